Source: an optimization exercise on an open RTL-to-GDS flow (aim: a short achievable clock period and few clock cycles). Production flows keep margins and buffers that such runs may drop. Function was checked by simulation only, so behaviour that the tests miss may differ from the original. The runs stand in the order in which they began. Some may have run side by side, so a run need not build on the results above it, and the first need not be the original design. Some runs may be left out. An edit can pass the tests and still lose a function that they never use. Power and IR drop assume default switching activity.

$ cat flow/config.mk
export PLATFORM = sky130hd
export DESIGN_NAME = cpu_top
export DESIGN_NICKNAME = cpu_top
export VERILOG_FILES = /design/flow/design.v
export SDC_FILE = /design/flow/constraint.sdc
export NUM_CORES = 4
export LEC_CHECK = 0
export CAP_MARGIN = 20
export CORE_MARGIN = 2
export CORE_UTILIZATION = 30
export SLEW_MARGIN = 20
$ cat flow/constraint.sdc
create_clock -name core_clock -period 10.0 [get_ports {clk}]
set_input_delay 2.0000 -clock core_clock [delete_from_list [all_inputs] [get_ports {clk}]]
set_output_delay 2.0000 -clock core_clock [all_outputs]
set_load 0.01 [all_outputs]
$ cat flow/design.v
package cpu_isa_pkg;
  localparam int word_w     = 8;     
  localparam int reg_addr_w = 2;     
  localparam int num_regs   = 4;
  localparam int opcode_w   = 4;
  localparam int imm_w      = 4;     
  localparam int imem_depth = 256;
  localparam int dmem_depth = 256;
  localparam int opcode_lsb = 4;     
  localparam int rd_lsb     = 2;     
  localparam int rs_lsb     = 0;     
  typedef enum logic [opcode_w-1:0] {
    op_halt = 4'd0,
    op_add  = 4'd1,
    op_sub  = 4'd2,
    op_and  = 4'd3,
    op_or   = 4'd4,
    op_xor  = 4'd5,
    op_li   = 4'd6,                  
    op_mov  = 4'd7,
    op_lw   = 4'd10,                 
    op_sw   = 4'd11,                 
    op_beq  = 4'd12,
    op_bne  = 4'd13,
    op_jmp  = 4'd14,
    op_out  = 4'd15                  
  } opcode_e;
endpackage
package cpu_ctrl_pkg;
  localparam int phase_w = 4;
  typedef enum logic [phase_w-1:0] {
    ph_idle,                         
    ph_fetch,
    ph_decode,                       
    ph_read,
    ph_execute,                      
    ph_memory,
    ph_writeback,
    ph_pc_update,
    ph_halted
  } phase_e;
  typedef enum logic {
    wsrc_alu,
    wsrc_mem
  } wsrc_e;
endpackage
`timescale 1ns/100ps
import cpu_isa_pkg::*;
module instruction_mem
(
  input  logic              clk,
  input  logic              load_en,
  input  logic [word_w-1:0] load_addr,
  input  logic [word_w-1:0] load_data,
  input  logic              rd_en,
  input  logic [word_w-1:0] addr,
  output logic [word_w-1:0] data
);
  logic [word_w-1:0] mem [imem_depth];
  always_ff @(posedge clk)
  begin
    if (load_en)
    begin
      mem[load_addr] <= load_data;
    end
  end
  always_ff @(posedge clk)
  begin
    if (rd_en)
    begin
      data <= mem[addr];
    end
  end
endmodule
`timescale 1ns/100ps
import cpu_isa_pkg::*;
import cpu_ctrl_pkg::*;
module control_unit
(
  input  logic [word_w-1:0]     instruction,
  output logic [opcode_w-1:0]     opcode,
  output logic [reg_addr_w-1:0] rd_addr,
  output logic [reg_addr_w-1:0] rs_addr,
  output logic                  reg_w_en,
  output logic                  mem_w_en,
  output logic                  mem_r_en,
  output logic                  is_out,
  output logic                  is_branch,
  output cpu_ctrl_pkg::wsrc_e               wsrc
);
  assign opcode  = instruction[opcode_lsb +: opcode_w];
  assign rs_addr = instruction[rs_lsb +: reg_addr_w];
  assign rd_addr = (opcode == op_li) ? '0 : instruction[rd_lsb +: reg_addr_w];
  always_comb
  begin
    reg_w_en  = 1'b0;
    mem_w_en  = 1'b0;
    mem_r_en  = 1'b0;
    is_out    = 1'b0;
    is_branch = 1'b0;
    wsrc      = wsrc_alu;
    case (opcode)
      op_add, op_sub, op_and, op_or, op_xor, op_li, op_mov:
      begin
        reg_w_en = 1'b1;
      end
      op_lw:
      begin
        reg_w_en = 1'b1;
        mem_r_en = 1'b1;
        wsrc     = wsrc_mem;     
      end
      op_sw:
      begin
        mem_w_en = 1'b1;
      end
      op_beq, op_bne, op_jmp:
      begin
        is_branch = 1'b1;
      end
      op_out:
      begin
        is_out = 1'b1;
      end
      default:
      begin
      end
    endcase
  end
endmodule
`timescale 1ns/100ps
import cpu_isa_pkg::*;
module alu
(
  input  logic [opcode_w-1:0] opcode,
  input  logic [word_w-1:0] op_a,       
  input  logic [word_w-1:0] op_b,       
  input  logic [imm_w-1:0]  imm,
  output logic [word_w-1:0] result,
  output logic              branch_taken
);
  always_comb
  begin
    case (opcode)
      op_add:  result = op_a + op_b;     
      op_sub:  result = op_a - op_b;
      op_and:  result = op_a & op_b;
      op_or:   result = op_a | op_b;
      op_xor:  result = op_a ^ op_b;
      op_mov:  result = op_b;
      op_li:   result = {{(word_w-imm_w){1'b0}}, imm};
      default: result = '0;
    endcase
  end
  always_comb
  begin
    case (opcode)
      op_beq:
      begin
        branch_taken = (op_a == op_b);
      end
      op_bne:
      begin
        branch_taken = (op_a != op_b);
      end
      op_jmp:
      begin
        branch_taken = 1'b1;             
      end
      default:
      begin
        branch_taken = 1'b0;
      end
    endcase
  end
endmodule
`timescale 1ns/100ps
import cpu_isa_pkg::*;
module data_mem
(
  input  logic              clk,
  input  logic              rst_n,
  input  logic [word_w-1:0] addr,
  input  logic [word_w-1:0] wr_data,
  input  logic              wr_en,
  input  logic              rd_en,
  output logic [word_w-1:0] rd_data
);
  logic [word_w-1:0] mem [dmem_depth];
  always_ff @(posedge clk)
  begin
    if (wr_en)
    begin
      mem[addr] <= wr_data;
    end
  end
  always_ff @(posedge clk or negedge rst_n)
  begin
    if (!rst_n)
    begin
      rd_data <= '0;
    end
    else if (rd_en)
    begin
      rd_data <= mem[addr];
    end
  end
endmodule
`timescale 1ns/100ps
import cpu_isa_pkg::*;
import cpu_ctrl_pkg::*;
module cpu_core
(
  input  logic              clk,
  input  logic              rst_n,
  input  logic              start,
  output logic [word_w-1:0] imem_addr,
  output logic              imem_rd_en,
  input  logic [word_w-1:0] imem_data,
  output logic [word_w-1:0] dmem_addr,
  output logic [word_w-1:0] dmem_wr_data,
  output logic              dmem_wr_en,
  output logic              dmem_rd_en,
  input  logic [word_w-1:0] dmem_rd_data,
  output logic              out_valid,
  input  logic              out_ready,
  output logic [word_w-1:0] out_data,
  output logic              halted,
  output logic              idle
);
  cpu_ctrl_pkg::phase_e          phase;
  logic [word_w-1:0]     pc;
  logic [word_w-1:0]     ir;               
  logic [word_w-1:0]     op_a;             
  logic [word_w-1:0]     op_b;             
  logic [word_w-1:0]     offset;           
  logic [word_w-1:0]     rf [num_regs];
  logic [word_w-1:0]     wb_data;
  logic [opcode_w-1:0]   opcode;
  logic [reg_addr_w-1:0] rd_addr;
  logic [reg_addr_w-1:0] rs_addr;
  logic                  reg_w_en;
  logic                  mem_w_en;
  logic                  mem_r_en;
  logic                  is_out;
  logic                  is_branch;
  cpu_ctrl_pkg::wsrc_e          wsrc;
  logic [word_w-1:0]     alu_result;
  logic                  branch_taken;
  logic                  fetched_halt;
  control_unit u_ctrl (
    .instruction (ir),
    .opcode      (opcode),
    .rd_addr     (rd_addr),
    .rs_addr     (rs_addr),
    .reg_w_en    (reg_w_en),
    .mem_w_en    (mem_w_en),
    .mem_r_en    (mem_r_en),
    .is_out      (is_out),
    .is_branch   (is_branch),
    .wsrc        (wsrc)
  );
  alu u_alu (
    .opcode       (opcode),
    .op_a         (op_a),
    .op_b         (op_b),
    .imm          (ir[imm_w-1:0]),
    .result       (alu_result),
    .branch_taken (branch_taken)
  );
  assign fetched_halt = (imem_data[opcode_lsb +: opcode_w] == op_halt);
  assign wb_data      = (wsrc == wsrc_mem) ? dmem_rd_data : alu_result;
  always_ff @(posedge clk or negedge rst_n)
  begin
    if (!rst_n)
    begin
      phase <= ph_idle;
      pc    <= '0;
      ir    <= '0;
      for (int i = 0; i < num_regs; i++)
      begin
        rf[i] <= '0;
      end
    end
    else
    begin
      case (phase)
        ph_idle, ph_halted:
        begin
          if (start)
          begin
            pc    <= '0;                  
            phase <= ph_fetch;
          end
        end
        ph_fetch:      phase <= ph_decode;
        ph_decode:
        begin
          ir    <= imem_data;
          phase <= fetched_halt ? ph_halted : ph_read;
        end
        ph_read:       phase <= ph_execute;
        ph_execute:
        begin
          if (!is_out || out_ready)       
          begin
            phase <= ph_memory;
          end
        end
        ph_memory:     phase <= ph_writeback;
        ph_writeback:
        begin
          if (reg_w_en)
          begin
            rf[rd_addr] <= wb_data;
          end
          phase <= ph_pc_update;
        end
        ph_pc_update:
        begin
          pc    <= pc + 8'd1 + ((is_branch && branch_taken) ? offset : '0);
          phase <= ph_fetch;
        end
        default:       phase <= ph_idle;
      endcase
    end
  end
  always_ff @(posedge clk)
  begin
    if (phase == ph_read)
    begin
      op_a   <= rf[rd_addr];
      op_b   <= rf[rs_addr];
      offset <= rf[0];
    end
  end
  assign imem_addr    = pc;
  assign imem_rd_en   = (phase == ph_fetch);
  assign dmem_addr    = op_b;                 
  assign dmem_wr_data = op_a;
  assign dmem_wr_en   = (phase == ph_memory) && mem_w_en;
  assign dmem_rd_en   = (phase == ph_memory) && mem_r_en;
  assign out_valid    = (phase == ph_execute) && is_out;
  assign out_data     = op_a;
  assign halted       = (phase == ph_halted);
  assign idle         = (phase == ph_idle);
endmodule
`timescale 1ns/100ps
module cpu_top (
  input  logic       clk,
  input  logic       rst_n,
  input  logic       start,
  input  logic       load_valid,
  output logic       load_ready,
  input  logic [7:0] load_addr,
  input  logic [7:0] load_data,
  output logic       out_valid,
  input  logic       out_ready,
  output logic [7:0] out_data,
  output logic       halted
);
  logic [7:0] imem_addr;
  logic       imem_rd_en;
  logic [7:0] imem_data;
  logic [7:0] dmem_addr;
  logic [7:0] dmem_wr_data;
  logic       dmem_wr_en;
  logic       dmem_rd_en;
  logic [7:0] dmem_rd_data;
  logic       idle;
  assign load_ready = idle | halted;
  cpu_core u_core (
    .clk          (clk),
    .rst_n        (rst_n),
    .start        (start),
    .imem_addr    (imem_addr),
    .imem_rd_en   (imem_rd_en),
    .imem_data    (imem_data),
    .dmem_addr    (dmem_addr),
    .dmem_wr_data (dmem_wr_data),
    .dmem_wr_en   (dmem_wr_en),
    .dmem_rd_en   (dmem_rd_en),
    .dmem_rd_data (dmem_rd_data),
    .out_valid    (out_valid),
    .out_ready    (out_ready),
    .out_data     (out_data),
    .halted       (halted),
    .idle         (idle)
  );
  instruction_mem u_imem (
    .clk       (clk),
    .load_en   (load_valid & load_ready),
    .load_addr (load_addr),
    .load_data (load_data),
    .rd_en     (imem_rd_en),
    .addr      (imem_addr),
    .data      (imem_data)
  );
  data_mem u_dmem (
    .clk     (clk),
    .rst_n   (rst_n),
    .addr    (dmem_addr),
    .wr_data (dmem_wr_data),
    .wr_en   (dmem_wr_en),
    .rd_en   (dmem_rd_en),
    .rd_data (dmem_rd_data)
  );
endmodule
$ cat flow/run.sh
#!/bin/bash
# synth_recipe.tcl (not shown) runs the flow's synth.tcl, then flattens the netlist and writes it again
# the make line also repeats each setting of config.mk as NAME=value (left out here)
make -C /OpenROAD-flow-scripts/flow DESIGN_CONFIG=/design/flow/config.mk WORK_HOME=/design/flow/orfs CLKGATE_MAP_FILE= SYNTH_SCRIPT=/design/flow/synth_recipe.tcl finish
==> results of run 1 <==
[worst reg2reg max path: stages (launching register included)]
cell	delay, ns
edfxtp_1	0.43
buf_4	0.85
buf_4	0.78
buf_4	0.85
mux4_2	0.43
a22o_1	0.24
a221oi_1	0.39
o22ai_1	0.38
o21ai_1	0.28
nand2_1	0.24
o32a_1	0.41
[cell type report]
class | count | area (um2)
inverters | 33 | 126
repair buffers | 188 | 1750
clock inverters | 265 | 2930
multi-input cells | 2829 | 35700
well taps | 7208 | 9020
fillers | 49751 | 356000
clock buffers | 482 | 10600
diodes | 2 | 5.00
flip-flops and latches | 4188 | 125000
[synthesized netlist by cell type (32+ instances only)]
cell type  instances  share of area
mux2_2            32         0.0022
buf_2            123         0.0038
dfrtp_1           60         0.0092
o22ai_1           47         0.0018
a22oi_1           62         0.0029
edfxtp_1        4128           0.76
a22o_1            68         0.0037
a21oi_1          108         0.0033
buf_4             35         0.0016
nand2_1          155         0.0036
o21ai_0           99         0.0030
clkbuf_1         221         0.0051
buf_1             37        0.00085
mux2i_1          169          0.010
nor2_1           600          0.014
a221oi_1          74         0.0040
mux4_2          1127           0.16
[per-stage QoR]
stage	instances	setup WS, ns
floorplan	7479	3.56
global placement	14443	4.46
detailed placement	14444	4.47
CTS	15191	4.33
global route	15194	4.23
finish	15195	4.30
[state kept, by name (all words and copies together), names as in the netlist]
name            cells
u_dmem.mem       2048
u_imem.mem       2048
u_core.rf          32
u_core.ir           8
u_core.offset       8
u_core.op_a         8
u_core.op_b         8
u_core.pc           8
u_dmem.rd_data      8
u_imem.data         8
u_core.phase        4
[report_power, final]
| part | internal (mW) | switching [mW] |
|---|---|---|
| clock network | 8.87 | 6.69 |
| registers | 20.3 | 0.359 |
| logic | 4.08 | 6.07 |
| total | 33.2 | 13.1 |
[layout by cell type (no fill, tap or decap), types with 30 or more instances in the layout]
master / n
mux2i_1: 169
mux2_2: 32
edfxtp_1: 4128
clkbuf_16: 411
dfrtp_1: 54
clkbuf_1: 71
bufinv_16: 50
a22oi_1: 62
clkinvlp_4: 31
nor2b_1: 30
mux4_2: 1127
ha_1: 31
o22ai_1: 47
clkinv_1: 82
clkinv_2: 66
nand2_1: 153
nor2_1: 589
a21oi_1: 108
o21ai_0: 99
a221oi_1: 74
buf_4: 140
a22o_1: 68
[kinds of logic after synthesis]
| logic type | after synthesis |
|---|---|
| AO/OA/AOI/OAI | 552 |
| XOR/XNOR | 7 |
| adder cells (fa/ha/maj) | 34 |
| buffers and inverters | 462 |
| flip-flops | 4188 |
| multiplexers | 1328 |
| AND/OR/NAND/NOR | 908 |
[metal layers]
metal | routed length (um) | global-route usage | part of all wire
met1 | 169000 | 0.200 | 0.40
met2 | 202000 | 0.243 | 0.48
met3 | 32100 | 0.0250 | 0.077
met4 | 15200 | 0.0484 | 0.036
met5 | 40 | 0 | 0.000095
[how the worst max path moves through the flow]
stage / end / start / slack [ns] / cells past startpoint
floorplan: u_core.pc[7] / u_core.op_a[0] / 3.56 / 18
global placement: u_imem.mem[206][2] / load_valid / 4.46 / 5
detailed placement: u_imem.mem[207][3] / load_valid / 4.47 / 5
CTS: out_valid / u_core.phase[3] / 4.33 / 5
global route: out_valid / u_core.phase[2] / 4.23 / 5
finish: out_valid / u_core.phase[3] / 4.30 / 5
==> summary.md, run 1 <==
| Metric | Value |
|---|---|
| WS Path Type | reg2out |
| Setup TNS Final | 0 ns |
| Hold buffers post-CTS | 0 |
| Drt first pass iters | 6 |
| Area post-placement | roughly 170000 um2 |
| EDFF count, synth | around 4100 |
| Post-DP HPWL | 248000 um |
| H-Tree Depth | 5 |
| CTS buffer count | between 400 and 500 |
| Mapped Nets | 7534 |
| Ports | 32 |
| Fin util | 0.343 |
| Clk sinks | about 4200 |
| Clock tree root driver cell | clkbuf_16 |
| Iter 0 DRT Violations | 9957 |
| CTS tree | built |
| Crit-path max FO | 9 |
| WHS Endpoint | u_core.offset[1] |
| CTS max path bufs | 4 |
| # rows | 270 |
| Proportion of synthesized area in mux cells | 0.168 |
| WP data arrival | ~3.7 ns |
| CORE AREA | around 540000 um2 |
| Status | no timing/DRC/antenna violations |
| Port bufs | 31 |
| CP required | around 8.0 ns |
| Area growth syn-to-layout | 13.8% |
| Sequential share of the synthesized area | 0.769 |
| Final nets | just under 8000 |
| Initial antenna violation count | 14 |
| Total GRT Usage | 0.148 |
| Residual DRC | 0 |
| Routed wire length | 419000 um |
| Max Fclk | between 150 and 200 MHz |
| Final setup viols | 0 |
| XOR/XNOR Fraction of Synth Area | 0.000376 |
| Flop2flop setup slack | ~4.7 ns |
| Pwr per Cell Area | between 200 and 250 nW/um2 |
| Clk pin slew, worst setup/hold paths | approximately 0.070 ns |
| Main synth FF type | edfxtp_1 |
| Count of cell types in the netlist | 65 |
| Largest net degree at the start of global routing | approximately 170 |
| ANT nets after route | 0 |
| Synthesis-stage register bit count | roughly 4200 |
| Vias per cell | approximately 5.2 |
| Adder-cell area share of the yosys netlist | 0.00275 |
| Pleak | about 55 nW |
| Simple-gate portion of the synthesized area | 0.0230 |
| FFs w/ async S/R, synth | 0.0143 |
| Complex-gate fraction of the synthesized area | 0.0234 |
| Synth warnings | 6 |
| Mapped Area | 163000 um2 |
| R2r worst-path depth | 10 |
| CP startpoint kind | flop |
| CP max stage cell | nor2b_1 |
| RSZ-0062 raised after global routing | false |
| Critical Path, Cell by Cell | nor2b_1 > nand3_1 > nor4_2 > buf_4 > clkdlybuf4s50_1 |
| Post-cts sizing count | 0 |
| Synthesized instance count | around 7500 |
| Fin Clk Skew | between 0.08 and 0.09 ns |
| Design Power | around 46 mW |
| Final period util | 0.570 |
| First-pass GRT wire length | ~600000 um |
| Initial Util | 0.301 |
| Via count | roughly 79000 |
| Largest delay contributor family on the critical path | simple AND/OR/NAND/NOR gates |
| Number of global-route vias before repair | approximately 80000 |
| Die ar. | approximately 550000 um2 |
| Max_cap viols | 0 |
| CP max stage delay | 0.65 ns |
| Final hold violations | 0 |
| Reg2reg end | u_dmem.rd_data[6] |
| Routed len/inst | around 28 um |
| Pins Over Slew Limit | 0 |
| Postcts setup bufs | 0 |
| Worst reg2reg path startpoint | u_core.op_b[1] |
| Fin area | about 190000 um2 |
| Setup crit end kind | output port |
| Mean area per synthesized cell | around 22 um2 |
| Tmin final | approximately 5.7 ns |
| GR Overflow Total | 0 |
| HP Start | u_core.rf[0][1] |
| Share of post-route cells with drive strength above 1 | 0.247 |
| CP Buf/Inv Count | 2 |
| Die span in x | ~740 um |
| Largest family of logic cells by synthesized area | multiplexers |
| Worst hold margin | 0.480 ns |
| Worst Tran Pin Value | between 1 and 1.5 ns |
| Die H | around 740 um |
| Worst-Skew Late Latency | 1.02 ns |
| Max VDD drop | between 0.0002 and 0.00025 V |
| Routability congestion estimate | between 0.8 and 0.9 |
| Rel. slew slack | 0.202 |
| Path type of the worst min-delay path | reg2reg |
| Hold path depth | 0 |
Testbench counts, summed over its fixed seeds: cycles 45,502.
==> inputs of run 2 (changes only) <==
==> flow/design.v (replaced) <==
package cpu_isa_pkg;
  localparam int word_w     = 8;     
  localparam int reg_addr_w = 2;     
  localparam int num_regs   = 4;
  localparam int opcode_w   = 4;
  localparam int imm_w      = 4;     
  localparam int imem_depth = 256;
  localparam int dmem_depth = 256;
  localparam int opcode_lsb = 4;     
  localparam int rd_lsb     = 2;     
  localparam int rs_lsb     = 0;     
  typedef enum logic [opcode_w-1:0] {
    op_halt = 4'd0,
    op_add  = 4'd1,
    op_sub  = 4'd2,
    op_and  = 4'd3,
    op_or   = 4'd4,
    op_xor  = 4'd5,
    op_li   = 4'd6,                  
    op_mov  = 4'd7,
    op_lw   = 4'd10,                 
    op_sw   = 4'd11,                 
    op_beq  = 4'd12,
    op_bne  = 4'd13,
    op_jmp  = 4'd14,
    op_out  = 4'd15                  
  } opcode_e;
endpackage
package cpu_ctrl_pkg;
  localparam int phase_w = 4;
  typedef enum logic [phase_w-1:0] {
    ph_idle,                         
    ph_fetch,
    ph_decode,                       
    ph_read,
    ph_execute,                      
    ph_memory,
    ph_writeback,
    ph_pc_update,
    ph_halted
  } phase_e;
  typedef enum logic {
    wsrc_alu,
    wsrc_mem
  } wsrc_e;
endpackage
`timescale 1ns/100ps
module oh_add
(
  input  logic [15:0] x,
  input  logic [15:0] y,
  output logic [15:0] s,
  output logic        c
);
  logic [15:0] ge;                       
  always_comb
  begin
    s = '0;
    for (int k = 0; k < 16; k++)
    begin
      for (int j = 0; j < 16; j++)
      begin
        s[k] = s[k] | (x[j] & y[(k - j) & 15]);
      end
    end
  end
  always_comb
  begin
    ge[15] = y[15];
    for (int t = 14; t >= 0; t--)
    begin
      ge[t] = ge[t + 1] | y[t];
    end
    c = 1'b0;
    for (int j = 1; j < 16; j++)
    begin
      c = c | (x[j] & ge[16 - j]);
    end
  end
endmodule
`timescale 1ns/100ps
module reg_eq
(
  input  logic [7:0] r0,
  input  logic [7:0] r1,
  input  logic [7:0] r2,
  input  logic [7:0] r3,
  output logic [5:0] eq                  
);
  assign eq[0] = (r0 == r1);
  assign eq[1] = (r0 == r2);
  assign eq[2] = (r0 == r3);
  assign eq[3] = (r1 == r2);
  assign eq[4] = (r1 == r3);
  assign eq[5] = (r2 == r3);
endmodule
`timescale 1ns/100ps
module alu
(
  input  logic [3:0] op,
  input  logic [7:0] a,                  
  input  logic [7:0] b,                  
  input  logic [3:0] imm,
  output logic [7:0] res
);
  logic [7:0] bx;
  logic [7:0] p;
  logic [7:0] g;
  logic [8:0] c;
  logic       cin;
  assign cin = (op == 4'd2);
  assign bx  = cin ? ~b : b;
  assign p   = a ^ bx;
  assign g   = a & bx;
  always_comb
  begin
    c[0] = cin;
    for (int i = 0; i < 8; i++)
    begin
      c[i + 1] = g[i];
      for (int j = i - 1; j >= -1; j--)
      begin
        logic t;
        t = (j >= 0) ? g[j] : cin;
        for (int k = j + 1; k <= i; k++)
        begin
          t = t & p[k];
        end
        c[i + 1] = c[i + 1] | t;
      end
    end
  end
  always_comb
  begin
    case (op)
      4'd1,
      4'd2:    res = p ^ c[7:0];
      4'd3:    res = a & b;
      4'd4:    res = a | b;
      4'd5:    res = a ^ b;
      4'd6:    res = {4'd0, imm};
      default: res = b;                  
    endcase
  end
endmodule
`timescale 1ns/100ps
module oh_read
(
  input  logic [2047:0] m,               
  input  logic [15:0]   lo,
  input  logic [15:0]   hi,
  output logic [7:0]    d
);
  logic [127:0] rows;                    
  for (genvar h = 0; h < 16; h++)
  begin : g_row
    ao16 u_row (
      .w (m[h * 128 +: 128]),
      .s (lo),
      .d (rows[h * 8 +: 8])
    );
  end
  ao16 u_col (
    .w (rows),
    .s (hi),
    .d (d)
  );
endmodule
module ao16
(
  input  logic [127:0] w,                
  input  logic [15:0]  s,
  output logic [7:0]   d
);
  always_comb
  begin
    d = '0;
    for (int i = 0; i < 16; i++)
    begin
      d = d | (w[i * 8 +: 8] & {8{s[i]}});
    end
  end
endmodule
`timescale 1ns/100ps
module cpu_top (
  input  logic       clk,
  input  logic       rst_n,
  input  logic       start,
  input  logic       load_valid,
  output logic       load_ready,
  input  logic [7:0] load_addr,
  input  logic [7:0] load_data,
  output logic       out_valid,
  input  logic       out_ready,
  output logic [7:0] out_data,
  output logic       halted
);
  function automatic logic [15:0] dec4(input logic [3:0] v);
    for (int k = 0; k < 16; k++)
    begin
      dec4[k] = &(v ~^ k[3:0]);
    end
  endfunction
  function automatic logic [3:0] dec2(input logic [1:0] v);
    for (int k = 0; k < 4; k++)
    begin
      dec2[k] = &(v ~^ k[1:0]);
    end
  endfunction
  function automatic logic [15:0] rot1(input logic [15:0] v);
    rot1 = {v[14:0], v[15]};
  endfunction
  logic [2047:0] imem;                   
  logic [2047:0] dmem;
  logic [7:0]    rf    [4];
  logic [15:0]   rf_lo [4];              
  logic [15:0]   rf_hi [4];              
  logic          running;
  logic          halted_q;
  logic          load_ready_q;           
  logic [7:0]    ir;
  logic [3:0]    ir_rd;                  
  logic [3:0]    ir_rs;
  logic [15:0]   pc_lo;                  
  logic [15:0]   pc_hi;                  
  logic [3:0] op;
  logic [1:0] rd;
  logic [1:0] rs;
  logic [7:0] a;
  logic [7:0] b;
  assign op = ir[7:4];
  assign rd = ir[3:2];
  assign rs = ir[1:0];
  always_comb
  begin
    a = '0;
    b = '0;
    for (int k = 0; k < 4; k++)
    begin
      a = a | (rf[k] & {8{ir_rd[k]}});
      b = b | (rf[k] & {8{ir_rs[k]}});
    end
  end
  logic is_halt;
  logic is_out;
  logic is_sw;
  logic is_lw;
  logic is_li;
  logic is_alu;
  logic taken;
  assign is_halt = (op == 4'd0);
  assign is_out  = (op == 4'd15);
  assign is_sw   = (op == 4'd11);
  assign is_lw   = (op == 4'd10);
  assign is_li   = (op == 4'd6);
  assign is_alu  = (op >= 4'd1) && (op <= 4'd7) && !is_li;
  logic [5:0] eq6;
  logic [3:0] eq [4];
  logic       rd_eq_rs;
  reg_eq u_eq (
    .r0 (rf[0]),
    .r1 (rf[1]),
    .r2 (rf[2]),
    .r3 (rf[3]),
    .eq (eq6)
  );
  assign eq[0] = {eq6[2], eq6[1], eq6[0], 1'b1};
  assign eq[1] = {eq6[4], eq6[3], 1'b1,   eq6[0]};
  assign eq[2] = {eq6[5], 1'b1,   eq6[3], eq6[1]};
  assign eq[3] = {1'b1,   eq6[5], eq6[4], eq6[2]};
  always_comb
  begin
    rd_eq_rs = 1'b0;
    for (int i = 0; i < 4; i++)
    begin
      for (int j = 0; j < 4; j++)
      begin
        rd_eq_rs = rd_eq_rs | (ir_rd[i] & ir_rs[j] & eq[i][j]);
      end
    end
  end
  always_comb
  begin
    case (op)
      4'd12:   taken = rd_eq_rs;
      4'd13:   taken = !rd_eq_rs;
      4'd14:   taken = 1'b1;
      default: taken = 1'b0;
    endcase
  end
  logic       hd_valid;
  logic [7:0] hd_data;
  logic       tl_valid;
  logic [7:0] tl_data;
  logic       q_pop;
  logic       q_push;
  logic       out_stall;
  assign q_pop     = hd_valid && out_ready;
  assign out_stall = is_out && hd_valid && tl_valid && !out_ready;
  assign q_push    = running && is_out && !out_stall;
  always_ff @(posedge clk or negedge rst_n)
  begin
    if (!rst_n)
    begin
      hd_valid <= 1'b0;
      tl_valid <= 1'b0;
    end
    else
    begin
      if (!hd_valid || q_pop)
      begin
        hd_valid <= tl_valid || q_push;
        tl_valid <= tl_valid && q_push;
      end
      else if (q_push)
      begin
        tl_valid <= 1'b1;
      end
    end
  end
  always_ff @(posedge clk)
  begin
    if (!hd_valid || q_pop)
    begin
      hd_data <= tl_valid ? tl_data : a;
    end
    if (q_push && (tl_valid || (hd_valid && !q_pop)))
    begin
      tl_data <= a;
    end
  end
  assign out_valid = hd_valid;
  assign out_data  = hd_data;
  logic [15:0] da_lo;
  logic [15:0] da_hi;
  logic [7:0]  ld_data;
  always_comb
  begin
    da_lo = '0;
    da_hi = '0;
    for (int k = 0; k < 4; k++)
    begin
      da_lo = da_lo | (rf_lo[k] & {16{ir_rs[k]}});
      da_hi = da_hi | (rf_hi[k] & {16{ir_rs[k]}});
    end
  end
  oh_read u_ld (
    .m  (dmem),
    .lo (da_lo),
    .hi (da_hi),
    .d  (ld_data)
  );
  for (genvar i = 0; i < 256; i++)
  begin : g_dmem
    always_ff @(posedge clk)
    begin
      if (running && is_sw && da_lo[i % 16] && da_hi[i / 16])
      begin
        dmem[i * 8 +: 8] <= a;
      end
    end
  end
  logic       advance;                   
  logic       halt_now;
  logic [7:0] alu_res;
  logic [7:0] wb;
  assign advance  = running && !is_halt && !out_stall;
  assign halt_now = running && is_halt && (!hd_valid || (q_pop && !tl_valid));
  alu u_alu (
    .op  (op),
    .a   (a),
    .b   (b),
    .imm (ir[3:0]),
    .res (alu_res)
  );
  assign wb = is_lw ? ld_data : alu_res;
  for (genvar g = 0; g < 4; g++)
  begin : g_rf
    logic we;
    assign we = running && (is_li ? (g == 0) : ((is_alu || is_lw) && ir_rd[g]));
    always_ff @(posedge clk or negedge rst_n)
    begin
      if (!rst_n)
      begin
        rf[g]    <= '0;
        rf_lo[g] <= 16'd1;
        rf_hi[g] <= 16'd1;
      end
      else if (we)
      begin
        rf[g]    <= wb;
        rf_lo[g] <= dec4(wb[3:0]);
        rf_hi[g] <= dec4(wb[7:4]);
      end
    end
  end
  logic [7:0]  seq_word;
  logic [15:0] br_lo;
  logic [15:0] br_hi0;                   
  logic        br_c;                     
  logic [15:0] br_hi;
  logic [7:0]  br_word;
  oh_read u_seq (
    .m  (imem),
    .lo (pc_lo),
    .hi (pc_hi),
    .d  (seq_word)
  );
  oh_add u_br_lo (
    .x (pc_lo),
    .y (rf_lo[0]),
    .s (br_lo),
    .c (br_c)
  );
  oh_add u_br_hi (
    .x (pc_hi),
    .y (rf_hi[0]),
    .s (br_hi0),
    .c ()
  );
  assign br_hi = br_c ? rot1(br_hi0) : br_hi0;
  oh_read u_br (
    .m  (imem),
    .lo (br_lo),
    .hi (br_hi),
    .d  (br_word)
  );
  logic [15:0] nx_lo;
  logic [15:0] nx_hi;
  logic        br_c1;                    
  assign br_c1 = br_c | br_lo[15];
  assign nx_lo = taken ? rot1(br_lo) : rot1(pc_lo);
  assign nx_hi = taken ? (br_c1 ? rot1(br_hi0) : br_hi0)
                       : (pc_lo[15] ? rot1(pc_hi) : pc_hi);
  logic       ld_pend;
  logic [7:0] ld_addr_q;
  logic [7:0] ld_data_q;
  always_ff @(posedge clk)
  begin
    ld_pend   <= load_valid && load_ready_q;
    ld_addr_q <= load_addr;
    ld_data_q <= load_data;
  end
  logic [7:0] first_word;                 
  logic [7:0] next_word;
  assign first_word = (ld_pend && ld_addr_q == 8'd0) ? ld_data_q : imem[7:0];
  assign next_word  = taken ? br_word : seq_word;
  always_ff @(posedge clk)
  begin
    if (!running)
    begin
      ir    <= first_word;
      ir_rd <= dec2(first_word[3:2]);
      ir_rs <= dec2(first_word[1:0]);
      pc_lo <= 16'd2;
      pc_hi <= 16'd1;
    end
    else if (advance)
    begin
      ir    <= next_word;
      ir_rd <= dec2(next_word[3:2]);
      ir_rs <= dec2(next_word[1:0]);
      pc_lo <= nx_lo;
      pc_hi <= nx_hi;
    end
  end
  for (genvar i = 0; i < 256; i++)
  begin : g_imem
    always_ff @(posedge clk)
    begin
      if (ld_pend && ld_addr_q == i)
      begin
        imem[i * 8 +: 8] <= ld_data_q;
      end
    end
  end
  always_ff @(posedge clk or negedge rst_n)
  begin
    if (!rst_n)
    begin
      running      <= 1'b0;
      halted_q     <= 1'b0;
      load_ready_q <= 1'b1;
    end
    else if (!running)
    begin
      if (start)
      begin
        running      <= 1'b1;
        halted_q     <= 1'b0;
        load_ready_q <= 1'b0;
      end
    end
    else if (halt_now)
    begin
      running      <= 1'b0;
      halted_q     <= 1'b1;
      load_ready_q <= 1'b1;
    end
  end
  assign load_ready = load_ready_q;
  assign halted     = halted_q;
endmodule
--- a/flow/config.mk
+++ b/flow/config.mk
@@ -7,5 +7,8 @@
 export LEC_CHECK = 0
-export CAP_MARGIN = 20
+export ABC_CLOCK_PERIOD_IN_PS = 3500
+export CAP_MARGIN = 50
 export CORE_MARGIN = 2
-export CORE_UTILIZATION = 30
-export SLEW_MARGIN = 20
+export CORE_UTILIZATION = 50
+export SETUP_SLACK_MARGIN = 5
+export SLEW_MARGIN = 50
+export SYNTH_HIERARCHICAL = 1
==> summary.md, run 2 <==
| Metric | Value |
|---|---|
| Status | no timing/DRC/antenna violations |
| Pleak | 62.7 nW (+13%) |
| Max Fclk | 195 MHz (+11%) |
| Max VDD drop | 0.000498 V (+140%) |
| Area post-placement | 184000 um2 (+7.3%) |
| Filler cells | 27658 (-44%) |
| Tmin final | 5.12 ns (-0.582 ns) |
| Commonest non-fill, non-tap cell in the layout | edfxtp_1 |
| Residual DRC | 0 (unchanged) |
| H-Tree Depth | 5 (unchanged) |
| Clk pin slew, worst setup/hold paths | 0.06 ns (about the same) |
| Clock tree root driver cell | clkbuf_16 |
| Worst-Skew Late Latency | 1.01 ns (about the same) |
| Initial antenna violation count | 12 (-2) |
| Synth warnings | 18 (+12) |
| Final period util | 0.512 (-0.0582) |
| Path type of the worst min-delay path | reg2reg |
| Pins Over Slew Limit | 0 (unchanged) |
| CP required | 10.66 ns (+2.66 ns) |
| Final setup viols | 0 (unchanged) |
| Via count | 116397 (+48%) |
| Port bufs | 31 (unchanged) |
| RSZ-0062 raised after global routing | true |
| CTS tree | built |
| Placed cells | 15044 (+4.2%) |
| Routed len/inst | 37.7 um (+37%) |
| Routability congestion estimate | 0.955 (+10%) |
| CTS max path bufs | 4 (unchanged) |
| Fin Clk Skew | 0.0675 ns (-0.0165 ns) |
| Fin cells | 15940 (+4.9%) |
| Die span in x | 605 um (-18%) |
| Iter 0 DRT Violations | 17410 (+75%) |
| CTS buffer count | 438 (+7.4%) |
| Crit-path max FO | 53 (+44) |
| Initial Util | 0.502 (+0.201) |
| Max_cap viols | 0 (unchanged) |
| Number of global-route vias before repair | 112439 (+41%) |
| GR Overflow Total | 0 (unchanged) |
| Pwr per Cell Area | 319 nW/um2 (+28%) |
| Reg2reg end | ir[4] |
| Post-DP HPWL | 350000 um (+41%) |
| Design Power | 64.0 mW (+38%) |
| WHS Endpoint | rf_hi[1][15] |
| Biggest regs | dmem x2048, imem x2048 |
| Drt first pass iters | 9 (+3) |
| Setup crit end kind | flop |
| Mean area per synthesized cell | 16.3 um2 (-25%) |
| ANT nets after route | 0 (unchanged) |
| Fin area | 200000 um2 (+8.0%) |
| Die H | 605 um (-18%) |
| Final hold violations | 0 (unchanged) |
| Worst Tran Pin Value | 0.881 ns (-0.316 ns) |
| Clk sinks | 4342 (+3.7%) |
| Ports | 32 (unchanged) |
| WS Path Type | reg2reg |
| Mapped Area | 180000 um2 (+11%) |
| Setup TNS Final | 0 ns (unchanged) |
| Synthesized instance count | 11043 (+48%) |
| R2r worst-path depth | 12 (+2) |
| CP startpoint kind | flop |
| Area growth syn-to-layout | 11.1% |
| Total GRT Usage | 0.317 (+0.170) |
| First-pass GRT wire length | 838000 um (+40%) |
| Worst reg2reg path startpoint | pc_lo[11] |
| Largest net degree at the start of global routing | 118 (-32%) |
| Hold path depth | 2 (+2) |
| Flop2flop setup slack | 4.88 ns (+0.23 ns) |
| WP data arrival | 5.77 ns (+2.07 ns) |
| Die ar. | 366000 um2 (-33%) |
| Rel. slew slack | 0.412 (+0.211) |
| CORE AREA | 359000 um2 (-34%) |
| Share of post-route cells with drive strength above 1 | 0.192 (-0.0555) |
| # rows | 220 (-19%) |
| Mapped Nets | 11087 (+47%) |
| Vias per cell | 7.30 (+41%) |
| Routed wire length | 601000 um (+43%) |
| HP Start | rf_hi[1][15] |
| Final nets | 10837 (+41%) |
| Most frequent cells in the layout | edfxtp_1 (4120), a22o_1 (1721), a221oi_1 (1421), nor2_2 (499), nand4_1 (459) |
-- run 2: per-layer routing --
layer / GRT usage / wire [um] / vias up
met5: 0 / 20 / -
met4: 0.170 / 38100 / 4
met3: 0.0639 / 65500 / 1700
met2: 0.490 / 274000 / 7902
met1: 0.425 / 224000 / 59911
li1: - / - / 46880
-- run 2: how the worst max path moves through the flow --
| stage | from | to | slack [ns] | depth (start not counted) |
|---|---|---|---|---|
| after floorplan | ir_rd[0] | rf_lo[0][5] | 5.23 | 13 |
| after global placement | ir_rs[2] | rf_lo[0][13] | 3.72 | 14 |
| after detailed placement | ir_rs[2] | rf_hi[1][11] | 3.88 | 14 |
| after CTS | ir_rs[0] | rf_hi[0][1] | 4.98 | 14 |
| after global routing | pc_lo[9] | ir[2] | 4.95 | 16 |
| final | pc_lo[11] | ir[4] | 4.88 | 12 |
-- run 2: cell type report --
cell class	count	area (um2)	share of cell area
antenna	5	12.5	0.0000624
clock inverter	266	2180	0.0109
clock buffer	543	11600	0.0578
timing repair buffer	401	4490	0.0224
inverter	50	188	0.000936
tap	4773	5970	0.0298
sequential	4342	129000	0.644
multi-input combinational	5560	46900	0.234
-- run 2: critical path: stages (launching register included) --
cell      delay [ns]
dfxtp_4         0.37
buf_4           0.32
a22o_1          0.30
a221oi_1        0.22
nand4_1         0.26
buf_12          0.26
buf_6           0.38
a221oi_1        0.79
nand4_1         0.48
a221oi_1        0.75
nand4_1         0.16
nand2_1         0.10
a31oi_1         0.14
-- run 2: through the flow --
| step | setup slack (ns) | hold slack, ns | utilization |
|---|---|---|---|
| global placement | 3.72 | 0.463 | 0.507 |
| floorplan | 5.23 | 0.450 | - |
| CTS | 4.98 | 0.485 | 0.554 |
| global route | 4.95 | 0.505 | 0.558 |
| detailed placement | 3.88 | 0.470 | 0.514 |
| finish | 4.88 | 0.485 | 0.558 |
-- run 2: what timing repair did --
item,in CTS,in global routing
pin swaps,29,31
setup endpoints to repair,172,144
cloned,6,7
resized for setup,101,78
hold buffers,0,0
endpoints found under the hold margin,0,0
setup buffers,25,23
-- run 2: report_power, final --
part	switching (mW)	total, mW	leakage, nW	internal, mW
Sequential	0.772	22.3	40.4	21.5
Clock	6.98	16.0	6.77	8.99
Combinational	17.9	25.8	15.5	7.85
Total	25.7	64.0	62.7	38.4
Testbench counts for the RTL of run 2, summed over its fixed seeds: cycles 6,677.
==> inputs of run 3 (changes only) <==
==> flow/flow/run.sh (new file) <==
#!/bin/bash
set -euo pipefail
bash standard.sh synth > synth.log 2>&1
bash standard.sh SETUP_SLACK_MARGIN=7 finish > layout.log 2>&1
test -f out/final.def
==> flow/standard.sh (new file) <==
#!/bin/bash
# synth_recipe.tcl (not shown) runs the flow's synth.tcl, then flattens the netlist and writes it again
# the make line also repeats each setting of config.mk as NAME=value (left out here)
make -C /OpenROAD-flow-scripts/flow DESIGN_CONFIG=/design/flow/config.mk WORK_HOME=/design/flow/orfs CLKGATE_MAP_FILE= SYNTH_SCRIPT=/design/flow/synth_recipe.tcl "${@:-finish}"
--- a/flow/config.mk
+++ b/flow/config.mk
@@ -11,4 +11,4 @@
 export CORE_UTILIZATION = 50
-export SETUP_SLACK_MARGIN = 5
 export SLEW_MARGIN = 50
 export SYNTH_HIERARCHICAL = 1
+export TNS_END_PERCENT = 10
removed: flow/run.sh
==> summary.md, run 3 <==
| Metric | Value |
|---|---|
| Status | no timing/DRC/antenna violations |
| WP data arrival | 5.47 ns (-0.30 ns) |
| Mapped Area | 180000 um2 (unchanged) |
| Final nets | 11371 (+4.9%) |
| Sw frac | 0.410 (+0.00896) |
| Initial antenna violation count | 25 (+13) |
| Clk sinks | 4342 (unchanged) |
| Max_cap viols | 0 (unchanged) |
| Synthesized instance count | 11043 (unchanged) |
| Most frequent cells in the layout | edfxtp_1 (4120), a22o_1 (1692), a221oi_1 (1021), a221oi_2 (658), nor2_2 (483) |
| Drt first pass iters | 8 (-1) |
| WS Path Type | reg2reg |
| Routed wire length | 685000 um (+14%) |
| CTS tree | built |
| Iter 0 DRT Violations | 18663 (+7.2%) |
| Combinational share of power | 0.462 (+0.060) |
| Rel. slew slack | 0.388 (-0.0240) |
| CP max stage delay | 0.49 ns (-0.30 ns) |
| Post-DP HPWL | 355000 um (+1.4%) |
| Residual DRC | 0 (unchanged) |
| Mapped Nets | 11087 (unchanged) |
| Commonest non-fill, non-tap cell in the layout | edfxtp_1 |
| ANT nets after route | 0 (unchanged) |
| Cell internal pwr | 42.7 mW (+11%) |
| Number of global-route vias before repair | 116618 (+3.7%) |
| Worst reg2reg path startpoint | pc_lo[14] |
| Final setup viols | 0 (unchanged) |
| CTS buffer count | 443 (+1.1%) |
| Fin Clk Skew | 0.0747 ns (+0.00714 ns) |
| CORE AREA | 359000 um2 (unchanged) |
| CP required | 10.74 ns (+0.08 ns) |
| Max VDD drop | 0.000286 V (-43%) |
| Largest net degree at the start of global routing | 108 (-8.5%) |
| Ports | 32 (unchanged) |
| RSZ-0062 raised after global routing | true |
| Critical Path, Cell by Cell | buf_8 > buf_4 > buf_12 > a22o_1 > a221oi_1 > nand4_1 > a22o_1 > a221oi_4 > nand4_1 > mux2_4 > mux2_4 |
| Die ar. | 366000 um2 (unchanged) |
| CP startpoint kind | flop |
| Worst-Skew Late Latency | 1.02 ns (about the same) |
| Setup TNS Final | 0 ns (unchanged) |
| Share of post-route cells with drive strength above 1 | 0.284 (+0.0926) |
| Sw Pwr | 29.7 mW (+16%) |
| R2r worst-path depth | 11 (-1) |
| Die span in x | 605 um (unchanged) |
| # rows | 220 (unchanged) |
| Routability congestion estimate | 0.930 (-2.6%) |
| Final period util | 0.473 (-0.0384) |
| Max Fclk | 211 MHz (+8.1%) |
| Pwr per Cell Area | 338 nW/um2 (+5.8%) |
| Pleak | 69.0 nW (+10%) |
| Port bufs | 31 (unchanged) |
| Clk pin slew, worst setup/hold paths | 0.06 ns (about the same) |
| Mean area per synthesized cell | 16.3 um2 (unchanged) |
| Flop2flop setup slack | 5.27 ns (+0.38 ns) |
| Synth warnings | 18 (unchanged) |
| Vias per cell | 7.44 (+1.8%) |
| Biggest regs | dmem x2048, imem x2048 |
| First-pass GRT wire length | 926000 um (+11%) |
| Sequential Power Share | 0.307 (-0.041) |
| CP startpoint | pc_lo[14] |
| Setup crit end kind | flop |
| CP max stage cell | a221oi_1 |
| Tmin final | 4.73 ns (-0.384 ns) |
| Die H | 605 um (unchanged) |
| Final hold violations | 0 (unchanged) |
| Pins Over Slew Limit | 0 (unchanged) |
| Area post-placement | 185000 um2 (+0.42%) |
| Reg2reg end | ir[1] |
| Routed len/inst | 41.6 um (+10%) |
| Path type of the worst min-delay path | reg2reg |
| Via count | 122601 (+5.3%) |
| End of the critical path | ir[1] |
| Clock tree root driver cell | clkbuf_16 |
| Fin area | 214000 um2 (+6.9%) |
| Hold buffers post-CTS | 0 (unchanged) |
| Area growth syn-to-layout | 18.8% |
| Power share of the clock group | 0.231 (-0.018) |
| Crit-path max FO | 63 (+19%) |
| H-Tree Depth | 5 (unchanged) |
| GR Overflow Total | 0 (unchanged) |
| CP Buf/Inv Count | 3 (unchanged) |
| CTS max path bufs | 4 (unchanged) |
| Initial Util | 0.502 (unchanged) |
| Largest delay contributor family on the critical path | compound AO/OA/AOI/OAI gates |
| Total GRT Usage | 0.360 (+0.0428) |
| Worst Tran Pin Value | 0.914 ns (+0.0327 ns) |
| Cell depth of the worst setup path | 11 (-1) |
-- run 3: per-stage QoR --
stage	hold slack (ns)	total power [mW]	setup WS (ns)	util	std cells
after detailed placement	0.460	46.7	3.94	0.516	15074
after floorplan	0.442	37.1	6.00	-	11043
after CTS	0.474	68.9	5.61	0.586	16326
after global routing	0.498	73.0	5.34	0.596	16473
final	0.481	72.4	5.27	0.596	16489
after global placement	0.452	45.9	3.66	0.509	15019
-- run 3: area by class of cell --
class | instances | area [um2]
Timing Repair Buffer | 898 | 12400
Inverter | 50 | 213
Fill cell | 26254 | 145000
Multi-Input combinational cell | 5592 | 52000
Sequential cell | 4342 | 129000
Tap cell | 4773 | 5970
Clock inverter | 242 | 2600
Clock buffer | 573 | 11900
Antenna cell | 19 | 47.5
-- run 3: worst min path at each step --
| stage | from | end | cells past startpoint | slack [ns] |
|---|---|---|---|---|
| 2_1_floorplan | rf_lo[1][0] | rf_lo[1][0] | 2 | 0.44 |
| 3_3_place_gp | rf_lo[2][0] | rf_lo[2][0] | 2 | 0.45 |
| 3_5_place_dp | rf_lo[2][0] | rf_lo[2][0] | 2 | 0.46 |
| 4_1_cts | rf_lo[2][0] | rf_lo[2][0] | 2 | 0.47 |
| 5_1_grt | rf_hi[1][0] | rf_hi[1][0] | 2 | 0.50 |
| 6_report | rf_hi[1][0] | rf_hi[1][0] | 2 | 0.48 |
-- run 3: repair_timing --
action                      CTS  global route
setup endpoints to repair  2299          2223
setup buffers               324           111
pin swaps                   202           187
resized for setup           865           427
gates cloned                113            24
-- run 3: power groups by stage --
stage / clock [mW] / combinational, mW / sequential (mW)
3_5_place_dp: 0 / 24.0 / 22.7
3_3_place_gp: 0 / 23.2 / 22.7
5_1_grt: 17.4 / 33.4 / 22.2
2_1_floorplan: 0 / 14.8 / 22.3
6_report: 16.7 / 33.4 / 22.2
4_1_cts: 16.7 / 30.0 / 22.2
-- run 3: worst min-delay path, cell delays in order (launching register included) --
cell	delay (ns)
dfstp_2	0.37
nand2_1	0.06
o21ai_2	0.05
-- run 3: layer usage --
layer | vias to the layer above | GRT usage | routed length (um)
li1 | 48212 | - | -
met4 | 22 | 0.238 | 56300
met1 | 63055 | 0.455 | 239000
met3 | 2196 | 0.0904 | 82100
met5 | - | 0 | 178
met2 | 9116 | 0.553 | 308000
==> inputs of run 4 (changes only) <==
--- a/flow/design.v
+++ b/flow/design.v
@@ -434,23 +434,30 @@
                        : (pc_lo[15] ? rot1(pc_hi) : pc_hi);
-  logic       ld_pend;
-  logic [7:0] ld_addr_q;
-  logic [7:0] ld_data_q;
+  logic [7:0] next_word;
+  logic       take;
+  assign take      = running && taken;
+  assign next_word = take ? br_word : seq_word;
   always_ff @(posedge clk)
   begin
-    ld_pend   <= load_valid && load_ready_q;
-    ld_addr_q <= load_addr;
-    ld_data_q <= load_data;
+    if (!running || advance)
+    begin
+      ir    <= next_word;
+      ir_rd <= take ? dec2(br_word[3:2]) : dec2(seq_word[3:2]);
+      ir_rs <= take ? dec2(br_word[1:0]) : dec2(seq_word[1:0]);
+    end
   end
-  logic [7:0] first_word;                 
-  logic [7:0] next_word;
-  assign first_word = (ld_pend && ld_addr_q == 8'd0) ? ld_data_q : imem[7:0];
-  assign next_word  = taken ? br_word : seq_word;
-  always_ff @(posedge clk)
+  always_ff @(posedge clk or negedge rst_n)
   begin
-    if (!running)
+    if (!rst_n)
     begin
-      ir    <= first_word;
-      ir_rd <= dec2(first_word[3:2]);
-      ir_rs <= dec2(first_word[1:0]);
-      pc_lo <= 16'd2;
+      pc_lo <= 16'd1;
+      pc_hi <= 16'd1;
+    end
+    else if (!running)
+    begin
+      pc_lo <= start ? 16'd2 : 16'd1;
+      pc_hi <= 16'd1;
+    end
+    else if (halt_now)
+    begin
+      pc_lo <= 16'd1;
       pc_hi <= 16'd1;
@@ -459,5 +466,2 @@
     begin
-      ir    <= next_word;
-      ir_rd <= dec2(next_word[3:2]);
-      ir_rs <= dec2(next_word[1:0]);
       pc_lo <= nx_lo;
@@ -470,5 +474,5 @@
     begin
-      if (ld_pend && ld_addr_q == i)
+      if (load_valid && load_ready_q && load_addr == i)
       begin
-        imem[i * 8 +: 8] <= ld_data_q;
+        imem[i * 8 +: 8] <= load_data;
       end
==> flow/flow/run.sh (replaced) <==
#!/bin/bash
set -euo pipefail
bash standard.sh synth > synth.log 2>&1
bash standard.sh SETUP_SLACK_MARGIN=8 finish > layout.log 2>&1
test -f out/final.def
--- a/flow/config.mk
+++ b/flow/config.mk
@@ -13,2 +13,2 @@
 export SYNTH_HIERARCHICAL = 1
-export TNS_END_PERCENT = 10
+export TNS_END_PERCENT = 20
==> summary.md, run 4 <==
| Metric | Value |
|---|---|
| Area post-placement | 185000 um2 (+0.11%) |
| WHS Endpoint | rf_lo[2][0] |
| Max Fclk | 215 MHz (+1.6%) |
| ANT nets after route | 0 (unchanged) |
| # rows | 220 (unchanged) |
| Share of post-route cells with drive strength above 1 | 0.320 (+0.0356) |
| GR Util met2 | 0.558 (+0.00466) |
| CORE AREA | 359000 um2 (about the same) |
| Mapped Nets | 11047 (-0.36%) |
| Routability congestion estimate | 0.904 (-2.9%) |
| Ports | 32 (unchanged) |
| Pleak | 73.9 nW (+7.1%) |
| Worst reg2reg path startpoint | ir_rs[1] |
| CTS tree | built |
| GR Overflow Total | 0 (unchanged) |
| Final nets | 11831 (+4.0%) |
| Grt met1 use | 0.478 (+0.0228) |
| Via count | 126867 (+3.5%) |
| HP Start | rf_lo[2][0] |
| Largest delay contributor family on the critical path | compound AO/OA/AOI/OAI gates |
| Path type of the worst min-delay path | reg2reg |
| Critical Path, Cell by Cell | buf_6 > buf_12 > a22oi_2 > nand2_4 > buf_16 > buf_16 > a221oi_4 > nand4_1 > a22o_4 > a221oi_4 > nand4_1 > mux2i_4 > nor2b_4 > buf_12 > nand2_8 > o21ai_2 |
| Place WS | 4.36 ns (+0.419 ns) |
| Total GRT Usage | 0.372 (+0.0114) |
| Reg2reg end | rf_lo[0][14] |
| Initial Util | 0.502 (about the same) |
| Max_cap viols | 0 (unchanged) |
| WP data arrival | 5.60 ns (+0.13 ns) |
| Synthesized instance count | 11003 (-0.36%) |
| Iter 0 DRT Violations | 21290 (+14%) |
| Setup TNS Final | 0 ns (unchanged) |
| Commonest non-fill, non-tap cell in the layout | edfxtp_1 |
| Port bufs | 31 (unchanged) |
| Initial antenna violation count | 26 (+4.0%) |
| Drt first pass iters | 10 (+2) |
| Hold buffers post-CTS | 0 (unchanged) |
| Mean area per synthesized cell | 16.4 um2 (+0.22%) |
| Largest net degree at the start of global routing | 143 (+32%) |
| CP max stage cell | mux2i_4 |
| Area growth syn-to-layout | 24.8% |
| Rel. slew slack | 0.417 (+0.0286) |
| H-Tree Depth | 5 (unchanged) |
| Mapped Area | 180000 um2 (-0.14%) |
| Hold path depth | 2 (unchanged) |
| Vias per cell | 7.48 (+0.62%) |
| Residual DRC | 0 (unchanged) |
| CTS buffer count | 445 (+0.45%) |
| Number of global-route vias before repair | 119510 (+2.5%) |
| Clk sinks | 4325 (-0.39%) |
| Flop2flop setup slack | 5.34 ns (+0.08 ns) |
| Die span in x | 604 um (about the same) |
| WS Path Type | reg2reg |
| Biggest regs | dmem x2048, imem x2048 |
| Routed len/inst | 42.1 um (+1.2%) |
| CP Buf/Inv Count | 5 (+2) |
| CTS max path bufs | 4 (unchanged) |
| Post-route worst setup slack | 5.34 ns (+0.0762 ns) |
| Fin util | 0.626 (+0.0299) |
| Most frequent cells in the layout | edfxtp_1 (4128), a22o_1 (1688), a221oi_1 (964), a221oi_2 (694), buf_4 (528) |
| R2r worst-path depth | 16 (+5) |
| Met3 Use GR | 0.0962 (+0.00577) |
| Clock tree root driver cell | clkbuf_16 |
| Worst Tran Pin Value | 0.875 ns (-0.0395 ns) |
| Status | no timing/DRC/antenna violations |
| CP required | 10.94 ns (+0.20 ns) |
| First-pass GRT wire length | 953000 um (+2.9%) |
| Design Power | 67.0 mW (-7.4%) |
| Clk pin slew, worst setup/hold paths | 0.06 ns (about the same) |
| Crit-path max FO | 20 (-68%) |
| CP max stage delay | 0.50 ns (about the same) |
| Filler cells | 24932 (-5.0%) |
| Die ar. | 365000 um2 (-0.14%) |
| Pins Over Slew Limit | 0 (unchanged) |
| Synth warnings | 18 (unchanged) |
| Pwr per Cell Area | 298 nW/um2 (-12%) |
| Max VDD drop | 0.000219 V (-23%) |
| Final setup viols | 0 (unchanged) |
| Tmin final | 4.66 ns (-0.0762 ns) |
| Die H | 604 um (about the same) |
| Final period util | 0.466 (-0.00762) |
| Setup crit end kind | flop |
| Worst-Skew Late Latency | 1.05 ns (+0.03 ns) |
| CP startpoint kind | flop |
| Final hold violations | 0 (unchanged) |
| Fin area | 225000 um2 (+4.9%) |
| Gr busiest metal | met2 |
| Post-DP HPWL | 348000 um (-2.0%) |
| Fin Clk Skew | 0.0623 ns (-0.0124 ns) |
| Routed wire length | 713000 um (+4.1%) |
| RSZ-0062 raised after global routing | true |
## run 4: worst max-delay path by stage
stage,start,to,slack (ns),depth (start not counted)
after floorplan,pc_lo[15],ir[1],6.03,13
after global placement,ir_rs[3],rf_lo[0][6],4.05,13
after global routing,ir_rs[3],rf_lo[2][9],5.46,18
final,ir_rs[1],rf_lo[0][14],5.34,16
after CTS,ir_rs[3],rf_lo[0][13],5.68,17
after detailed placement,pc_lo[14],ir[0],4.36,11
## run 4: metrics by stage
step           cells  hold slack, ns
2_1_floorplan  11003           0.442
3_3_place_gp   14941           0.456
3_5_place_dp   15005           0.461
4_1_cts        16575           0.469
5_1_grt        16944           0.483
6_report       16957           0.473
## run 4: worst reg2reg max path, cell delays in order, from the launching register on
cell	delay [ns]
edfxtp_1	0.38
buf_6	0.16
buf_12	0.15
a22oi_2	0.20
nand2_4	0.18
buf_16	0.24
buf_16	0.21
a221oi_4	0.43
nand4_1	0.27
a22o_4	0.35
a221oi_4	0.38
nand4_1	0.48
mux2i_4	0.50
nor2b_4	0.25
buf_12	0.17
nand2_8	0.08
o21ai_2	0.14
## run 4: final cells by class
| cell class | count | area, um2 | area share |
|---|---|---|---|
| Clock inverter | 269 | 2660 | 0.0118 |
| Tap cell | 4773 | 5970 | 0.0266 |
| Clock buffer | 556 | 11800 | 0.0524 |
| Antenna cell | 19 | 47.5 | 0.000211 |
| Multi-Input combinational cell | 5554 | 54400 | 0.242 |
| Timing Repair Buffer | 1400 | 20700 | 0.0920 |
| Inverter | 61 | 244 | 0.00109 |
| Sequential cell | 4325 | 129000 | 0.574 |
## run 4: per-layer routing
metal  share of wire  routed length [um]
met5         0.00012                  86
met4           0.086               61100
met3            0.13               92900
met2            0.44              315000
met1            0.34              245000
## run 4: timing repair
action / 4_1_cts / 5_1_grt
setup endpoints to repair: 7632 / 7464
setup buffers: 591 / 316
pin swaps: 375 / 319
gates cloned: 154 / 32
gates resized for setup: 1428 / 611
endpoints found under the hold margin: 0 / 0
## run 4: report_power, final
group | switching, mW | internal, mW | leakage (nW) | total (mW)
sequential | 0.569 | 21.2 | 41.3 | 21.8
clock | 7.23 | 9.44 | 7.03 | 16.7
combinational | 18.6 | 9.95 | 25.6 | 28.6
total | 26.4 | 40.6 | 73.9 | 67.0
Testbench counts for the RTL of run 4, summed over its fixed seeds: cycles 6,677.
==> inputs of run 5 (changes only) <==
--- a/flow/design.v
+++ b/flow/design.v
@@ -220,2 +220,3 @@
   logic          load_ready_q;           
+  logic          first_q;                
   logic [7:0]    ir;
@@ -364,2 +365,4 @@
   logic       halt_now;
+  logic       halt_vis;                  
+  logic       restart;                   
   logic [7:0] alu_res;
@@ -367,3 +370,5 @@
   assign advance  = running && !is_halt && !out_stall;
-  assign halt_now = running && is_halt && (!hd_valid || (q_pop && !tl_valid));
+  assign halt_vis = running && is_halt && !hd_valid && !first_q;
+  assign halt_now = running && is_halt && (first_q || (!tl_valid && q_pop));
+  assign restart  = halt_vis && start;
   alu u_alu (
@@ -402,6 +407,10 @@
   logic [7:0]  br_word;
+  logic [15:0] seq_lo;
+  logic [15:0] seq_hi;
+  assign seq_lo = (running && !is_halt) ? pc_lo : 16'd1;
+  assign seq_hi = (running && !is_halt) ? pc_hi : 16'd1;
   oh_read u_seq (
     .m  (imem),
-    .lo (pc_lo),
-    .hi (pc_hi),
+    .lo (seq_lo),
+    .hi (seq_hi),
     .d  (seq_word)
@@ -440,3 +449,3 @@
   begin
-    if (!running || advance)
+    if (!running || advance || restart)
     begin
@@ -447,17 +456,7 @@
   end
-  always_ff @(posedge clk or negedge rst_n)
+  always_ff @(posedge clk)
   begin
-    if (!rst_n)
-    begin
-      pc_lo <= 16'd1;
-      pc_hi <= 16'd1;
-    end
-    else if (!running)
+    if (!running || restart)
     begin
-      pc_lo <= start ? 16'd2 : 16'd1;
-      pc_hi <= 16'd1;
-    end
-    else if (halt_now)
-    begin
-      pc_lo <= 16'd1;
+      pc_lo <= 16'd2;                    
       pc_hi <= 16'd1;
@@ -474,3 +473,3 @@
     begin
-      if (load_valid && load_ready_q && load_addr == i)
+      if (load_valid && load_ready && load_addr == i)
       begin
@@ -487,4 +486,5 @@
       load_ready_q <= 1'b1;
+      first_q      <= 1'b0;
     end
-    else if (!running)
+    else if (!running || restart)
     begin
@@ -495,5 +495,6 @@
         load_ready_q <= 1'b0;
+        first_q      <= 1'b1;
       end
     end
-    else if (halt_now)
+    else if (halt_vis || halt_now)
     begin
@@ -502,6 +503,11 @@
       load_ready_q <= 1'b1;
+      first_q      <= 1'b0;
+    end
+    else
+    begin
+      first_q      <= 1'b0;
     end
   end
-  assign load_ready = load_ready_q;
-  assign halted     = halted_q;
+  assign load_ready = load_ready_q || halt_vis;
+  assign halted     = halted_q || halt_vis;
 endmodule
==> flow/flow/run.sh (replaced) <==
#!/bin/bash
set -euo pipefail
bash standard.sh synth > synth.log 2>&1
bash standard.sh SETUP_SLACK_MARGIN=7 finish > layout.log 2>&1
test -f out/final.def
--- a/flow/config.mk
+++ b/flow/config.mk
@@ -13,2 +13,2 @@
 export SYNTH_HIERARCHICAL = 1
-export TNS_END_PERCENT = 20
+export TNS_END_PERCENT = 10
==> summary.md, run 5 <==
| Metric | Value |
|---|---|
| Pins Over Slew Limit | 0 (unchanged) |
| Pwr per Cell Area | 349 nW/um2 (+17%) |
| Initial Util | 0.502 (about the same) |
| Clock tree root driver cell | clkbuf_16 |
| Die span in x | 604 um (about the same) |
| HP Start | rf_hi[2][0] |
| Routability congestion estimate | 0.927 (+2.5%) |
| Area of the multi-input gates | 53600 um2 (-1.4%) |
| Largest net degree at the start of global routing | 161 (+13%) |
| Synthesized instance count | 11034 (+0.28%) |
| Design Power | 76.3 mW (+14%) |
| Max VDD drop | 0.000350 V (+59%) |
| Pleak | 71.1 nW (-3.7%) |
| Worst Tran Pin Value | 0.899 ns (+0.0241 ns) |
| Final period util | 0.484 (+0.0179) |
| Initial antenna violation count | 27 (+3.8%) |
| Worst hold margin | 0.486 ns (+0.0128 ns) |
| Worst reg2reg path startpoint | ir[4] |
| Ports | 32 (unchanged) |
| Drt first pass iters | 12 (+2) |
| WS Path Type | reg2reg |
| Setup crit end kind | flop |
| Residual DRC | 0 (unchanged) |
| Rel. slew slack | 0.401 (-0.0161) |
| Post-DP HPWL | 356000 um (+2.3%) |
| Mean area per synthesized cell | 16.3 um2 (-0.24%) |
| Worst-Skew Late Latency | 1.01 ns (-0.04 ns) |
| Area post-placement | 185000 um2 (about the same) |
| Final nets | 11508 (-2.7%) |
| Final setup viols | 0 (unchanged) |
| H-Tree Depth | 5 (unchanged) |
| CP startpoint kind | flop |
| FF+latch area | 129000 um2 (-0.10%) |
| Most frequent cells in the layout | edfxtp_1 (4128), a22o_1 (1674), a221oi_1 (934), a221oi_2 (731), nand4_1 (486) |
| Fin cells | 16630 (-1.9%) |
| Max_cap viols | 0 (unchanged) |
| Total GRT Usage | 0.375 (+0.00394) |
| CORE AREA | 359000 um2 (unchanged) |
| Via count | 124777 (-1.6%) |
| Routed len/inst | 42.5 um (+1.1%) |
| Placed cells | 15007 (+0.013%) |
| First-pass GRT wire length | 959000 um (+0.63%) |
| Path type of the worst min-delay path | reg2reg |
| CP startpoint | ir[4] |
| RSZ-0062 raised after global routing | true |
| Port bufs | 31 (unchanged) |
| Die ar. | 365000 um2 (about the same) |
| Fin Clk Skew | 0.0447 ns (-0.0176 ns) |
| CTS max path bufs | 4 (unchanged) |
| Share of post-route cells with drive strength above 1 | 0.306 (-0.0140) |
| Vias per cell | 7.50 (+0.29%) |
| Area growth syn-to-layout | 21.4% |
| # rows | 220 (unchanged) |
| Mapped Area | 180000 um2 (about the same) |
| Routed wire length | 708000 um (-0.81%) |
| Number of global-route vias before repair | 118189 (-1.1%) |
| Final hold violations | 0 (unchanged) |
| GR Overflow Total | 0 (unchanged) |
| Fin area | 219000 um2 (-2.7%) |
| Clk pin slew, worst setup/hold paths | 0.06 ns (about the same) |
| Die H | 604 um (about the same) |
| WP data arrival | 5.59 ns (about the same) |
| Commonest non-fill, non-tap cell in the layout | edfxtp_1 |
| Filler cells | 25780 (+3.4%) |
| Mapped Nets | 11078 (+0.28%) |
| Max Fclk | 207 MHz (-3.7%) |
| Iter 0 DRT Violations | 20500 (-3.7%) |
| Tmin final | 4.84 ns (+0.179 ns) |
| Setup TNS Final | 0 ns (unchanged) |
| Synth warnings | 18 (unchanged) |
| Status | no timing/DRC/antenna violations |
| ANT nets after route | 0 (unchanged) |
| Crit-path max FO | 48 (+140%) |
| CTS buffer count | 440 (-1.1%) |
| CTS tree | built |
| CP required | 10.75 ns (-0.19 ns) |
| Clk sinks | 4326 (+0.023%) |
| Biggest regs | dmem x2048, imem x2048 |
[run 5: area by class of cell]
class | count | area share
Antenna cell | 17 | 0.000194
Clock buffer | 542 | 0.0532
Clock inverter | 276 | 0.0121
Inverter | 50 | 0.000898
Multi-Input combinational cell | 5593 | 0.245
Sequential cell | 4326 | 0.589
Tap cell | 4773 | 0.0273
Timing Repair Buffer | 1053 | 0.0722
[run 5: metrics by stage]
step	utilization	worst slack [ns]
5_1_grt	0.609	5.30
6_report	0.610	5.16
4_1_cts	0.599	5.42
3_3_place_gp	0.510	3.47
3_5_place_dp	0.517	3.77
2_1_floorplan	-	6.30
[run 5: layer usage]
metal	GRT usage	routed length, um	vias to the layer above
met5	0	151	-
met4	0.272	66200	18
li1	-	-	48574
met1	0.466	241000	64015
met2	0.575	316000	9641
met3	0.0947	83500	2529
[run 5: timing repair]
| item | in CTS | in global routing |
|---|---|---|
| gates resized for setup | 1280 | 291 |
| pin swaps | 291 | 138 |
| setup buffers | 434 | 147 |
| endpoints found under the setup margin | 4503 | 4301 |
| hold buffers | 0 | 0 |
| gates cloned | 171 | 18 |
| hold endpoints to repair | 0 | 0 |
[run 5: critical path, stage by stage (launching register included)]
cell and delay (ns):
edfxtp_1 0.43, buf_12 0.16, o41a_4 0.57, and2_4 0.26
buf_16 0.19, buf_16 0.37, a221oi_2 0.29, nand4_1 0.38
a22o_4 0.41, a221oi_4 0.51, nand4_1 0.21, buf_4 0.20
mux2_4 0.26
[run 5: final timing paths]
path | endpoint | slack [ns] | depth (start not counted)
setup / recovery | ir[3] | 5.16 | 12
hold / removal | rf_hi[2][0] | 0.49 | 2
setup reg to reg | ir[3] | 5.16 | 12
hold reg to reg | rf_hi[2][0] | 0.49 | 2
max in group asynchronous | rf_hi[0][10] | 7.73 | 3
min in group asynchronous | halted_q | 0.88 | 1
[run 5: power breakdown]
part	total (mW)	switching, mW	internal [mW]
Clock	16.5	7.16	9.38
Combinational	37.5	24.0	13.5
Sequential	22.2	0.793	21.4
Total	76.3	31.9	44.3
Testbench counts for the RTL of run 5, summed over its fixed seeds: cycles 6,562.
==> inputs of run 6 (changes only) <==
--- a/flow/config.mk
+++ b/flow/config.mk
@@ -10,3 +10,3 @@
 export CORE_MARGIN = 2
-export CORE_UTILIZATION = 50
+export CORE_UTILIZATION = 47
 export SLEW_MARGIN = 50
==> summary.md, run 6 <==
| Metric | Value |
|---|---|
| Status | no timing/DRC/antenna violations |
| CTS buffer count | 442 (+0.45%) |
| ANT nets after route | 0 (unchanged) |
| Sequential Power Share | 0.299 (+0.008) |
| Cell internal pwr | 42.6 mW (-3.9%) |
| RSZ-0062 raised after global routing | true |
| Max Fclk | 212 MHz (+2.4%) |
| H-Tree Depth | 5 (unchanged) |
| Reg2reg end | ir[5] |
| Rel. slew slack | 0.424 (+0.0231) |
| CORE AREA | 382000 um2 (+6.4%) |
| Number of global-route vias before repair | 116856 (-1.1%) |
| WS Path Type | reg2reg |
| Area post-placement | 186000 um2 (+0.19%) |
| Drt first pass iters | 12 (unchanged) |
| Mean area per synthesized cell | 16.3 um2 (unchanged) |
| Setup TNS Final | 0 ns (unchanged) |
| Flop2flop setup slack | 5.28 ns (+0.12 ns) |
| Share of post-route cells with drive strength above 1 | 0.307 (+0.00172) |
| First-pass GRT wire length | 931000 um (-2.9%) |
| Place WS | 4.15 ns (+0.375 ns) |
| Biggest regs | dmem x2048, imem x2048 |
| Fin area | 218000 um2 (-0.44%) |
| Iter 0 DRT Violations | 20455 (-0.22%) |
| Post-route worst setup slack | 5.28 ns (+0.115 ns) |
| Via count | 124679 (-0.079%) |
| HP Start | rf_hi[1][4] |
| CP startpoint kind | flop |
| Filler cells | 28319 (+9.8%) |
| Mapped Nets | 11078 (unchanged) |
| Fin util | 0.570 (-0.0393) |
| Sw frac | 0.425 (+0.00670) |
| Post-DP HPWL | 363000 um (+1.8%) |
| Routed len/inst | 42.2 um (-0.79%) |
| FF+latch area | 129000 um2 (about the same) |
| Fin Clk Skew | 0.0567 ns (+0.0120 ns) |
| Total GRT Usage | 0.338 (-0.0376) |
| Max_cap viols | 0 (unchanged) |
| Mapped Area | 180000 um2 (unchanged) |
| Pins Over Slew Limit | 0 (unchanged) |
| Largest net degree at the start of global routing | 105 (-35%) |
| Clk sinks | 4326 (unchanged) |
| Power share of the clock group | 0.218 (about the same) |
| WP data arrival | 5.47 ns (-0.12 ns) |
| Vias per cell | 7.42 (-1.1%) |
| Hold buffers post-CTS | 0 (unchanged) |
| Synthesized instance count | 11034 (unchanged) |
| Ports | 32 (unchanged) |
| Die H | 623 um (+3.1%) |
| Final period util | 0.472 (-0.0115) |
| Combinational share of power | 0.483 (-0.009) |
| Most frequent cells in the layout | edfxtp_1 (4128), a22o_1 (1692), a221oi_1 (852), a221oi_2 (770), clkbuf_16 (502) |
| R2r worst-path depth | 15 (+3) |
| Residual DRC | 0 (unchanged) |
| Final nets | 11425 (-0.72%) |
| Crit-path max FO | 53 (+10%) |
| Setup crit end kind | flop |
| CP required | 10.75 ns (about the same) |
| Routability congestion estimate | 0.953 (+2.8%) |
| Final hold violations | 0 (unchanged) |
| Worst Tran Pin Value | 0.864 ns (-0.0347 ns) |
| Synth warnings | 18 (unchanged) |
| Path type of the worst min-delay path | reg2reg |
| Worst reg2reg path startpoint | rf_lo[0][6] |
| GR Overflow Total | 0 (unchanged) |
| WHS Endpoint | rf_hi[1][4] |
| Max VDD drop | 0.000272 V (-22%) |
| Area growth syn-to-layout | 20.9% |
| Sw Pwr | 31.5 mW (-1.3%) |
| CTS max path bufs | 4 (unchanged) |
| Tmin final | 4.72 ns (-0.115 ns) |
| CTS tree | built |
| Clock tree root driver cell | clkbuf_16 |
| Pleak | 70.4 nW (-1.1%) |
| Clk pin slew, worst setup/hold paths | 0.07 ns (about the same) |
| Initial Util | 0.472 (-0.0303) |
| Die span in x | 623 um (+3.1%) |
| # rows | 227 (+3.2%) |
| Hold path depth | 2 (unchanged) |
| Area of the multi-input gates | 54700 um2 (+2.0%) |
| Port bufs | 31 (unchanged) |
| Die ar. | 388000 um2 (+6.3%) |
| Initial antenna violation count | 21 (-22%) |
| Final setup viols | 0 (unchanged) |
| Worst-Skew Late Latency | 1.01 ns (about the same) |
| Routed wire length | 710000 um (+0.28%) |
| Commonest non-fill, non-tap cell in the layout | edfxtp_1 |
| Pwr per Cell Area | 340 nW/um2 (-2.4%) |
[run 6: critical path, cell delays in order (launching register included)]
cell and delay [ns]:
dfrtp_4 0.56, buf_4 0.17, buf_4 0.13, inv_1 0.06, o21ai_0 0.08, a221oi_1 0.24, nand4_1 0.25, buf_12 0.23
buf_12 0.16, a221oi_2 0.50, nand4_1 0.35, a22o_1 0.38, a221oi_2 0.22, buf_2 0.22, nand4_1 0.21, mux2_4 0.36
[run 6: how the worst max path moves through the flow]
| stage | slack [ns] | end | start |
|---|---|---|---|
| 6_report | 5.28 | ir[5] | rf_lo[0][6] |
| 5_1_grt | 5.39 | rf_hi[3][8] | ir_rs[2] |
| 4_1_cts | 5.53 | load_ready | ir[6] |
| 3_5_place_dp | 4.15 | rf_lo[1][13] | ir_rs[1] |
| 3_3_place_gp | 3.76 | ir[1] | ir[5] |
| 2_1_floorplan | 6.30 | ir[1] | rf_lo[0][10] |
[run 6: timing repair]
item | 4_1_cts | 5_1_grt
setup buffers | 292 | 191
hold endpoints to repair | 0 | 0
pin swaps | 282 | 235
gates cloned | 119 | 63
gates resized for setup | 1111 | 561
endpoints found under the setup margin | 4515 | 4233
[run 6: power by group through the flow]
stage,Clock [mW],Combinational (mW),Sequential [mW]
after floorplan,0,16.2,21.9
after global placement,0,25.2,22.5
after detailed placement,0,25.9,22.5
after CTS,16.1,31.4,22.1
after global routing,16.9,35.5,22.2
final,16.2,35.8,22.2
[run 6: layout make-up]
| class | count | area share |
|---|---|---|
| clock inverters | 274 | 0.0103 |
| diodes | 20 | 0.000230 |
| inverters | 50 | 0.000902 |
| well taps | 5038 | 0.0289 |
| repair buffers | 962 | 0.0636 |
| clock buffers | 540 | 0.0533 |
| flip-flops and latches | 4326 | 0.592 |
| multi-input cells | 5599 | 0.251 |
[run 6: metal layers]
layer  track usage  vias up  routed length (um)
met5             0        -                  67
met4         0.224       12               65500
met2         0.521     9995              316000
met1         0.431    63798              241000
li1              -    48404                   -
met3        0.0744     2470               86800
[run 6: metrics by stage]
step	hold WS (ns)	power, mW	std cells
after floorplan	0.441	38.2	11034
after global routing	0.496	74.5	16794
after detailed placement	0.462	48.4	15296
after CTS	0.471	69.6	16521
after global placement	0.453	47.6	15241
final	0.485	74.1	16809
==> inputs of run 7 (changes only) <==
==> flow/flow/run.sh (replaced) <==
#!/bin/bash
set -euo pipefail
bash standard.sh synth > synth.log 2>&1
bash standard.sh SETUP_SLACK_MARGIN=8 finish > layout.log 2>&1
test -f out/final.def
--- a/flow/config.mk
+++ b/flow/config.mk
@@ -10,5 +10,5 @@
 export CORE_MARGIN = 2
-export CORE_UTILIZATION = 47
+export CORE_UTILIZATION = 50
 export SLEW_MARGIN = 50
 export SYNTH_HIERARCHICAL = 1
-export TNS_END_PERCENT = 10
+export TNS_END_PERCENT = 20
==> summary.md, run 7 <==
| Metric | Value |
|---|---|
| Routed wire length | 727000 um (+2.5%) |
| Final nets | 11889 (+4.1%) |
| Fin util | 0.629 (+0.0587) |
| Final hold violations | 0 (unchanged) |
| Post-DP HPWL | 356000 um (-1.8%) |
| Biggest regs | dmem x2048, imem x2048 |
| Pins Over Slew Limit | 0 (unchanged) |
| Final period util | 0.466 (-0.00562) |
| Cell internal pwr | 44.0 mW (+3.3%) |
| CORE AREA | 359000 um2 (-6.0%) |
| Final setup viols | 0 (unchanged) |
| Fin Clk Skew | 0.0622 ns (+0.00549 ns) |
| CTS buffer count | 437 (-1.1%) |
| Pleak | 73.7 nW (+4.7%) |
| WHS Endpoint | rf_hi[1][0] |
| Ports | 32 (unchanged) |
| Routed len/inst | 42.8 um (+1.3%) |
| Routability congestion estimate | 0.915 (-3.9%) |
| Die H | 604 um (-3.0%) |
| Hold buffers post-CTS | 0 (unchanged) |
| Hold path depth | 2 (unchanged) |
| Power share of the clock group | 0.215 (-0.003) |
| Setup TNS Final | 0 ns (unchanged) |
| Drt first pass iters | 7 (-5) |
| Clk pin slew, worst setup/hold paths | 0.06 ns (about the same) |
| Initial antenna violation count | 22 (+4.8%) |
| Mean area per synthesized cell | 16.3 um2 (unchanged) |
| Tmin final | 4.66 ns (-0.0562 ns) |
| Clk sinks | 4326 (unchanged) |
| WS Path Type | reg2reg |
| CTS max path bufs | 4 (unchanged) |
| Die ar. | 365000 um2 (-6.0%) |
| ANT nets after route | 0 (unchanged) |
| Mapped Nets | 11078 (unchanged) |
| WP data arrival | 5.61 ns (+0.14 ns) |
| CP required | 10.94 ns (+0.19 ns) |
| Port bufs | 31 (unchanged) |
| Die span in x | 604 um (-3.0%) |
| Max VDD drop | 0.000320 V (+17%) |
| Vias per cell | 7.53 (+1.5%) |
| CTS tree | built |
| Sw frac | 0.424 (-0.00146) |
| Pwr per Cell Area | 338 nW/um2 (-0.55%) |
| Initial Util | 0.502 (+0.0303) |
| Status | no timing/DRC/antenna violations |
| RSZ-0062 raised after global routing | true |
| GR Overflow Total | 0 (unchanged) |
| Via count | 127963 (+2.6%) |
| Worst reg2reg path startpoint | ir_rs[2] |
| Worst Tran Pin Value | 0.869 ns (+0.00518 ns) |
| First-pass GRT wire length | 950000 um (+2.0%) |
| Clock tree root driver cell | clkbuf_16 |
| Sw Pwr | 32.4 mW (+2.7%) |
| HP Start | rf_hi[1][0] |
| Max Fclk | 214 MHz (+1.2%) |
| Flop2flop setup slack | 5.34 ns (+0.06 ns) |
| Number of global-route vias before repair | 119042 (+1.9%) |
| Largest net degree at the start of global routing | 149 (+42%) |
| Max_cap viols | 0 (unchanged) |
| Iter 0 DRT Violations | 21417 (+4.7%) |
| Area growth syn-to-layout | 25.3% |
| CP startpoint | ir_rs[2] |
| Worst-Skew Late Latency | 1.03 ns (+0.02 ns) |
| Synthesized instance count | 11034 (unchanged) |
| Crit-path max FO | 13 (-75%) |
| Rel. slew slack | 0.421 (-0.00346) |
| Sequential Power Share | 0.290 (-0.009) |
| # rows | 220 (-3.1%) |
| Reg2reg end | rf_lo[3][8] |
| Path type of the worst min-delay path | reg2reg |
| Residual DRC | 0 (unchanged) |
| R2r worst-path depth | 15 (unchanged) |
| Most frequent cells in the layout | edfxtp_1 (4128), a22o_1 (1673), a221oi_1 (912), a221oi_2 (750), buf_4 (562) |
| CP startpoint kind | flop |
| Share of post-route cells with drive strength above 1 | 0.328 (+0.0201) |
| Combinational share of power | 0.494 (+0.011) |
| Mapped Area | 180000 um2 (unchanged) |
| Setup crit end kind | flop |
| Commonest non-fill, non-tap cell in the layout | edfxtp_1 |
| H-Tree Depth | 5 (unchanged) |
| Total GRT Usage | 0.369 (+0.0311) |
| Synth warnings | 18 (unchanged) |
==> run 7: how the worst max path moves through the flow <==
stage	end	depth (start not counted)
after floorplan	ir[1]	13
after global placement	rf_lo[3][11]	14
after detailed placement	ir[2]	13
after CTS	rf_hi[1][10]	16
after global routing	rf_hi[1][10]	15
final	rf_lo[3][8]	15
==> run 7: cell type report <==
class,count,area (um2)
diodes,9,22.5
clock buffers,550,11600
clock inverters,262,2500
fillers,24687,133000
inverters,50,198
multi-input cells,5591,55100
flip-flops and latches,4326,129000
well taps,4773,5970
repair buffers,1439,21500
==> run 7: timing repair <==
item / 4_1_cts / 5_1_grt
gates cloned: 147 / 62
setup buffers: 641 / 295
pin swaps: 324 / 274
setup endpoints to repair: 7431 / 7381
gates resized for setup: 1345 / 723
==> run 7: layer usage <==
metal,wire (um),part of all wire,GRT usage
met5,304,0.00042,0
met4,71200,0.098,0.261
met3,93600,0.13,0.0913
met2,317000,0.44,0.556
met1,245000,0.34,0.470
==> run 7: power by group through the flow <==
stage                     logic [mW]  clock network (mW)  registers, mW
after floorplan                 16.2                   0           21.9
final                           37.8                16.5           22.2
after global routing            37.4                17.1           22.2
after detailed placement        26.0                   0           22.5
after global placement          25.0                   0           22.5
after CTS                       32.4                16.4           22.1
==> run 7: worst max-delay path, stage by stage, from the launching register on <==
cell and delay, ns:
edfxtp_1 0.45, buf_12 0.18, buf_16 0.15, a22oi_2 0.39, buf_4 0.18, buf_4 0.20
nand2_4 0.30, a221oi_1 0.61, nand4_1 0.45, a221oi_1 0.44, nand4_1 0.23, mux2i_4 0.28
buf_4 0.20, and2_4 0.20, nand2_2 0.09, o21ai_0 0.17
==> run 7: stage by stage <==
step / total power, mW / hold WS [ns] / worst slack [ns] / instance area, um2 / std cells
3_3_place_gp: 47.5 / 0.457 / 3.71 / 183000 / 14953
6_report: 76.4 / 0.479 / 5.34 / 226000 / 17000
4_1_cts: 70.9 / 0.479 / 5.48 / 217000 / 16623
2_1_floorplan: 38.2 / 0.441 / 6.30 / 182000 / 11034
5_1_grt: 76.7 / 0.499 / 5.27 / 226000 / 16994
3_5_place_dp: 48.4 / 0.457 / 3.94 / 186000 / 15023

re-timing with driven ports:
No port has a modelled driver above. Below, the same layouts with a new extraction and two added sets of constraints.
Step 1 (the two cells are an assumption about what drives the block):
set clk [get_ports {clk}]
set_driving_cell -lib_cell sky130_fd_sc_hd__clkbuf_16 $clk
set_driving_cell -lib_cell sky130_fd_sc_hd__buf_2 [delete_from_list [all_inputs] $clk]
Step 2 moves the port delays by t, midway between the first and last clock arrival at a register: inputs arrive t later, outputs are due t later. That takes back most of the time a late clock gives input paths.
a / b / c = ideal / step 1 / step 2; a / b = the first two.
| run | shift t [ns] | setup slack, ns | hold slack, ns | slew at the worst register clock pin (ns) |
|---|---|---|---|---|
| run 1 | 1.080 | 4.301 / 4.195 / 4.404 | 0.480 / 0.480 / 0.480 | 0.07 / 0.07 |
| run 2 | 1.084 | 4.882 / 4.882 / 4.700 | 0.485 / 0.485 / 0.485 | 0.07 / 0.07 |
| run 3 | 1.103 | 5.266 / 5.266 / 5.266 | 0.481 / 0.481 / 0.481 | 0.07 / 0.07 |
| run 4 | 1.127 | 5.343 / 5.343 / 5.343 | 0.473 / 0.473 / 0.473 | 0.07 / 0.07 |
| run 5 | 1.102 | 5.163 / 5.163 / 5.163 | 0.486 / 0.486 / 0.486 | 0.07 / 0.07 |
| run 6 | 1.104 | 5.279 / 5.279 / 5.279 | 0.485 / 0.485 / 0.485 | 0.07 / 0.07 |
| run 7 | 1.112 | 5.335 / 5.335 / 5.335 | 0.479 / 0.479 / 0.479 | 0.07 / 0.07 |
After both steps setup and hold are still met in every run listed. For run 2, which loses most, drivers alone change the setup slack by 0.000 ns; drivers and shift together by -0.182 ns.
